Background: an optimization exercise with open tools, aiming at small area, a short achievable clock period and few clock cycles per item. Do not read the settings as production practice. The RTL was checked by simulation tests, not by an equivalence proof against the original design. The runs stand in the order in which they began. Some may have run side by side, so a run need not build on the results above it, and the first need not be the original design. Some runs may be left out. An edit can pass the tests and still lose a function that they never use. Power and IR drop assume default switching activity.

$ cat flow/run.sh
#!/bin/bash
# synth_recipe.tcl (not shown) runs the flow's synth.tcl, then flattens the netlist and writes it again
# the make line also repeats each setting of config.mk as NAME=value (left out here)
make -C /OpenROAD-flow-scripts/flow DESIGN_CONFIG=/design/flow/config.mk WORK_HOME=/design/flow/orfs CLKGATE_MAP_FILE= SYNTH_SCRIPT=/design/flow/synth_recipe.tcl finish
$ cat flow/config.mk
export PLATFORM = sky130hd
export DESIGN_NAME = accumulator_with_undo_stack_unit
export DESIGN_NICKNAME = accumulator_with_undo_stack_unit
export VERILOG_FILES = /design/flow/design.v
export SDC_FILE = /design/flow/constraint.sdc
export NUM_CORES = 8
export LEC_CHECK = 0
export CAP_MARGIN = 20
export CORE_MARGIN = 2
export CORE_UTILIZATION = 40
export SLEW_MARGIN = 20
$ cat flow/constraint.sdc
create_clock -name core_clock -period 13.0 [get_ports {clk_i}]
set_input_delay 2.6000 -clock core_clock [delete_from_list [all_inputs] [get_ports {clk_i}]]
set_output_delay 2.6000 -clock core_clock [all_outputs]
set_load 0.01 [all_outputs]
$ cat flow/design.v
package awu_pkg;
  localparam logic [2:0] MODE_ADD  = 3'd0;
  localparam logic [2:0] MODE_SUB  = 3'd1;
  localparam logic [2:0] MODE_MUL  = 3'd2;
  localparam logic [2:0] MODE_DIV  = 3'd3;
  localparam logic [2:0] MODE_UNDO = 3'd4;
  localparam logic [1:0] STAT_OK      = 2'd0;
  localparam logic [1:0] STAT_DIVZERO = 2'd1;
  localparam logic [1:0] STAT_EMPTY   = 2'd2;
  localparam logic [1:0] STAT_SAT     = 2'd3;
  typedef enum logic [2:0] {
    AS_IDLE, AS_MUL, AS_MULFIN, AS_DIV, AS_DIVFIN, AS_DONE
  } alu_state_e;
  typedef enum logic [1:0] {
    ST_IDLE, ST_UNDO, ST_CALC, ST_DONE
  } top_state_e;
  typedef struct packed {
    logic       start;
    logic [2:0] mode;
  } alu_req_t;
  typedef struct packed {
    logic done;
    logic sat;
  } alu_rsp_t;
endpackage
module awu_ram #(
  parameter int Width = 64,
  parameter int Depth = 64
) (
  input  logic                     clk_i,
  input  logic                     we_i,
  input  logic [$clog2(Depth)-1:0] waddr_i,
  input  logic [Width-1:0]         wdata_i,
  input  logic                     re_i,
  input  logic [$clog2(Depth)-1:0] raddr_i,
  output logic [Width-1:0]         rdata_o
);
  logic [Width-1:0] mem_q [Depth];
  logic [Width-1:0] rdata_q;
  always_ff @(posedge clk_i) begin
    if (we_i) begin
      mem_q[waddr_i] <= wdata_i;
    end
    if (re_i) begin
      rdata_q <= mem_q[raddr_i];
    end
  end
  assign rdata_o = rdata_q;
endmodule
module awu_alu (
  input  logic               clk_i,
  input  logic               rst_ni,
  input  awu_pkg::alu_req_t  req_i,
  input  logic [63:0]        a_i,
  input  logic [63:0]        b_i,
  output awu_pkg::alu_rsp_t  rsp_o,
  output logic [63:0]        result_o
);
  awu_pkg::alu_state_e state_q, state_d;
  logic [6:0]   cnt_q, cnt_d;
  logic         neg_q, neg_d;
  logic [63:0]  ua_q, ua_d, ub_q, ub_d;
  logic [127:0] acc_q, acc_d;
  logic [95:0]  num_q, num_d;
  logic [63:0]  rem_q, rem_d, quo_q, quo_d;
  logic         big_q, big_d;
  logic [63:0]  res_q, res_d;
  logic         sat_q, sat_d;
  logic [63:0]  mag_a, mag_b, sum, dif;
  logic [31:0]  mul_a, mul_b;
  logic [63:0]  prod;
  logic [64:0]  rem_sh, lim_mul, lim_div;
  function automatic logic [64:0] sat_limit(logic [63:0] mag, logic big, logic neg);
    logic [63:0] lim;
    logic [63:0] m;
    logic        s;
    lim = neg ? 64'h8000_0000_0000_0000 : 64'h7FFF_FFFF_FFFF_FFFF;
    s = big || (mag > lim);
    m = s ? lim : mag;
    sat_limit = {s, neg ? (~m + 64'd1) : m};
  endfunction
  assign mag_a  = a_i[63] ? (~a_i + 64'd1) : a_i;
  assign mag_b  = b_i[63] ? (~b_i + 64'd1) : b_i;
  assign sum    = a_i + b_i;
  assign dif    = a_i - b_i;
  assign mul_a  = cnt_q[1] ? ua_q[63:32] : ua_q[31:0];
  assign mul_b  = cnt_q[0] ? ub_q[63:32] : ub_q[31:0];
  assign prod   = 64'(mul_a) * 64'(mul_b);
  assign rem_sh = {rem_q, num_q[95]};
  assign lim_mul = sat_limit(acc_q[95:32], |acc_q[127:96], neg_q);
  assign lim_div = sat_limit(quo_q, big_q, neg_q);
  always_comb begin
    state_d = state_q;
    unique case (state_q)
      awu_pkg::AS_IDLE: begin
        if (req_i.start) begin
          if (req_i.mode == awu_pkg::MODE_MUL) state_d = awu_pkg::AS_MUL;
          else if (req_i.mode == awu_pkg::MODE_DIV) state_d = awu_pkg::AS_DIV;
          else state_d = awu_pkg::AS_DONE;
        end
      end
      awu_pkg::AS_MUL:    if (cnt_q == 7'd3) state_d = awu_pkg::AS_MULFIN;
      awu_pkg::AS_DIV:    if (cnt_q == 7'd95) state_d = awu_pkg::AS_DIVFIN;
      awu_pkg::AS_MULFIN: state_d = awu_pkg::AS_DONE;
      awu_pkg::AS_DIVFIN: state_d = awu_pkg::AS_DONE;
      awu_pkg::AS_DONE:   state_d = awu_pkg::AS_IDLE;
      default:            state_d = awu_pkg::AS_IDLE;
    endcase
  end
  always_comb begin
    cnt_d = cnt_q; neg_d = neg_q; ua_d = ua_q; ub_d = ub_q; acc_d = acc_q;
    num_d = num_q; rem_d = rem_q; quo_d = quo_q; big_d = big_q;
    res_d = res_q; sat_d = sat_q;
    unique case (state_q)
      awu_pkg::AS_IDLE: begin
        if (req_i.start) begin
          neg_d = a_i[63] ^ b_i[63];
          ua_d  = mag_a;
          ub_d  = mag_b;
          cnt_d = '0;
          acc_d = '0;
          num_d = {mag_a, 32'd0};
          rem_d = '0;
          quo_d = '0;
          big_d = 1'b0;
          sat_d = 1'b0;
          res_d = a_i;
          case (req_i.mode)
            awu_pkg::MODE_ADD: begin
              if (!(a_i[63] ^ b_i[63]) && (sum[63] ^ a_i[63])) begin
                sat_d = 1'b1;
                res_d = a_i[63] ? 64'h8000_0000_0000_0000 : 64'h7FFF_FFFF_FFFF_FFFF;
              end else begin
                res_d = sum;
              end
            end
            awu_pkg::MODE_SUB: begin
              if ((a_i[63] ^ b_i[63]) && (dif[63] ^ a_i[63])) begin
                sat_d = 1'b1;
                res_d = a_i[63] ? 64'h8000_0000_0000_0000 : 64'h7FFF_FFFF_FFFF_FFFF;
              end else begin
                res_d = dif;
              end
            end
            default: ;
          endcase
        end
      end
      awu_pkg::AS_MUL: begin
        acc_d = acc_q + (128'(prod) << (7'd32 * (7'(cnt_q[0]) + 7'(cnt_q[1]))));
        cnt_d = cnt_q + 7'd1;
      end
      awu_pkg::AS_DIV: begin
        num_d = {num_q[94:0], 1'b0};
        if (quo_q[63]) big_d = 1'b1;
        if (rem_sh >= {1'b0, ub_q}) begin
          rem_d = 64'(rem_sh - {1'b0, ub_q});
          quo_d = {quo_q[62:0], 1'b1};
        end else begin
          rem_d = rem_sh[63:0];
          quo_d = {quo_q[62:0], 1'b0};
        end
        cnt_d = cnt_q + 7'd1;
      end
      awu_pkg::AS_MULFIN: begin
        res_d = lim_mul[63:0];
        sat_d = lim_mul[64];
      end
      awu_pkg::AS_DIVFIN: begin
        res_d = lim_div[63:0];
        sat_d = lim_div[64];
      end
      default: ;
    endcase
  end
  always_comb begin
    rsp_o.done = (state_q == awu_pkg::AS_DONE);
    rsp_o.sat  = sat_q;
    result_o   = res_q;
  end
  always_ff @(posedge clk_i or negedge rst_ni) begin
    if (!rst_ni) begin
      state_q <= awu_pkg::AS_IDLE;
    end else begin
      state_q <= state_d;
    end
  end
  always_ff @(posedge clk_i) begin
    cnt_q <= cnt_d; neg_q <= neg_d; ua_q <= ua_d; ub_q <= ub_d; acc_q <= acc_d;
    num_q <= num_d; rem_q <= rem_d; quo_q <= quo_d; big_q <= big_d;
    res_q <= res_d; sat_q <= sat_d;
  end
endmodule
module accumulator_with_undo_stack_unit #(
  parameter int HISTORY_DEPTH = 64
) (
  input  logic        clk_i,
  input  logic        rst_ni,
  input  logic        s_axis_tvalid_i,
  output logic        s_axis_tready_o,
  input  logic [63:0] s_axis_tdata_i,    
  input  logic [2:0]  s_axis_tuser_i,    
  output logic        m_axis_tvalid_o,
  input  logic        m_axis_tready_i,
  output logic [((64 + $clog2(HISTORY_DEPTH + 1) + 7) / 8) * 8 - 1:0]
                      m_axis_tdata_o,    
  output logic [1:0]  m_axis_tuser_o     
);
  localparam int AW = $clog2(HISTORY_DEPTH);
  localparam int CW = $clog2(HISTORY_DEPTH + 1);
  localparam int OW = ((64 + CW + 7) / 8) * 8;
  awu_pkg::top_state_e state_q, state_d;
  logic [AW-1:0] top_q, top_d, top_inc, top_dec;
  logic [CW-1:0] count_q, count_d;
  logic [63:0]   cur_q, cur_d;
  logic [63:0]   res_q, res_d;
  logic [1:0]    stat_q, stat_d;
  logic          mvalid_q, mvalid_d;
  logic [63:0]   mtotal_q, mtotal_d;
  logic [1:0]    mstat_q, mstat_d;
  logic [CW-1:0] mcount_q, mcount_d;
  logic          ram_we, ram_re;
  logic [AW-1:0] ram_waddr, ram_raddr;
  logic [63:0]   ram_wdata, ram_rdata;
  awu_pkg::alu_req_t alu_req;
  awu_pkg::alu_rsp_t alu_rsp;
  logic [63:0]       alu_res;
  logic              accept, out_free;
  assign top_inc  = (top_q == AW'(HISTORY_DEPTH - 1)) ? '0 : top_q + AW'(1);
  assign top_dec  = (top_q == '0) ? AW'(HISTORY_DEPTH - 1) : top_q - AW'(1);
  assign accept   = s_axis_tvalid_i && (state_q == awu_pkg::ST_IDLE);
  assign out_free = !mvalid_q || m_axis_tready_i;
  awu_ram #(.Width(64), .Depth(HISTORY_DEPTH)) u_hist (
    .clk_i   (clk_i),
    .we_i    (ram_we),
    .waddr_i (ram_waddr),
    .wdata_i (ram_wdata),
    .re_i    (ram_re),
    .raddr_i (ram_raddr),
    .rdata_o (ram_rdata)
  );
  awu_alu u_alu (
    .clk_i    (clk_i),
    .rst_ni   (rst_ni),
    .req_i    (alu_req),
    .a_i      (cur_q),
    .b_i      (s_axis_tdata_i),
    .rsp_o    (alu_rsp),
    .result_o (alu_res)
  );
  always_comb begin
    state_d = state_q;
    unique case (state_q)
      awu_pkg::ST_IDLE: begin
        if (s_axis_tvalid_i) begin
          if (s_axis_tuser_i == awu_pkg::MODE_UNDO) begin
            state_d = (count_q == '0) ? awu_pkg::ST_DONE : awu_pkg::ST_UNDO;
          end else if (s_axis_tuser_i == awu_pkg::MODE_DIV && s_axis_tdata_i == '0) begin
            state_d = awu_pkg::ST_DONE;
          end else begin
            state_d = awu_pkg::ST_CALC;
          end
        end
      end
      awu_pkg::ST_UNDO: state_d = awu_pkg::ST_DONE;
      awu_pkg::ST_CALC: if (alu_rsp.done) state_d = awu_pkg::ST_DONE;
      awu_pkg::ST_DONE: if (out_free) state_d = awu_pkg::ST_IDLE;
      default:          state_d = awu_pkg::ST_IDLE;
    endcase
  end
  always_comb begin
    top_d = top_q; count_d = count_q; cur_d = cur_q;
    res_d = res_q; stat_d = stat_q;
    mtotal_d = mtotal_q; mstat_d = mstat_q; mcount_d = mcount_q;
    mvalid_d = mvalid_q && !m_axis_tready_i;
    ram_we = 1'b0; ram_re = 1'b0;
    ram_waddr = top_inc; ram_raddr = top_dec; ram_wdata = alu_res;
    alu_req.start = 1'b0;
    alu_req.mode  = s_axis_tuser_i;
    s_axis_tready_o = (state_q == awu_pkg::ST_IDLE);
    unique case (state_q)
      awu_pkg::ST_IDLE: begin
        if (accept) begin
          if (s_axis_tuser_i == awu_pkg::MODE_UNDO) begin
            if (count_q == '0) begin
              res_d  = '0;
              stat_d = awu_pkg::STAT_EMPTY;
            end else begin
              top_d   = top_dec;
              count_d = count_q - CW'(1);
              ram_re  = 1'b1;
            end
          end else if (s_axis_tuser_i == awu_pkg::MODE_DIV && s_axis_tdata_i == '0) begin
            res_d  = cur_q;
            stat_d = awu_pkg::STAT_DIVZERO;
          end else begin
            alu_req.start = 1'b1;
          end
        end
      end
      awu_pkg::ST_UNDO: begin
        cur_d  = (count_q == '0) ? '0 : ram_rdata;
        res_d  = cur_d;
        stat_d = awu_pkg::STAT_OK;
      end
      awu_pkg::ST_CALC: begin
        if (alu_rsp.done) begin
          res_d   = alu_res;
          stat_d  = alu_rsp.sat ? awu_pkg::STAT_SAT : awu_pkg::STAT_OK;
          cur_d   = alu_res;
          top_d   = top_inc;
          ram_we  = 1'b1;
          if (count_q != CW'(HISTORY_DEPTH)) count_d = count_q + CW'(1);
        end
      end
      awu_pkg::ST_DONE: begin
        if (out_free) begin
          mvalid_d = 1'b1;
          mtotal_d = res_q;
          mstat_d  = stat_q;
          mcount_d = count_q;
        end
      end
      default: ;
    endcase
  end
  assign m_axis_tvalid_o = mvalid_q;
  assign m_axis_tdata_o  = OW'({mcount_q, mtotal_q});
  assign m_axis_tuser_o  = mstat_q;
  always_ff @(posedge clk_i or negedge rst_ni) begin
    if (!rst_ni) begin
      state_q  <= awu_pkg::ST_IDLE;
      top_q    <= '0;
      count_q  <= '0;
      cur_q    <= '0;
      mvalid_q <= 1'b0;
    end else begin
      state_q  <= state_d;
      top_q    <= top_d;
      count_q  <= count_d;
      cur_q    <= cur_d;
      mvalid_q <= mvalid_d;
    end
  end
  always_ff @(posedge clk_i) begin
    res_q    <= res_d;
    stat_q   <= stat_d;
    mtotal_q <= mtotal_d;
    mstat_q  <= mstat_d;
    mcount_q <= mcount_d;
  end
endmodule
==> results of run 1 <==
[cell usage in the layout, fill, tap and decap left out, types with 69 or more instances in the layout]
cell / count
o21bai_1: 93
and3_1: 117
a21o_1: 230
o21ai_0: 494
and2_1: 112
a22oi_1: 81
ha_1: 721
dfrtp_1: 82
fa_1: 902
nor2_4: 69
clkdlybuf4s50_1: 143
xor2_1: 130
nor3_1: 187
nand2_1: 1185
clkinv_1: 110
nor2_1: 1475
mux2i_1: 105
mux4_2: 1242
nor4_1: 70
nand3_1: 162
clkinv_2: 73
edfxtp_1: 4821
clkbuf_1: 110
buf_4: 932
inv_1: 1144
clkbuf_16: 540
nand2b_1: 71
xnor2_1: 366
a22o_1: 135
nand4_1: 132
nor2b_1: 91
a211oi_1: 125
or3_1: 80
a21oi_1: 732
a31oi_1: 139
[synthesized netlist by cell type, types with 131 or more instances]
master	instances
mux2i_1	131
a31oi_1	140
clkbuf_1	771
o21ai_0	501
mux4_2	1242
xor2_1	132
nand4_1	132
nand2_1	1190
fa_1	902
xnor2_1	370
a21oi_1	736
nor3_1	190
edfxtp_1	4821
a21o_1	230
nand3_1	163
inv_1	1146
ha_1	725
nor2_1	1544
a22o_1	135
[metal layers]
| metal | vias to the layer above | part of all wire, % | GRT usage, % |
|---|---|---|---|
| met5 | - | 0.0070 | 0 |
| met4 | 10 | 5.2 | 12.0 |
| met3 | 1522 | 8.9 | 4.50 |
| met2 | 8533 | 47 | 43.7 |
| met1 | 84400 | 39 | 36.9 |
| li1 | 66000 | - | - |
[worst paths after layout]
| check | from | end | cells after the start |
|---|---|---|---|
| hold reg to reg | res_q[20]$_DFFE_PP_ | mtotal_q[20]$_DFFE_PP_ | 0 |
| setup reg to reg | u_alu.cnt_q[1]$_SDFFCE_PN0P_ | u_alu.acc_q[116]$_SDFFCE_PN0P_ | 49 |
| hold / removal | res_q[20]$_DFFE_PP_ | mtotal_q[20]$_DFFE_PP_ | 0 |
| max in group asynchronous | rst_ni | cur_q[14]$_DFFE_PN0P_ | 2 |
| setup / recovery | u_alu.cnt_q[1]$_SDFFCE_PN0P_ | u_alu.acc_q[116]$_SDFFCE_PN0P_ | 49 |
| min in group asynchronous | rst_ni | count_q[4]$_DFFE_PN0P_ | 1 |
[cell type report]
| cell class | instances | area [um2] |
|---|---|---|
| Fill cell | 54600 | 339000 |
| Sequential cell | 4904 | 147000 |
| Clock buffer | 654 | 14000 |
| Inverter | 1149 | 4320 |
| Clock inverter | 281 | 2530 |
| Multi-Input combinational cell | 10100 | 96800 |
| Antenna cell | 35 | 87.6 |
| Tap cell | 8322 | 10400 |
| Timing Repair Buffer | 1149 | 9880 |
[through the flow]
stage                     hold WS [ps]  power (mW)  util (%)
after floorplan                    400        31.6         -
after global placement             403        38.7      43.0
after detailed placement           405        38.7      43.0
after CTS                          407        53.3      45.6
after global routing               427        54.9      45.7
final                              410        53.2      45.7
[worst max-delay path, delay by kind of cell, from the launching register on]
kind                       cells  cell delay [ps]
adders and majority gates     10             4620
and+or+nand+nor                9             1980
muxes                          2              440
xor gates and xnor gates       2              300
DFF                            1              460
buffers and inverters         12             1700
AOI/OAI and AO/OA             14             2770
[cell families after synthesis]
kind of cell,after synthesis,synth area share (%)
mux,1420,11.9
compound gates,2654,6.87
other cells,1,0.00150
fa+ha+maj,1627,10.8
flops,4904,58.6
buf+inv,2080,3.14
xor+xnor,502,1.76
simple gates,3886,6.88
[power groups by stage]
stage | registers, mW | clock network, mW | logic [mW]
2_1_floorplan | 18.4 | 0 | 13.1
3_5_place_dp | 18.6 | 0 | 20.1
5_1_grt | 18.3 | 15.4 | 21.2
6_report | 18.3 | 14.6 | 20.3
3_3_place_gp | 18.6 | 0 | 20.1
4_1_cts | 18.3 | 14.8 | 20.2
[what timing repair did]
action | 4_1_cts | 5_1_grt
hold buffers | 0 | 0
gates resized for setup | 0 | 16
setup buffers | 0 | 2
endpoints found under the setup margin | 0 | 39
endpoints found under the hold margin | 0 | 0
==> metrics.md, run 1 <==
| Metric | Value |
|---|---|
| Placed Area | `268,000 um2` |
| GRT Resource Usage Total | `27.3%` |
| Yosys warnings | `3` |
| Layout cell share with drive strength beyond 1 | `17.7%` |
| Io pins | `147` |
| DRC | `0` |
| Largest net degree at the start of global routing | `131` |
| Core box area | `624,000 um2` |
| RePlAce Congestion | `0.996` |
| Clk pwr share | `27.5%` |
| Max reg flops | `4,096` |
| Final net count | `19,500` |
| Max cap viols | `0` |
| Sw Ratio | `35.0%` |
| Top Registers | `u_hist.mem_q: 4096 flops, u_alu.acc_q: 128 flops` |
| Synth-to-Final Area Change | `13.7%` |
| CTS tree | `built` |
| Leakage | `101 nW` |
| Synth top area cells | `edfxtp_1 58%, mux4_2 11%, fa_1 7.2%` |
| Total internal power | `34.6 mW` |
| Final Critical Period | `12,600 ps` |
| Die Y | `795 um` |
| Synthesized area | `250,000 um2` |
| Vias per Instance | `6.03` |
| H-tree depth | `6` |
| Fin area | `285,000 um2` |
| CP max-delay cell | `or4_1` |
| Worst Skew | `111 ps` |
| Fin cells | `26,600` |
| Syn_nets | `18,800` |
| Worst-case clock buffer depth | `4` |
| CTS clk-pin slew, worst paths | `60 ps` |
| Status | `complete, no violations` |
| PwrDens | `187 nW/um2` |
| Crit share post-route | `96.9%` |
| Top reg by flops | `u_hist.mem_q` |
| Total grt overflow | `0` |
| Initial Util | `40.2%` |
| Global-route wire length before repair | `1,230,000 um` |
| Dominant cell type by area after synthesis | `edfxtp_1` |
| Largest fanout on the critical path | `15` |
| Crit-path max cell delay | `600 ps` |
| TNS Setup | `0 ps` |
| Critical path type | `reg -> reg` |
| Vias in the first global route | `157,000` |
| Register area share after synthesis | `58.6%` |
| Full die area | `633,000 um2` |
| Psw | `18.6 mW` |
| Rel. slew slack | `14.5%` |
| Root Buffer | `clkbuf_16` |
| Most frequent cell on the critical path | `fa_1` |
| DP Worst Slack | `71.9 ps` |
| Avg Inst Size Synth | `14.7 um2` |
| Count of final hold-check violations | `0` |
| Wire length per cell | `33.2 um` |
| # setup viols final | `0` |
| Post-synthesis register bit count | `4,904` |
| Netlist cell types | `95` |
| Reg power frac | `34.4%` |
| Worst-Skew Late Latency | `1100 ps` |
| Max Clock Freq | `79.4 MHz` |
| Initial antenna violation count | `59` |
| CP endpoint kind | `flop` |
| Top_reg_cell synth | `edfxtp_1` |
| DR iter-0 viols | `21,600` |
| R2r setup slk | `400 ps` |
| Post-synth top area share | `57.8%` |
| Pins Over Slew Limit | `0` |
| Number of antenna-violating nets in the routed design | `0` |
| Cells after DPL | `25,600` |
| Worst EP arrival | `13,410 ps` |
| Final worst setup slack | `400 ps` |
| Min-delay worst type | `reg -> reg` |
| Half-perimeter wire length after placement | `582,000 um` |
| Synth async-reset ratio | `1.69%` |
| Vias | `160,000` |
| Gate power share | `38.1%` |
| EDFF count, synth | `4,821` |
| Least-Margin Pin Slew | `1270 ps` |
| Max VDD drop | `0.262 mV` |
| IO buf count | `145` |
| TritonRoute pass-1 iters | `6` |
| Required @ worst endpoint | `13,810 ps` |
| RSZ-0062 raised after global routing | `false` |
| Die width | `795 um` |
| Total CTS buffers | `526` |
| Post-Route WL | `882,000 um` |
| Rows | `290` |
| Cells after Synth | `17,100` |
| CP Launch Type | `flop` |
| Clk sinks | `4,904` |
Testbench counts, summed over its fixed seeds: cycles 80,304, items 8,000.
==> run 2: too many edits to list; what changed since run 1 <==
flow/design.v: 352 -> 4020 lines; modules unchanged: 0
  awu_ram: edited, 24 -> 20 lines
  awu_alu: edited, 144 -> 169 lines
  awu_lzc: new, 31 lines
  awu_mul_tree: new, 3628 lines, shown in part
  accumulator_with_undo_stack_unit: edited, 159 -> 161 lines
  code outside the modules changed too, not shown
==> module awu_ram as of run 2 <==
module awu_ram #(
  parameter int Width = 64,
  parameter int Depth = 63,
  parameter int AW    = 6
) (
  input  logic             clk_i,
  input  logic             we_i,
  input  logic [AW-1:0]    waddr_i,
  input  logic [Width-1:0] wdata_i,
  input  logic [AW-1:0]    raddr_i,
  output logic [Width-1:0] rdata_o
);
  logic [Width-1:0] mem_q [Depth];
  always_ff @(posedge clk_i) begin
    if (we_i) begin
      mem_q[waddr_i] <= wdata_i;
    end
  end
  assign rdata_o = mem_q[raddr_i];
endmodule
==> module awu_alu as of run 2 <==
module awu_alu #(
  parameter int R = 3
) (
  input  logic        clk_i,
  input  logic        rst_ni,
  input  logic        start_mul_i,   
  input  logic        start_div_i,   
  input  logic        ack_i,         
  input  logic [63:0] t_i,           
  input  logic [63:0] bm_i,          
  input  logic        sb_i,          
  output logic        mul_imm_o,     
  output logic        div_zero_o,    
  output logic        div_sat_o,     
  output logic [63:0] lim_o,         
  output logic        busy_o,        
  output logic        fin_o,         
  output logic [63:0] res_o,
  output logic        sat_o
);
  localparam int F  = 64 + R;        
  localparam int WD = F + 3;         
  localparam int QW = 68;            
  localparam logic [63:0] MAXV = 64'h7FFF_FFFF_FFFF_FFFF;
  localparam logic [63:0] MINV = 64'h8000_0000_0000_0000;
  typedef enum logic [2:0] {S_IDLE, S_MUL, S_MULFIN, S_DIV, S_DIVFIN} st_e;
  st_e st_q;
  logic [1:0]    k_q;                
  logic [127:0]  ms_q, mc_q;         
  logic [WD-1:0] ws_q, wc_q;         
  logic [63:0]   d_q;                
  logic [QW-1:0] qp_q, qn_q;         
  logic [4:0]    it_q;               
  wire neg = t_i[63] ^ sb_i;
  wire [63:0] lim = neg ? MINV : MAXV;
  wire [63:0] nt = t_i ^ {64{t_i[63]}};    
  logic [6:0] lz_t, lz_b;
  awu_lzc u_lzt (.a_i(nt),   .z_o(lz_t));
  awu_lzc u_lzb (.a_i(bm_i), .z_o(lz_b));
  wire [7:0] lzsum = {1'b0, lz_t} + {1'b0, lz_b};
  assign mul_imm_o = (lzsum <= 8'd30) || (lzsum == 8'd31 && !neg);
  wire [1:0] h = (|bm_i[63:48]) ? 2'd3 : (|bm_i[47:32]) ? 2'd2 : (|bm_i[31:16]) ? 2'd1 : 2'd0;
  wire       m_first = (st_q == S_IDLE);
  wire [1:0] m_idx = m_first ? h : k_q;
  logic [15:0] m_chunk;
  always_comb begin
    unique case (m_idx)
      2'd0: m_chunk = bm_i[15:0];
      2'd1: m_chunk = bm_i[31:16];
      2'd2: m_chunk = bm_i[47:32];
      default: m_chunk = bm_i[63:48];
    endcase
  end
  wire m_last = (m_idx == 2'd0);
  logic [127:0] mt_s, mt_c;
  awu_mul_tree u_tree (
    .t_i   (t_i),
    .b_i   (m_chunk),
    .s_i   (m_first ? 112'd0 : ms_q[111:0]),
    .c_i   (m_first ? 112'd0 : mc_q[111:0]),
    .k63_i (!(m_last && sb_i)),
    .khi_i (m_last && sb_i),
    .klo_i (m_last && t_i[63]),
    .s_o   (mt_s),
    .c_o   (mt_c)
  );
  wire [127:0] mx = ms_q + mc_q;
  wire [127:0] mz = mx ^ {128{sb_i}};
  wire m_sat = !((&mz[127:95]) || !(|mz[127:95]));
  wire [63:0] m_res = m_sat ? lim : mz[95:32];
  wire [7:0] e_off = 8'd98 + {1'b0, lz_b} - {1'b0, lz_t};
  wire [6:0] e_div = {~e_off[6], e_off[5:0]};    
  wire d_zero = (e_off <= 8'd64);
  wire d_sat  = (e_off >= 8'd131);
  assign div_zero_o = d_zero;
  assign div_sat_o  = d_sat;
  logic [1:0] adj;
  logic [4:0] n_it;
  always_comb begin
    adj  = '0;
    n_it = '0;
    for (int e = 1; e <= 66; e++) begin
      if (e_div[6:0] == 7'(e)) begin
        adj  = 2'((R - e % R) % R);
        n_it = 5'((e + (R - e % R) % R) / R);
      end
    end
  end
  wire [WD:0] ws_a = (WD+1)'(nt) << lz_t;
  wire [WD:0] wc_a = (WD+1)'(t_i[63]) << lz_t;
  wire [WD:0] ws_b = ws_a << (2'(R - 1) - adj);
  wire [WD:0] wc_b = wc_a << (2'(R - 1) - adj);
  wire [63:0] d_n  = bm_i << lz_b;
  wire [WD-1:0] dvec = {3'b000, d_q, {R{1'b0}}};
  logic [WD-1:0] ws_s [R+1];
  logic [WD-1:0] wc_s [R+1];
  logic [R-1:0]  qp_s, qn_s;
  assign ws_s[0] = ws_q;
  assign wc_s[0] = wc_q;
  for (genvar r = 0; r < R; r++) begin : g_srt
    wire [WD-1:0] a = {ws_s[r][WD-2:0], 1'b0};
    wire [WD-1:0] c = {wc_s[r][WD-2:0], 1'b0};
    wire [3:0] y = a[WD-1:WD-4] + c[WD-1:WD-4];
    wire qpos = !y[3];
    wire qneg = y[3] && (y != 4'b1111);
    wire [WD-1:0] dv = qpos ? ~dvec : (qneg ? dvec : '0);
    assign ws_s[r+1] = a ^ c ^ dv;
    assign wc_s[r+1] = {((a[WD-2:0] & c[WD-2:0]) | (a[WD-2:0] & dv[WD-2:0]) |
                         (c[WD-2:0] & dv[WD-2:0])), qpos};
    assign qp_s[R-1-r] = qpos;
    assign qn_s[R-1-r] = qneg;
  end
  wire [WD-1:0] wsum = ws_q + wc_q;
  wire          rneg = wsum[WD-1];
  wire [QW-1:0] qa0 = qp_q + ~qn_q + QW'(1);                     
  wire [QW-1:0] qa1 = qp_q + ~qn_q;                              
  wire [QW-1:0] qa2 = {(qp_q[QW-2:0] | ~qn_q[QW-2:0]), 1'b0} + (qp_q ^ qn_q);  
  function automatic logic q_sat(logic [QW-1:0] q, logic n);
    q_sat = (|q[QW-1:64]) || (n ? (q[63] && (|q[62:0])) : q[63]);
  endfunction
  wire s0 = q_sat(qa0, neg);
  wire s1 = q_sat(qa1, neg);
  wire d_s = rneg ? s1 : s0;
  wire [63:0] d_pos = rneg ? qa1[63:0] : qa0[63:0];
  wire [63:0] d_ngv = ~(rneg ? qa2[63:0] : qa1[63:0]);
  wire [63:0] d_res = d_s ? lim : (neg ? d_ngv : d_pos);
  assign lim_o  = lim;
  assign busy_o = (st_q != S_IDLE);
  assign fin_o  = (st_q == S_MULFIN) || (st_q == S_DIVFIN);
  assign res_o  = (st_q == S_MULFIN) ? m_res : d_res;
  assign sat_o  = (st_q == S_MULFIN) ? m_sat : d_s;
  always_ff @(posedge clk_i or negedge rst_ni) begin
    if (!rst_ni) begin
      st_q <= S_IDLE;
    end else begin
      unique case (st_q)
        S_IDLE: begin
          if (start_mul_i)      st_q <= (h == 2'd0) ? S_MULFIN : S_MUL;
          else if (start_div_i) st_q <= S_DIV;
        end
        S_MUL:    if (k_q == 2'd0) st_q <= S_MULFIN;
        S_DIV:    if (it_q == 5'd1) st_q <= S_DIVFIN;
        S_MULFIN, S_DIVFIN: if (ack_i) st_q <= S_IDLE;
        default:  st_q <= S_IDLE;
      endcase
    end
  end
  always_ff @(posedge clk_i) begin
    if (m_first || st_q == S_MUL) begin
      ms_q <= mt_s;
      mc_q <= mt_c;
      k_q  <= m_idx - 2'd1;
    end
    if (st_q == S_IDLE) begin
      ws_q <= ws_b[WD:1];
      wc_q <= wc_b[WD:1];
      d_q  <= d_n;
      it_q <= n_it;
      qp_q <= '0;
      qn_q <= '0;
    end else if (st_q == S_DIV) begin
      ws_q <= ws_s[R];
      wc_q <= wc_s[R];
      it_q <= it_q - 5'd1;
      qp_q <= {qp_q[QW-1-R:0], qp_s};
      qn_q <= {qn_q[QW-1-R:0], qn_s};
    end
  end
endmodule
==> module awu_lzc as of run 2 <==
module awu_lzc (
  input  logic [63:0] a_i,
  output logic [6:0]  z_o
);
  logic [31:0] v1; logic [31:0] c1;             
  for (genvar i = 0; i < 32; i++) begin : g1
    assign v1[i] = a_i[2*i+1] | a_i[2*i];
    assign c1[i] = !a_i[2*i+1];
  end
  logic [15:0] v2; logic [1:0] c2 [16];
  for (genvar i = 0; i < 16; i++) begin : g2
    assign v2[i] = v1[2*i+1] | v1[2*i];
    assign c2[i] = v1[2*i+1] ? {1'b0, c1[2*i+1]} : {1'b1, c1[2*i]};
  end
  logic [7:0] v3; logic [2:0] c3 [8];
  for (genvar i = 0; i < 8; i++) begin : g3
    assign v3[i] = v2[2*i+1] | v2[2*i];
    assign c3[i] = v2[2*i+1] ? {1'b0, c2[2*i+1]} : {1'b1, c2[2*i]};
  end
  logic [3:0] v4; logic [3:0] c4 [4];
  for (genvar i = 0; i < 4; i++) begin : g4
    assign v4[i] = v3[2*i+1] | v3[2*i];
    assign c4[i] = v3[2*i+1] ? {1'b0, c3[2*i+1]} : {1'b1, c3[2*i]};
  end
  logic [1:0] v5; logic [4:0] c5 [2];
  for (genvar i = 0; i < 2; i++) begin : g5
    assign v5[i] = v4[2*i+1] | v4[2*i];
    assign c5[i] = v4[2*i+1] ? {1'b0, c4[2*i+1]} : {1'b1, c4[2*i]};
  end
  assign z_o = !(v5[1] | v5[0]) ? 7'd64 : (v5[1] ? {2'b00, c5[1]} : {2'b01, c5[0]});
endmodule
==> module awu_mul_tree as of run 2, first 56 of 3628 lines <==
module awu_mul_tree (
  input  logic [63:0]  t_i,
  input  logic [15:0]  b_i,
  input  logic [111:0] s_i,
  input  logic [111:0] c_i,
  input  logic         k63_i,
  input  logic         khi_i,
  input  logic         klo_i,
  output logic [127:0] s_o,
  output logic [127:0] c_o
);
  wire pp0_0 = t_i[0] & b_i[0];
  wire pp0_1 = t_i[1] & b_i[0];
  wire pp0_2 = t_i[2] & b_i[0];
  wire pp0_3 = t_i[3] & b_i[0];
  wire pp0_4 = t_i[4] & b_i[0];
  wire pp0_5 = t_i[5] & b_i[0];
  wire pp0_6 = t_i[6] & b_i[0];
  wire pp0_7 = t_i[7] & b_i[0];
  wire pp0_8 = t_i[8] & b_i[0];
  wire pp0_9 = t_i[9] & b_i[0];
  wire pp0_10 = t_i[10] & b_i[0];
  wire pp0_11 = t_i[11] & b_i[0];
  wire pp0_12 = t_i[12] & b_i[0];
  wire pp0_13 = t_i[13] & b_i[0];
  wire pp0_14 = t_i[14] & b_i[0];
  wire pp0_15 = t_i[15] & b_i[0];
  wire pp0_16 = t_i[16] & b_i[0];
  wire pp0_17 = t_i[17] & b_i[0];
  wire pp0_18 = t_i[18] & b_i[0];
  wire pp0_19 = t_i[19] & b_i[0];
  wire pp0_20 = t_i[20] & b_i[0];
  wire pp0_21 = t_i[21] & b_i[0];
  wire pp0_22 = t_i[22] & b_i[0];
  wire pp0_23 = t_i[23] & b_i[0];
  wire pp0_24 = t_i[24] & b_i[0];
  wire pp0_25 = t_i[25] & b_i[0];
  wire pp0_26 = t_i[26] & b_i[0];
  wire pp0_27 = t_i[27] & b_i[0];
  wire pp0_28 = t_i[28] & b_i[0];
  wire pp0_29 = t_i[29] & b_i[0];
  wire pp0_30 = t_i[30] & b_i[0];
  wire pp0_31 = t_i[31] & b_i[0];
  wire pp0_32 = t_i[32] & b_i[0];
  wire pp0_33 = t_i[33] & b_i[0];
  wire pp0_34 = t_i[34] & b_i[0];
  wire pp0_35 = t_i[35] & b_i[0];
  wire pp0_36 = t_i[36] & b_i[0];
  wire pp0_37 = t_i[37] & b_i[0];
  wire pp0_38 = t_i[38] & b_i[0];
  wire pp0_39 = t_i[39] & b_i[0];
  wire pp0_40 = t_i[40] & b_i[0];
  wire pp0_41 = t_i[41] & b_i[0];
  wire pp0_42 = t_i[42] & b_i[0];
  wire pp0_43 = t_i[43] & b_i[0];
  wire pp0_44 = t_i[44] & b_i[0];
==> module accumulator_with_undo_stack_unit as of run 2 <==
module accumulator_with_undo_stack_unit #(
  parameter int HISTORY_DEPTH = 64
) (
  input  logic        clk_i,
  input  logic        rst_ni,
  input  logic        s_axis_tvalid_i,
  output logic        s_axis_tready_o,
  input  logic [63:0] s_axis_tdata_i,    
  input  logic [2:0]  s_axis_tuser_i,    
  output logic        m_axis_tvalid_o,
  input  logic        m_axis_tready_i,
  output logic [((64 + $clog2(HISTORY_DEPTH + 1) + 7) / 8) * 8 - 1:0]
                      m_axis_tdata_o,    
  output logic [1:0]  m_axis_tuser_o     
);
  localparam int CW = $clog2(HISTORY_DEPTH + 1);
  localparam int OW = ((64 + CW + 7) / 8) * 8;
  localparam int RD = HISTORY_DEPTH - 1;           
  localparam int AW = $clog2(RD);
  logic        v0_q, v1_q;
  logic [2:0]  md0_q, md1_q;
  logic        sb0_q, sb1_q, bz0_q, bz1_q;
  logic [63:0] bm0_q, bm1_q;
  wire [63:0] in_bm = s_axis_tdata_i[63] ? (~s_axis_tdata_i + 64'd1) : s_axis_tdata_i;
  wire        in_bz = ~|s_axis_tdata_i;
  wire        accept = s_axis_tvalid_i && !v1_q;
  logic       consume;
  assign s_axis_tready_o = !v1_q;
  always_ff @(posedge clk_i or negedge rst_ni) begin
    if (!rst_ni) begin
      v0_q <= 1'b0;
      v1_q <= 1'b0;
    end else if (consume) begin
      v0_q <= v1_q || accept;
      v1_q <= 1'b0;
    end else if (!v0_q) begin
      v0_q <= accept;
    end else begin
      v1_q <= v1_q || accept;
    end
  end
  always_ff @(posedge clk_i) begin
    if (consume && v1_q) begin
      md0_q <= md1_q; sb0_q <= sb1_q; bz0_q <= bz1_q; bm0_q <= bm1_q;
    end else if (consume || !v0_q) begin
      md0_q <= s_axis_tuser_i; sb0_q <= s_axis_tdata_i[63]; bz0_q <= in_bz; bm0_q <= in_bm;
    end
    if (v0_q && !consume && !v1_q) begin
      md1_q <= s_axis_tuser_i; sb1_q <= s_axis_tdata_i[63]; bz1_q <= in_bz; bm1_q <= in_bm;
    end
  end
  logic [63:0]   t_q;
  logic [CW-1:0] cnt_q;
  logic [AW-1:0] ptr_q;             
  logic [1:0]    stat_q;
  logic          ov_q;
  wire is_add  = (md0_q == awu_pkg::MODE_ADD);
  wire is_sub  = (md0_q == awu_pkg::MODE_SUB);
  wire is_mul  = (md0_q == awu_pkg::MODE_MUL);
  wire is_div  = (md0_q == awu_pkg::MODE_DIV);
  wire is_undo = (md0_q == awu_pkg::MODE_UNDO);
  wire is_keep = md0_q[2] && (md0_q[1:0] != 2'b00);
  wire cnt_zero = (cnt_q == '0);
  wire cnt_full = (cnt_q == CW'(HISTORY_DEPTH));
  wire [AW-1:0] ptr_inc = (ptr_q == AW'(RD - 1)) ? '0 : ptr_q + AW'(1);
  wire [AW-1:0] ptr_dec = (ptr_q == '0) ? AW'(RD - 1) : ptr_q - AW'(1);
  wire        eff_sub = is_sub ^ sb0_q;
  wire [63:0] as_res  = t_q + (bm0_q ^ {64{eff_sub}}) + 64'(eff_sub);
  wire        as_ovf  = (is_sub ? (t_q[63] ^ sb0_q) : !(t_q[63] ^ sb0_q)) && (as_res[63] ^ t_q[63]);
  wire [63:0] as_sat  = t_q[63] ? 64'h8000_0000_0000_0000 : 64'h7FFF_FFFF_FFFF_FFFF;
  logic [63:0] ring_rd;
  logic        ring_we;
  awu_ram #(.Width(64), .Depth(RD), .AW(AW)) u_hist (
    .clk_i   (clk_i),
    .we_i    (ring_we),
    .waddr_i (ptr_inc),
    .wdata_i (t_q),
    .raddr_i (ptr_q),
    .rdata_o (ring_rd)
  );
  logic        mul_imm, div_zero, div_sat, alu_busy, alu_fin, alu_sat;
  logic [63:0] alu_lim, alu_res;
  logic        start_mul, start_div, commit;
  awu_alu u_alu (
    .clk_i       (clk_i),
    .rst_ni      (rst_ni),
    .start_mul_i (start_mul),
    .start_div_i (start_div),
    .ack_i       (commit),
    .t_i         (t_q),
    .bm_i        (bm0_q),
    .sb_i        (sb0_q),
    .mul_imm_o   (mul_imm),
    .div_zero_o  (div_zero),
    .div_sat_o   (div_sat),
    .lim_o       (alu_lim),
    .busy_o      (alu_busy),
    .fin_o       (alu_fin),
    .res_o       (alu_res),
    .sat_o       (alu_sat)
  );
  wire div_imm   = div_zero || div_sat;
  wire idle      = v0_q && !alu_busy;
  wire single    = idle && (is_add || is_sub || is_keep || is_undo || (is_div && bz0_q) ||
                            (is_mul && mul_imm) || (is_div && div_imm));
  wire slot_free = !ov_q || m_axis_tready_i;
  assign commit    = slot_free && (single || alu_fin);
  assign consume   = commit;
  assign start_mul = idle && is_mul && !mul_imm;
  assign start_div = idle && is_div && !bz0_q && !div_imm;
  wire push = !(is_undo || (is_div && bz0_q));
  wire pop  = is_undo && !cnt_zero;
  assign ring_we = commit && push;
  logic [63:0] res;
  logic [1:0]  st;
  always_comb begin
    res = t_q;
    st  = awu_pkg::STAT_OK;
    if (alu_busy) begin
      res = alu_res;
      st  = alu_sat ? awu_pkg::STAT_SAT : awu_pkg::STAT_OK;
    end else if (is_add || is_sub) begin
      res = as_ovf ? as_sat : as_res;
      st  = as_ovf ? awu_pkg::STAT_SAT : awu_pkg::STAT_OK;
    end else if (is_undo) begin
      res = (cnt_q > CW'(1)) ? ring_rd : 64'd0;
      st  = cnt_zero ? awu_pkg::STAT_EMPTY : awu_pkg::STAT_OK;
    end else if (is_div && bz0_q) begin
      st  = awu_pkg::STAT_DIVZERO;
    end else if (is_mul || is_div) begin
      res = (is_div && div_zero) ? 64'd0 : alu_lim;
      st  = (is_div && div_zero) ? awu_pkg::STAT_OK : awu_pkg::STAT_SAT;
    end
  end
  always_ff @(posedge clk_i or negedge rst_ni) begin
    if (!rst_ni) begin
      t_q    <= '0;
      cnt_q  <= '0;
      ptr_q  <= '0;
      ov_q   <= 1'b0;
    end else begin
      ov_q <= commit || (ov_q && !m_axis_tready_i);
      if (commit) begin
        t_q <= res;
        if (push) begin
          ptr_q <= ptr_inc;
          if (!cnt_full) cnt_q <= cnt_q + CW'(1);
        end else if (pop) begin
          ptr_q <= ptr_dec;
          cnt_q <= cnt_q - CW'(1);
        end
      end
    end
  end
  always_ff @(posedge clk_i) begin
    if (commit) stat_q <= st;
  end
  assign m_axis_tvalid_o = ov_q;
  assign m_axis_tdata_o  = OW'({cnt_q, t_q});
  assign m_axis_tuser_o  = stat_q;
endmodule
==> run 2 against run 1 <==
Still clean on timing, DRC and antenna; sequential share of layout area decreased by 3.3 points; register-to-register slack improved by 760 ps; clock skew decreased by 6.6 ps; non-clock buffer count decreased by 573; sequential cell count decreased by 47; first-iteration DRC count increased by 11%; die area increased by 7.1%; count of clock-buffer cells in the layout increased by 5; synthesized cell count increased by 13%; hold slack improved by 52 ps; critical path type unchanged.
==> metrics.md, run 2 <==
| Metric | Value |
|---|---|
| CTS tree | `built` |
| Rows | `300` |
| DP Worst Slack | `1610 ps` |
| Placed Area | `282,000 um2` |
| Status | `complete, no violations` |
| Vias | `174,000` |
| EDFF count, synth | `4,638` |
| Largest fanout on the critical path | `61` |
| Synth async-reset ratio | `1.71%` |
| R2r setup slk | `1160 ps` |
| Root Buffer | `clkbuf_16` |
| Worst-case clock buffer depth | `4` |
| Netlist cell types | `117` |
| Crit-path max cell delay | `1070 ps` |
| # setup viols final | `0` |
| Die width | `823 um` |
| Top reg by flops | `u_hist.mem_q` |
| Final net count | `21,300` |
| Multi-input logic area | `114,000 um2` |
| Clk sinks | `4,857` |
| Vias in the first global route | `169,000` |
| Dominant cell type by area after synthesis | `edfxtp_1` |
| DR iter-0 viols | `23,900` |
| Worst-Skew Late Latency | `1140 ps` |
| RePlAce Congestion | `1.04` |
| Synth-to-Final Area Change | `11.4%` |
| Wire length per cell | `33.5 um` |
| Top post-synthesis cells by count | `4,638 x edfxtp_1, 1,870 x inv_1, 1,280 x mux4_2` |
| Hold EP | `u_alu.qp_q[65]$_SDFFE_PP0P_` |
| Synthesized area | `268,000 um2` |
| Critical path type | `reg -> reg` |
| Post-synth top area share | `51.9%` |
| Worst Skew | `104 ps` |
| Fillers | `59,400` |
| TNS Setup | `0 ps` |
| Post-synthesis register bit count | `4,857` |
| Vias per Instance | `6.06` |
| GRT Resource Usage Total | `27.7%` |
| CP Launch Type | `flop` |
| Pins Over Slew Limit | `0` |
| Reg-to-reg critical path startpoint | `t_q[63]$_DFFE_PN0P_` |
| Final worst setup slack | `1160 ps` |
| Postcts setup bufs | `0` |
| Layout cell share with drive strength beyond 1 | `14.4%` |
| Avg Inst Size Synth | `13.9 um2` |
| CTS clk-pin slew, worst paths | `60 ps` |
| Worst min-delay path startpoint | `u_alu.qp_q[65]$_SDFFE_PP0P_` |
| DRC | `0` |
| Cells after Synth | `19,400` |
| Full die area | `678,000 um2` |
| Max cap viols | `0` |
| Count of final hold-check violations | `0` |
| Number of antenna-violating nets in the routed design | `0` |
| Top_reg_cell synth | `edfxtp_1` |
| Rel. slew slack | `10.1%` |
| RSZ-0062 raised after global routing | `false` |
| Most frequent cells in the layout | `4,638 x edfxtp_1, 1,868 x inv_1, 1,280 x mux4_2` |
| CP endpoint kind | `flop` |
| Final Critical Period | `11,840 ps` |
| Max reg flops | `4,032` |
| Total CTS buffers | `531` |
| Initial antenna violation count | `75` |
| Io pins | `147` |
| Most common cell after layout, fill and taps aside | `edfxtp_1` |
| Core box area | `668,000 um2` |
| Least-Margin Pin Slew | `1350 ps` |
| Fin area | `299,000 um2` |
| Total grt overflow | `0` |
| Yosys warnings | `10` |
| Crit share post-route | `91.1%` |
| Half-perimeter wire length after placement | `658,000 um` |
| Syn_nets | `21,300` |
| Required @ worst endpoint | `13,760 ps` |
| Post-CTS Resized | `0` |
| Most common cell in the synthesized netlist | `edfxtp_1` |
| TritonRoute pass-1 iters | `10` |
| Initial Util | `40.2%` |
| Die Y | `823 um` |
| Global-route wire length before repair | `1,340,000 um` |
| Top Registers | `u_hist.mem_q: 4032 flops, u_alu.ms_q: 128 flops, u_alu.mc_q: 127 flops` |
| H-tree depth | `6` |
| Register area share after synthesis | `53.7%` |
| Worst EP arrival | `12,600 ps` |
| R2R Path End | `u_hist.mem_q[39][0]$_DFFE_PP_` |
| Hold-fix buffers, CTS | `0` |
| IO buf count | `145` |
| Largest net degree at the start of global routing | `157` |
| Synth top area cells | `edfxtp_1 52%, mux4_2 11%, fa_1 9.4%` |
| Post-Route WL | `961,000 um` |
| Register area | `144,000 um2` |
| Worst Hold Path Cells | `2` |
| Min-delay worst type | `reg -> reg` |
| CP max-delay cell | `nor2_4` |
| Max Clock Freq | `84.5 MHz` |
| Reg2reg path depth | `29` |
[run 2: cell count changes after synthesis, moves of 120 or more]
cell | previous run | this run
dfxtp_1 | 0 | 136
mux2i_1 | 131 | 444
a21oi_1 | 736 | 981
clkbuf_1 | 771 | 891
nand2_1 | 1190 | 972
o22ai_1 | 43 | 181
and2_1 | 115 | 1230
a22o_1 | 135 | 10
inv_1 | 1146 | 1870
nor2_1 | 1544 | 936
fa_1 | 902 | 1260
edfxtp_1 | 4821 | 4638
[run 2: final cells by class]
cell class / count / share of cell area (%)
tap: 8909 / 3.73
antenna: 34 / 0.0284
timing repair buffer: 576 / 1.89
sequential: 4857 / 48.3
clock inverter: 290 / 0.908
inverter: 1879 / 2.36
clock buffer: 659 / 4.69
multi-input combinational: 11500 / 38.1
[run 2: routing by layer]
metal  global-route usage, %  wire (um)  up-vias
li1                        -          -    71300
met1                    38.9     389000    91100
met2                    41.3     422000     9928
met3                    6.71     103000     1657
met4                    11.5      47400       26
met5                       0        169        -
[run 2: worst max path at each step]
stage	start	endpoint
floorplan	t_q[63]$_DFFE_PN0P_	bm1_q[0]$_DFFE_PP_
detailed placement	t_q[63]$_DFFE_PN0P_	u_hist.mem_q[39][2]$_DFFE_PP_
finish	t_q[63]$_DFFE_PN0P_	u_hist.mem_q[39][0]$_DFFE_PP_
CTS	t_q[63]$_DFFE_PN0P_	u_hist.mem_q[39][0]$_DFFE_PP_
global route	t_q[63]$_DFFE_PN0P_	u_hist.mem_q[39][12]$_DFFE_PP_
global placement	t_q[63]$_DFFE_PN0P_	u_hist.mem_q[47][18]$_DFFE_PP_
[run 2: kinds of logic (layout without fill, tap and decap cells)]
| group | count (synthesis) | in the layout | synth area share [%] |
|---|---|---|---|
| AOI/OAI and AO/OA | 3033 | 3033 | 7.18 |
| buffers and inverters | 3011 | 3404 | 4.24 |
| other | 1 | 35 | 0.00140 |
| adders and majority gates | 1866 | 1866 | 12.2 |
| xor gates and xnor gates | 601 | 601 | 1.96 |
| DFF | 4857 | 4857 | 53.7 |
| muxes | 1814 | 1814 | 12.8 |
| and+or+nand+nor | 4190 | 4190 | 7.94 |
[run 2: metrics by stage]
stage               hold WS (ps)  util [%]  instances
floorplan                    429         -      19400
global placement             442      42.2      27700
detailed placement           453      42.2      27700
CTS                          467      44.7      28700
global route                 502      44.8      28700
finish                       462      44.8      28700
[run 2: worst max-delay path: cells and delay by family (launching register included)]
family / cells / cell delay, ps
AND/OR/NAND/NOR: 15 / 6040
AO/OA/AOI/OAI: 6 / 2160
buffers and inverters: 5 / 1230
flip-flops: 1 / 870
adder cells (fa/ha/maj): 2 / 820
XOR/XNOR: 1 / 200
Testbench counts for the RTL of run 2, summed over its fixed seeds: cycles 19,548, items 8,000.
Power of run 2 is left out: the tool's default activity adds up to more than one toggle a clock period on the data nets, which glitch-free logic cannot reach.
==> inputs of run 3 (changes only) <==
--- a/flow/design.v
+++ b/flow/design.v
@@ -13,3 +13,3 @@
   parameter int Width = 64,
-  parameter int Depth = 63,
+  parameter int Depth = 64,
   parameter int AW    = 6
@@ -17,15 +17,23 @@
   input  logic             clk_i,
-  input  logic             we_i,
-  input  logic [AW-1:0]    waddr_i,
-  input  logic [Width-1:0] wdata_i,
-  input  logic [AW-1:0]    raddr_i,
-  output logic [Width-1:0] rdata_o
+  input  logic [AW-1:0]    ptr_i,      
+  input  logic [Width-1:0] wdata_i,    
+  output logic [Width-1:0] rdata_o     
 );
   logic [Width-1:0] mem_q [Depth];
-  always_ff @(posedge clk_i) begin
-    if (we_i) begin
-      mem_q[waddr_i] <= wdata_i;
+  logic [Depth-1:0] rsel, wsel;
+  always_comb begin
+    for (int i = 0; i < Depth; i++) begin
+      rsel[i] = (ptr_i == AW'(i));
+    end
+  end
+  assign wsel = {rsel[Depth-2:0], rsel[Depth-1]};
+  for (genvar i = 0; i < Depth; i++) begin : g_word
+    always_ff @(posedge clk_i) begin
+      if (wsel[i]) mem_q[i] <= wdata_i;
     end
   end
-  assign rdata_o = mem_q[raddr_i];
+  always_comb begin
+    rdata_o = '0;
+    for (int i = 0; i < Depth; i++) rdata_o |= mem_q[i] & {Width{rsel[i]}};
+  end
 endmodule
@@ -38,3 +46,2 @@
   input  logic        start_div_i,   
-  input  logic        ack_i,         
   input  logic [63:0] t_i,           
@@ -42,2 +49,3 @@
   input  logic        sb_i,          
+  input  logic [1:0]  h_i,           
   output logic        mul_imm_o,     
@@ -59,2 +67,3 @@
   logic [1:0]    k_q;                
+  logic [15:0]   nch_q;              
   logic [127:0]  ms_q, mc_q;         
@@ -72,12 +81,20 @@
   assign mul_imm_o = (lzsum <= 8'd30) || (lzsum == 8'd31 && !neg);
-  wire [1:0] h = (|bm_i[63:48]) ? 2'd3 : (|bm_i[47:32]) ? 2'd2 : (|bm_i[31:16]) ? 2'd1 : 2'd0;
   wire       m_first = (st_q == S_IDLE);
-  wire [1:0] m_idx = m_first ? h : k_q;
-  logic [15:0] m_chunk;
+  wire [1:0] m_idx = m_first ? h_i : k_q;
+  logic [15:0] tch;                  
+  always_comb begin
+    unique case (h_i)
+      2'd3:    tch = bm_i[63:48];
+      2'd2:    tch = bm_i[47:32];
+      2'd1:    tch = bm_i[31:16];
+      default: tch = bm_i[15:0];
+    endcase
+  end
+  wire [15:0] m_chunk = m_first ? tch : nch_q;
+  logic [15:0] nch_d;                
   always_comb begin
     unique case (m_idx)
-      2'd0: m_chunk = bm_i[15:0];
-      2'd1: m_chunk = bm_i[31:16];
-      2'd2: m_chunk = bm_i[47:32];
-      default: m_chunk = bm_i[63:48];
+      2'd3:    nch_d = bm_i[47:32];
+      2'd2:    nch_d = bm_i[31:16];
+      default: nch_d = bm_i[15:0];
     endcase
@@ -131,13 +148,11 @@
   for (genvar r = 0; r < R; r++) begin : g_srt
-    wire [WD-1:0] a = {ws_s[r][WD-2:0], 1'b0};
-    wire [WD-1:0] c = {wc_s[r][WD-2:0], 1'b0};
-    wire [3:0] y = a[WD-1:WD-4] + c[WD-1:WD-4];
-    wire qpos = !y[3];
-    wire qneg = y[3] && (y != 4'b1111);
-    wire [WD-1:0] dv = qpos ? ~dvec : (qneg ? dvec : '0);
-    assign ws_s[r+1] = a ^ c ^ dv;
-    assign wc_s[r+1] = {((a[WD-2:0] & c[WD-2:0]) | (a[WD-2:0] & dv[WD-2:0]) |
-                         (c[WD-2:0] & dv[WD-2:0])), qpos};
-    assign qp_s[R-1-r] = qpos;
-    assign qn_s[R-1-r] = qneg;
+    awu_srt_step #(.WD(WD)) u_step (
+      .ws_i (ws_s[r]),
+      .wc_i (wc_s[r]),
+      .d_i  (dvec),
+      .ws_o (ws_s[r+1]),
+      .wc_o (wc_s[r+1]),
+      .qp_o (qp_s[R-1-r]),
+      .qn_o (qn_s[R-1-r])
+    );
   end
@@ -168,3 +183,3 @@
         S_IDLE: begin
-          if (start_mul_i)      st_q <= (h == 2'd0) ? S_MULFIN : S_MUL;
+          if (start_mul_i)      st_q <= (h_i == 2'd0) ? S_MULFIN : S_MUL;
           else if (start_div_i) st_q <= S_DIV;
@@ -173,3 +188,3 @@
         S_DIV:    if (it_q == 5'd1) st_q <= S_DIVFIN;
-        S_MULFIN, S_DIVFIN: if (ack_i) st_q <= S_IDLE;
+        S_MULFIN, S_DIVFIN: st_q <= S_IDLE;
         default:  st_q <= S_IDLE;
@@ -179,7 +194,6 @@
   always_ff @(posedge clk_i) begin
-    if (m_first || st_q == S_MUL) begin
-      ms_q <= mt_s;
-      mc_q <= mt_c;
-      k_q  <= m_idx - 2'd1;
-    end
+    ms_q <= mt_s;
+    mc_q <= mt_c;
+    k_q  <= m_idx - 2'd1;
+    nch_q <= nch_d;
     if (st_q == S_IDLE) begin
@@ -191,3 +205,3 @@
       qn_q <= '0;
-    end else if (st_q == S_DIV) begin
+    end else begin
       ws_q <= ws_s[R];
@@ -200,2 +214,22 @@
 endmodule
+module awu_srt_step #(
+  parameter int WD = 70
+) (
+  input  logic [WD-1:0] ws_i,
+  input  logic [WD-1:0] wc_i,
+  input  logic [WD-1:0] d_i,
+  output logic [WD-1:0] ws_o,
+  output logic [WD-1:0] wc_o,
+  output logic          qp_o,
+  output logic          qn_o
+);
+  wire [WD-1:0] a = {ws_i[WD-2:0], 1'b0};
+  wire [WD-1:0] c = {wc_i[WD-2:0], 1'b0};
+  wire [3:0] y = a[WD-1:WD-4] + c[WD-1:WD-4];
+  assign qp_o = !y[3];
+  assign qn_o = y[3] && (y != 4'b1111);
+  wire [WD-1:0] dv = qp_o ? ~d_i : (qn_o ? d_i : '0);
+  assign ws_o = a ^ c ^ dv;
+  assign wc_o = {((a[WD-2:0] & c[WD-2:0]) | (a[WD-2:0] & dv[WD-2:0]) | (c[WD-2:0] & dv[WD-2:0])), qp_o};
+endmodule
 module awu_lzc (
@@ -3876,24 +3910,38 @@
   localparam int OW = ((64 + CW + 7) / 8) * 8;
-  localparam int RD = HISTORY_DEPTH - 1;           
-  localparam int AW = $clog2(RD);
-  logic        v0_q, v1_q;
-  logic [2:0]  md0_q, md1_q;
-  logic        sb0_q, sb1_q, bz0_q, bz1_q;
-  logic [63:0] bm0_q, bm1_q;
-  wire [63:0] in_bm = s_axis_tdata_i[63] ? (~s_axis_tdata_i + 64'd1) : s_axis_tdata_i;
-  wire        in_bz = ~|s_axis_tdata_i;
-  wire        accept = s_axis_tvalid_i && !v1_q;
-  logic       consume;
-  assign s_axis_tready_o = !v1_q;
+  localparam int AW = $clog2(HISTORY_DEPTH);
+  typedef struct packed {
+    logic [2:0]  md;      
+    logic [63:0] b;       
+  } raw_t;
+  typedef struct packed {
+    logic [2:0]  md;      
+    logic        sb;      
+    logic        bz;      
+    logic [1:0]  h;       
+    logic [63:0] bm;      
+  } cmd_t;
+  logic va_q, vs_q, vb_q;
+  raw_t ra_q, rs_q, rin;
+  cmd_t c0_q, pa;
+  logic consume, advance;
+  assign rin.md = s_axis_tuser_i;
+  assign rin.b  = s_axis_tdata_i;
+  wire  accept  = s_axis_tvalid_i && !vs_q;
+  assign s_axis_tready_o = !vs_q;
+  assign advance = va_q && (!vb_q || consume);
   always_ff @(posedge clk_i or negedge rst_ni) begin
     if (!rst_ni) begin
-      v0_q <= 1'b0;
-      v1_q <= 1'b0;
-    end else if (consume) begin
-      v0_q <= v1_q || accept;
-      v1_q <= 1'b0;
-    end else if (!v0_q) begin
-      v0_q <= accept;
+      va_q <= 1'b0;
+      vs_q <= 1'b0;
+      vb_q <= 1'b0;
     end else begin
-      v1_q <= v1_q || accept;
+      vb_q <= advance || (vb_q && !consume);
+      if (advance) begin
+        va_q <= vs_q || accept;
+        vs_q <= 1'b0;
+      end else if (!va_q) begin
+        va_q <= accept;
+      end else begin
+        vs_q <= vs_q || accept;
+      end
     end
@@ -3901,38 +3949,44 @@
   always_ff @(posedge clk_i) begin
-    if (consume && v1_q) begin
-      md0_q <= md1_q; sb0_q <= sb1_q; bz0_q <= bz1_q; bm0_q <= bm1_q;
-    end else if (consume || !v0_q) begin
-      md0_q <= s_axis_tuser_i; sb0_q <= s_axis_tdata_i[63]; bz0_q <= in_bz; bm0_q <= in_bm;
+    if (advance && vs_q) begin
+      ra_q <= rs_q;
+    end else if (advance || !va_q) begin
+      ra_q <= rin;
     end
-    if (v0_q && !consume && !v1_q) begin
-      md1_q <= s_axis_tuser_i; sb1_q <= s_axis_tdata_i[63]; bz1_q <= in_bz; bm1_q <= in_bm;
+    if (!vs_q) begin
+      rs_q <= rin;      
+    end
+    if (advance) begin
+      c0_q <= pa;
     end
   end
-  logic [63:0]   t_q;
-  logic [CW-1:0] cnt_q;
-  logic [AW-1:0] ptr_q;             
+  awu_inproc u_in (
+    .b_i  (ra_q.b),
+    .bm_o (pa.bm),
+    .bz_o (pa.bz),
+    .h_o  (pa.h)
+  );
+  assign pa.md = ra_q.md;
+  assign pa.sb = ra_q.b[63];
+  logic [63:0]   t_q, to_q;        
+  logic [CW-1:0] cnt_q, co_q;      
+  logic [AW-1:0] ptr_q;            
   logic [1:0]    stat_q;
   logic          ov_q;
-  wire is_add  = (md0_q == awu_pkg::MODE_ADD);
-  wire is_sub  = (md0_q == awu_pkg::MODE_SUB);
-  wire is_mul  = (md0_q == awu_pkg::MODE_MUL);
-  wire is_div  = (md0_q == awu_pkg::MODE_DIV);
-  wire is_undo = (md0_q == awu_pkg::MODE_UNDO);
-  wire is_keep = md0_q[2] && (md0_q[1:0] != 2'b00);
+  wire is_add  = (c0_q.md == awu_pkg::MODE_ADD);
+  wire is_sub  = (c0_q.md == awu_pkg::MODE_SUB);
+  wire is_mul  = (c0_q.md == awu_pkg::MODE_MUL);
+  wire is_div  = (c0_q.md == awu_pkg::MODE_DIV);
+  wire is_undo = (c0_q.md == awu_pkg::MODE_UNDO);
+  wire is_keep = c0_q.md[2] && (c0_q.md[1:0] != 2'b00);
   wire cnt_zero = (cnt_q == '0);
   wire cnt_full = (cnt_q == CW'(HISTORY_DEPTH));
-  wire [AW-1:0] ptr_inc = (ptr_q == AW'(RD - 1)) ? '0 : ptr_q + AW'(1);
-  wire [AW-1:0] ptr_dec = (ptr_q == '0) ? AW'(RD - 1) : ptr_q - AW'(1);
-  wire        eff_sub = is_sub ^ sb0_q;
-  wire [63:0] as_res  = t_q + (bm0_q ^ {64{eff_sub}}) + 64'(eff_sub);
-  wire        as_ovf  = (is_sub ? (t_q[63] ^ sb0_q) : !(t_q[63] ^ sb0_q)) && (as_res[63] ^ t_q[63]);
+  wire        eff_sub = is_sub ^ c0_q.sb;
+  wire [63:0] as_res  = t_q + (c0_q.bm ^ {64{eff_sub}}) + 64'(eff_sub);
+  wire        as_ovf  = (is_sub ? (t_q[63] ^ c0_q.sb) : !(t_q[63] ^ c0_q.sb)) && (as_res[63] ^ t_q[63]);
   wire [63:0] as_sat  = t_q[63] ? 64'h8000_0000_0000_0000 : 64'h7FFF_FFFF_FFFF_FFFF;
   logic [63:0] ring_rd;
-  logic        ring_we;
-  awu_ram #(.Width(64), .Depth(RD), .AW(AW)) u_hist (
+  awu_ram #(.Width(64), .Depth(HISTORY_DEPTH), .AW(AW)) u_hist (
     .clk_i   (clk_i),
-    .we_i    (ring_we),
-    .waddr_i (ptr_inc),
+    .ptr_i   (ptr_q),
     .wdata_i (t_q),
-    .raddr_i (ptr_q),
     .rdata_o (ring_rd)
@@ -3947,6 +4001,6 @@
     .start_div_i (start_div),
-    .ack_i       (commit),
     .t_i         (t_q),
-    .bm_i        (bm0_q),
-    .sb_i        (sb0_q),
+    .bm_i        (c0_q.bm),
+    .sb_i        (c0_q.sb),
+    .h_i         (c0_q.h),
     .mul_imm_o   (mul_imm),
@@ -3961,4 +4015,4 @@
   wire div_imm   = div_zero || div_sat;
-  wire idle      = v0_q && !alu_busy;
-  wire single    = idle && (is_add || is_sub || is_keep || is_undo || (is_div && bz0_q) ||
+  wire idle      = vb_q && !alu_busy;
+  wire single    = idle && (is_add || is_sub || is_keep || is_undo || (is_div && c0_q.bz) ||
                             (is_mul && mul_imm) || (is_div && div_imm));
@@ -3968,8 +4022,8 @@
   assign start_mul = idle && is_mul && !mul_imm;
-  assign start_div = idle && is_div && !bz0_q && !div_imm;
-  wire push = !(is_undo || (is_div && bz0_q));
+  assign start_div = idle && is_div && !c0_q.bz && !div_imm;
+  wire push = !(is_undo || (is_div && c0_q.bz));
   wire pop  = is_undo && !cnt_zero;
-  assign ring_we = commit && push;
-  logic [63:0] res;
-  logic [1:0]  st;
+  logic [63:0]   res;
+  logic [1:0]    st;
+  logic [CW-1:0] cnt_d;
   always_comb begin
@@ -3986,3 +4040,3 @@
       st  = cnt_zero ? awu_pkg::STAT_EMPTY : awu_pkg::STAT_OK;
-    end else if (is_div && bz0_q) begin
+    end else if (is_div && c0_q.bz) begin
       st  = awu_pkg::STAT_DIVZERO;
@@ -3992,2 +4046,5 @@
     end
+    cnt_d = cnt_q;
+    if (push && !cnt_full) cnt_d = cnt_q + CW'(1);
+    else if (pop)          cnt_d = cnt_q - CW'(1);
   end
@@ -4002,10 +4059,6 @@
       if (commit) begin
-        t_q <= res;
-        if (push) begin
-          ptr_q <= ptr_inc;
-          if (!cnt_full) cnt_q <= cnt_q + CW'(1);
-        end else if (pop) begin
-          ptr_q <= ptr_dec;
-          cnt_q <= cnt_q - CW'(1);
-        end
+        t_q   <= res;
+        cnt_q <= cnt_d;
+        if (push)     ptr_q <= ptr_q + AW'(1);
+        else if (pop) ptr_q <= ptr_q - AW'(1);
       end
@@ -4014,2 +4067,4 @@
   always_ff @(posedge clk_i) begin
+    to_q <= commit ? res : t_q;
+    co_q <= commit ? cnt_d : cnt_q;
     if (commit) stat_q <= st;
@@ -4017,4 +4072,25 @@
   assign m_axis_tvalid_o = ov_q;
-  assign m_axis_tdata_o  = OW'({cnt_q, t_q});
+  assign m_axis_tdata_o  = OW'({co_q, to_q});
   assign m_axis_tuser_o  = stat_q;
 endmodule
+module awu_inproc (
+  input  logic [63:0] b_i,
+  output logic [63:0] bm_o,
+  output logic        bz_o,
+  output logic [1:0]  h_o
+);
+  logic [63:0] bor [7];
+  assign bor[0] = b_i;
+  for (genvar l = 0; l < 6; l++) begin : g_por
+    for (genvar i = 0; i < 64; i++) begin : g_b
+      if (i >= (1 << l)) begin : g_o
+        assign bor[l+1][i] = bor[l][i] | bor[l][i - (1 << l)];
+      end else begin : g_p
+        assign bor[l+1][i] = bor[l][i];
+      end
+    end
+  end
+  assign bm_o = b_i ^ ({bor[6][62:0], 1'b0} & {64{b_i[63]}});
+  assign bz_o = !bor[6][63];
+  assign h_o  = (|bm_o[63:48]) ? 2'd3 : (|bm_o[47:32]) ? 2'd2 : (|bm_o[31:16]) ? 2'd1 : 2'd0;
+endmodule
==> flow/flow/run.sh (new file) <==
#!/bin/bash
set -euo pipefail
W=$(pwd)
MARGIN=${AWU_SETUP_MARGIN:-8.7}
bash standard.sh synth > "$W/flow_synth.log" 2>&1
MK=(make -C "$FLOW_HOME" DESIGN_CONFIG="$W/config.mk" WORK_HOME="$W/orfs" CLKGATE_MAP_FILE= SYNTH_SCRIPT="$W/synth_recipe.tcl" SETUP_SLACK_MARGIN="$MARGIN")
for step in floorplan place cts route finish; do
  "${MK[@]}" "$step" > "$W/flow_$step.log" 2>&1
done
R="$W/orfs/results/$FLOW_PLATFORM/accumulator_with_undo_stack_unit/base"
: # left out here: write the final layout as DEF
==> flow/standard.sh (new file) <==
#!/bin/bash
# synth_recipe.tcl (not shown) runs the flow's synth.tcl, then flattens the netlist and writes it again
# the make line also repeats each setting of config.mk as NAME=value (left out here)
make -C /OpenROAD-flow-scripts/flow DESIGN_CONFIG=/design/flow/config.mk WORK_HOME=/design/flow/orfs CLKGATE_MAP_FILE= SYNTH_SCRIPT=/design/flow/synth_recipe.tcl "${@:-finish}"
--- a/flow/config.mk
+++ b/flow/config.mk
@@ -7,5 +7,5 @@
 export LEC_CHECK = 0
-export CAP_MARGIN = 20
+export CAP_MARGIN = 30
 export CORE_MARGIN = 2
-export CORE_UTILIZATION = 40
-export SLEW_MARGIN = 20
+export CORE_UTILIZATION = 50
+export SLEW_MARGIN = 30
removed: flow/run.sh
==> run 3 against run 2 <==
First-iteration DRC count is 41% higher; clock skew is 17 ps lower; utilization is 17 points higher; sequential cell count is 219 higher; wire length is 23% higher; global-route usage is 16 points higher; hold slack worse by 11 ps.
==> metrics.md, run 3 <==
| Metric | Value |
|---|---|
| Synth top area cells | `edfxtp_1 51%, fa_1 9.8%, dfxtp_1 4.9%` |
| Top_reg_cell synth | `edfxtp_1` |
| Avg Inst Size Synth | `12.7 um2` |
| Dominant cell type by area after synthesis | `edfxtp_1` |
| Adder-cell area share of the yosys netlist | `12.7%` |
| Worst EP arrival | `8090 ps` |
| TNS Setup | `0 ps` |
| Most common cell after layout, fill and taps aside | `edfxtp_1` |
| Synth async-reset ratio | `1.65%` |
| Synthesized area | `258,000 um2` |
| Worst-case clock buffer depth | `4` |
| CTS tree | `built` |
| Hold WS | `450 ps` |
| Layout cell share with drive strength beyond 1 | `24.1%` |
| H-tree depth | `6` |
| Die Y | `722 um` |
| Post-synthesis compound-gate area fraction | `13.6%` |
| Max cap viols | `0` |
| Top reg by flops | `u_hist.mem_q` |
| Most common cell in the synthesized netlist | `edfxtp_1` |
| XOR/XNOR Fraction of Synth Area | `2.11%` |
| Rel. slew slack | `18.6%` |
| Required @ worst endpoint | `13,880 ps` |
| Vias | `200,000` |
| Max Clock Freq | `139 MHz` |
| Vias per Instance | `6.85` |
| Die width | `722 um` |
| Top Registers | `u_hist.mem_q: 4096 flops, u_alu.ms_q: 128 flops, u_alu.mc_q: 127 flops` |
| GRT Resource Usage Total | `44.0%` |
| Final Critical Period | `7210 ps` |
| Global-route wire length before repair | `1,580,000 um` |
| Full die area | `521,000 um2` |
| Total grt overflow | `0` |
| Clk sinks | `5,076` |
| Post-synth top area share | `50.9%` |
| Wire length per cell | `40.6 um` |
| Crit share post-route | `55.5%` |
| Critical path type | `reg -> reg` |
| Largest fanout on the critical path | `3` |
| Top post-synthesis cells by count | `4,367 x edfxtp_1, 1,809 x inv_1, 1,333 x nor2_1` |
| Core box area | `513,000 um2` |
| Rows | `263` |
| Least-Margin Pin Slew | `1220 ps` |
| Register area share after synthesis | `56.5%` |
| Simple-gate share of the synthesized area | `8.48%` |
| Syn_nets | `22,300` |
| R2r setup slk | `5790 ps` |
| Worst Skew | `87.1 ps` |
| CP Launch Type | `flop` |
| Initial antenna violation count | `111` |
| Min-delay worst type | `reg -> reg` |
| Half-perimeter wire length after placement | `700,000 um` |
| Pins Over Slew Limit | `0` |
| CP endpoint kind | `flop` |
| Post-synthesis register bit count | `5,076` |
| Root Buffer | `clkbuf_16` |
| Max reg flops | `4,096` |
| Cells after Synth | `20,300` |
| RePlAce Congestion | `1.04` |
| DP Worst Slack | `1480 ps` |
| Post-Route WL | `1,180,000 um` |
| Final worst setup slack | `5790 ps` |
| Largest family of logic cells by synthesized area | `compound AO/OA/AOI/OAI gates` |
| Total CTS buffers | `546` |
| Vias in the first global route | `189,000` |
| Netlist cell types | `100` |
| Worst-Skew Late Latency | `1110 ps` |
| EDFF count, synth | `4,367` |
| Yosys warnings | `15` |
| Status | `complete, no violations` |
| Count of final hold-check violations | `0` |
| DR iter-0 viols | `33,600` |
| Final core occ | `62.2%` |
| Final net count | `23,800` |
| TritonRoute pass-1 iters | `10` |
| Largest net degree at the start of global routing | `90` |
| DRC | `0` |
| Number of antenna-violating nets in the routed design | `0` |
| Hold-fix buffers, CTS | `0` |
| CTS clk-pin slew, worst paths | `60 ps` |
| RSZ-0062 raised after global routing | `true` |
| Most frequent cells in the layout | `4,367 x edfxtp_1, 1,557 x inv_1, 1,173 x buf_4` |
| IO buf count | `145` |
| Initial Util | `50.2%` |
| Io pins | `147` |
| Synth-to-Final Area Change | `23.9%` |
| # setup viols final | `0` |
| Multiplexer area fraction after synthesis | `2.10%` |
[run 3: kinds of logic after synthesis]
logic type,Yosys count
flops,5076
compound gates,4822
simple gates,4386
buf+inv,3052
fa+ha+maj,1865
xor+xnor,622
mux,506
other cells,1
[run 3: cell type report]
cell class / count / area (um2)
fillers: 39300 / 194000
flip-flops and latches: 5076 / 146000
multi-input cells: 12200 / 114000
repair buffers: 2172 / 26000
clock buffers: 693 / 14500
well taps: 6757 / 8450
inverters: 1826 / 6990
clock inverters: 274 / 2850
repair inverters: 13 / 327
diodes: 84 / 210
[run 3: critical path, stage by stage (launching register included)]
cell      delay (ps)
edfxtp_1         390
or4_4            520
or4_4            440
or3_4            390
or4_4            460
or4_4            450
or3_4            350
or4_4            420
or3_4            360
nor3_4           170
nand3_2          120
or3_4            350
or4_4            420
or3_4            410
or4_4            470
nand2_4          100
mux2_4           300
or4_4            450
nor3_4           180
a21bo_1          210
[run 3: through the flow]
stage	area [um2]	cells
2_1_floorplan	262000	20300
3_3_place_gp	272000	26700
3_5_place_dp	273000	26700
4_1_cts	312000	28600
5_1_grt	319000	29100
6_report	319000	29100
[run 3: what timing repair did]
| item | in CTS | in global routing |
|---|---|---|
| pin swaps | 657 | 598 |
| cloned | 186 | 17 |
| endpoints found under the setup margin | 863 | 771 |
| setup buffers | 810 | 387 |
| resized for setup | 2958 | 910 |
[run 3: worst paths after layout]
kind | cells past startpoint | endpoint | startpoint
worst min-delay path | 2 | u_alu.qn_q[67]$_SDFF_PP0_ | u_alu.qn_q[64]$_SDFF_PP0_
worst max-delay path | 19 | c0_q[64]$_SDFFCE_PP1P_ | ra_q[2]$_DFFE_PP_
worst min register to register | 2 | u_alu.qn_q[67]$_SDFF_PP0_ | u_alu.qn_q[64]$_SDFF_PP0_
min in group asynchronous | 1 | t_q[40]$_DFF_PN0_ | rst_ni
worst max register to register | 19 | c0_q[64]$_SDFFCE_PP1P_ | ra_q[2]$_DFFE_PP_
max in group asynchronous | 2 | t_q[8]$_DFF_PN0_ | rst_ni
[run 3: per-layer routing]
metal / up-vias / GRT usage, % / share of wire [%]
met5: - / 0 / 0.025
met4: 42 / 30.1 / 8.8
met3: 3910 / 13.4 / 13
met2: 15500 / 64.9 / 43
met1: 102000 / 55.7 / 35
li1: 78400 / - / -
Testbench counts for the RTL of run 3, summed over its fixed seeds: cycles 19,556, items 8,000.
Power of run 3 is left out for the same reason.

## what the ideal ports hide
The flow's constraints put no driver on any port. The routed layouts listed below were extracted and timed again, unchanged, in two steps.
Step 1 assumes that a clkbuf_16 drives the clock port and a buf_2 every other input.
Step 2, shift: input delay + t, output delay - t, t = (earliest + latest rising clock arrival at the registers) / 2. This alone moves slack from input paths to output paths.
Slacks: no drivers / after step 1 / after step 2; pairs: no drivers / after step 1.
run	t, ns	setup WS [ns]	worst data-port slew with drivers (ns)	cell pins on the clock port's net
run 1	1.196	0.400 / 0.400 / 0.400	0.23	1
run 2	1.206	1.163 / 1.163 / 1.163	0.38	1
run 3	1.211	5.790 / 5.790 / 5.790	0.15	1
After both steps setup and hold are still met in every run listed.
